From an optimization exercise on the open Yosys and OpenROAD flow, aimed at small area and a short achievable clock period; shortcuts taken in it are not production practice.
RTL that was checked went through simulation tests only; none was proved equivalent to the original.
The runs stand in the order in which they began. Some may have run side by side, so a run need not build on the results above it, and the first need not be the original design.
Some runs may be left out. An edit can pass the tests and still lose a function that they never use.
The RTL of run 2 was laid out without a check of its function.
No activity file was given, so power comes from the tool's default toggle rates.

==> flow/run.sh <==
#!/bin/bash
# synth_recipe.tcl (not shown) runs the flow's synth.tcl, then flattens the netlist and writes it again
# the make line also repeats each setting of config.mk as NAME=value (left out here)
make -C /OpenROAD-flow-scripts/flow DESIGN_CONFIG=/design/flow/config.mk WORK_HOME=/design/flow/orfs CLKGATE_MAP_FILE= SYNTH_SCRIPT=/design/flow/synth_recipe.tcl finish
==> flow/design.v <==
`timescale 1ns/100ps
`default_nettype none
module alloc_unit #(
    parameter int ENT_NUM = 8
) (
    input  wire  [ENT_NUM-1:0] busy_i,
    output logic [ENT_NUM-1:0] free_1_o,
    output logic [ENT_NUM-1:0] free_2_o,
    output logic               ge_1_o,
    output logic               ge_2_o
);
    logic [ENT_NUM:0] none_below;
    logic [ENT_NUM:0] one_below;
    assign none_below[0] = 1'b1;
    assign one_below[0] = 1'b0;
    for (genvar i = 0; i < ENT_NUM; i++) begin : g_scan
        assign free_1_o[i] = ~busy_i[i] & none_below[i];
        assign free_2_o[i] = ~busy_i[i] & one_below[i];
        assign none_below[i+1] = none_below[i] & busy_i[i];
        assign one_below[i+1] = busy_i[i] ? one_below[i] : none_below[i];
    end
    assign ge_1_o = ~&busy_i;
    assign ge_2_o = |free_2_o;
endmodule
`default_nettype wire
`timescale 1ns/100ps
`default_nettype none
module oldest_finder #(
    parameter int ENT_NUM = 8
) (
    input  wire  [ENT_NUM-1:0]      ready_i,
    input  wire  [ENT_NUM-1:0]      phase_i,
    input  wire                     cur_phase_i,
    input  wire  [ENT_NUM-1:0][5:0] tag_i,
    output logic [ENT_NUM-1:0]      sel_o,
    output logic                    valid_o
);
    logic [ENT_NUM-1:0][ENT_NUM-1:0] first;
    for (genvar i = 0; i < ENT_NUM; i++) begin : g_row
        for (genvar j = 0; j < ENT_NUM; j++) begin : g_col
            if (i < j) begin : g_pair
                logic tag_le;
                assign tag_le = tag_i[i] <= tag_i[j];
                assign first[i][j] = (phase_i[i] ^ phase_i[j]) ? (phase_i[i] ^ cur_phase_i) : tag_le;
            end else begin : g_none
                assign first[i][j] = 1'b0;
            end
        end
    end
    always_comb begin
        for (int i = 0; i < ENT_NUM; i++) begin
            sel_o[i] = ready_i[i];
            for (int j = 0; j < ENT_NUM; j++) begin
                if (j < i) begin
                    sel_o[i] = sel_o[i] & (~ready_i[j] | ~first[j][i]);
                end else if (j > i) begin
                    sel_o[i] = sel_o[i] & (~ready_i[j] | first[i][j]);
                end
            end
        end
    end
    assign valid_o = |ready_i;
endmodule
`default_nettype wire
`timescale 1ns/100ps
`default_nettype none
module wake_opnd (
    input  wire  [32:0] opnd_i,
    input  wire  [38:0] res_0_i,
    input  wire  [38:0] res_1_i,
    output logic        hit_0_o,
    output logic        hit_1_o
);
    assign hit_0_o = ~opnd_i[0] & res_0_i[38] & (res_0_i[37:32] == opnd_i[6:1]);
    assign hit_1_o = ~opnd_i[0] & res_1_i[38] & (res_1_i[37:32] == opnd_i[6:1]) & ~hit_0_o;
endmodule
module opnd_next (
    input  wire  [32:0] cur_i,
    input  wire  [32:0] new_1_i,
    input  wire         new_1_hit_0_i,
    input  wire         new_1_hit_1_i,
    input  wire  [32:0] new_2_i,
    input  wire         new_2_hit_0_i,
    input  wire         new_2_hit_1_i,
    input  wire         we_1_i,
    input  wire         we_2_i,
    input  wire  [38:0] res_0_i,
    input  wire  [38:0] res_1_i,
    output logic [32:0] nxt_o
);
    logic hit_0;
    logic hit_1;
    logic hold;
    logic sel_n1;
    logic sel_n2;
    logic sel_b0;
    logic sel_b1;
    logic sel_q;
    wake_opnd u_wake (.opnd_i(cur_i), .res_0_i(res_0_i), .res_1_i(res_1_i),
                      .hit_0_o(hit_0), .hit_1_o(hit_1));
    assign hold   = ~we_1_i & ~we_2_i;
    assign sel_n1 = we_1_i & ~new_1_hit_0_i & ~new_1_hit_1_i;
    assign sel_n2 = we_2_i & ~new_2_hit_0_i & ~new_2_hit_1_i;
    assign sel_b0 = (we_1_i & new_1_hit_0_i) | (we_2_i & new_2_hit_0_i) | (hold & hit_0);
    assign sel_b1 = (we_1_i & new_1_hit_1_i) | (we_2_i & new_2_hit_1_i) | (hold & hit_1);
    assign sel_q  = hold & ~hit_0 & ~hit_1;
    assign nxt_o[32:1] = ({32{sel_n1}} & new_1_i[32:1])
                       | ({32{sel_n2}} & new_2_i[32:1])
                       | ({32{sel_b0}} & res_0_i[31:0])
                       | ({32{sel_b1}} & res_1_i[31:0])
                       | ({32{sel_q}}  & cur_i[32:1]);
    assign nxt_o[0] = (we_1_i & (new_1_i[0] | new_1_hit_0_i | new_1_hit_1_i))
                    | (we_2_i & (new_2_i[0] | new_2_hit_0_i | new_2_hit_1_i))
                    | (hold & (cur_i[0] | hit_0 | hit_1));
endmodule
`default_nettype wire
`timescale 1ns/100ps
`default_nettype none
module rs_alu #(
    parameter int ENT_NUM = 8
) (
    input  wire                clk_i,
    input  wire                reset_i,
    input  wire                next_rrf_cycle_i,
    input  wire  [ENT_NUM-1:0] we_1_i,
    input  wire  [ENT_NUM-1:0] we_2_i,
    input  wire  [140:0]       wslot_1_i,
    input  wire  [140:0]       wslot_2_i,
    input  wire  [3:0]         new_hit_i,    
    input  wire  [3:0]         new_hit_1_i,  
    input  wire  [77:0]        result_i,
    output logic [ENT_NUM-1:0] busy_o,
    output logic [138:0]       issue_o,
    output logic               issue_valid_o
);
    logic [ENT_NUM-1:0]        busy;
    logic [ENT_NUM-1:0]        phase;
    logic                      cur_phase;
    logic [ENT_NUM-1:0][74:0]  fix;
    logic [ENT_NUM-1:0][32:0]  src1;
    logic [ENT_NUM-1:0][32:0]  src2;
    logic [ENT_NUM-1:0]        ready;
    logic [ENT_NUM-1:0]        sel;
    logic [ENT_NUM-1:0][5:0]   tag;
    logic [74:0]               fix_1;
    logic [74:0]               fix_2;
    assign busy_o = busy;
    assign fix_1 = {wslot_1_i[140:109], wslot_1_i[42:0]};
    assign fix_2 = {wslot_2_i[140:109], wslot_2_i[42:0]};
    for (genvar i = 0; i < ENT_NUM; i++) begin : g_ent
        logic [74:0] fix_nxt;
        logic [32:0] src1_nxt;
        logic [32:0] src2_nxt;
        logic        hold;
        assign ready[i] = busy[i] & src1[i][0] & src2[i][0];
        assign tag[i] = fix[i][10:5];
        assign hold = ~we_1_i[i] & ~we_2_i[i];
        assign fix_nxt = ({75{we_1_i[i]}} & fix_1) | ({75{we_2_i[i]}} & fix_2)
                       | ({75{hold}} & fix[i]);
        opnd_next u_src1 (.cur_i(src1[i]),
                          .new_1_i(wslot_1_i[108:76]), .new_1_hit_0_i(new_hit_i[0]),
                          .new_1_hit_1_i(new_hit_1_i[0]),
                          .new_2_i(wslot_2_i[108:76]), .new_2_hit_0_i(new_hit_i[2]),
                          .new_2_hit_1_i(new_hit_1_i[2]),
                          .we_1_i(we_1_i[i]), .we_2_i(we_2_i[i]),
                          .res_0_i(result_i[38:0]), .res_1_i(result_i[77:39]),
                          .nxt_o(src1_nxt));
        opnd_next u_src2 (.cur_i(src2[i]),
                          .new_1_i(wslot_1_i[75:43]), .new_1_hit_0_i(new_hit_i[1]),
                          .new_1_hit_1_i(new_hit_1_i[1]),
                          .new_2_i(wslot_2_i[75:43]), .new_2_hit_0_i(new_hit_i[3]),
                          .new_2_hit_1_i(new_hit_1_i[3]),
                          .we_1_i(we_1_i[i]), .we_2_i(we_2_i[i]),
                          .res_0_i(result_i[38:0]), .res_1_i(result_i[77:39]),
                          .nxt_o(src2_nxt));
        always_ff @(posedge clk_i) begin
            fix[i] <= fix_nxt;
            src1[i] <= src1_nxt;
            src2[i] <= src2_nxt;
            if (!hold) begin
                phase[i] <= cur_phase;
            end
            if (reset_i) begin
                busy[i] <= 1'b0;
            end else if (!hold) begin
                busy[i] <= 1'b1;
            end else if (sel[i]) begin
                busy[i] <= 1'b0;
            end
        end
    end
    always_ff @(posedge clk_i) begin
        if (reset_i) begin
            cur_phase <= 1'b0;
        end else if (next_rrf_cycle_i) begin
            cur_phase <= ~cur_phase;
        end
    end
    oldest_finder #(
        .ENT_NUM(ENT_NUM)
    ) u_oldest_finder (
        .ready_i    (ready),
        .phase_i    (phase),
        .cur_phase_i(cur_phase),
        .tag_i      (tag),
        .sel_o      (sel),
        .valid_o    (issue_valid_o)
    );
    always_comb begin
        logic [74:0] f;
        logic [31:0] o1;
        logic [31:0] o2;
        f = '0;
        o1 = '0;
        o2 = '0;
        for (int i = 0; i < ENT_NUM; i++) begin
            f = f | ({75{sel[i]}} & fix[i]);
            o1 = o1 | ({32{sel[i]}} & src1[i][32:1]);
            o2 = o2 | ({32{sel[i]}} & src2[i][32:1]);
        end
        issue_o = {f[74:43], o1, o2, f[42:0]};
    end
endmodule
`default_nettype wire
`timescale 1ns/100ps
`default_nettype none
module rs_mem #(
    parameter int ENT_NUM = 4,
    parameter int ENT_SEL = 2
) (
    input  wire                clk_i,
    input  wire                reset_i,
    input  wire                push_1_i,     
    input  wire                push_2_i,     
    input  wire                first_2_i,    
    input  wire  [140:0]       wslot_1_i,
    input  wire  [140:0]       wslot_2_i,
    input  wire  [3:0]         new_hit_i,
    input  wire  [3:0]         new_hit_1_i,
    input  wire  [77:0]        result_i,
    output logic               ge_1_o,
    output logic               ge_2_o,
    output logic [138:0]       issue_o,
    output logic               issue_valid_o
);
    logic [ENT_NUM-1:0]        busy;
    logic [ENT_NUM-1:0][74:0]  fix;
    logic [ENT_NUM-1:0][32:0]  src1;
    logic [ENT_NUM-1:0][32:0]  src2;
    logic [ENT_SEL-1:0]        head;
    logic [ENT_SEL-1:0]        tail;
    logic [ENT_SEL-1:0]        tail_plus_1;
    logic [ENT_NUM-1:0]        head_oh;
    logic [ENT_NUM-1:0]        we_1;
    logic [ENT_NUM-1:0]        we_2;
    logic [74:0]               fix_1;
    logic [74:0]               fix_2;
    assign fix_1 = {wslot_1_i[140:109], wslot_1_i[42:0]};
    assign fix_2 = {wslot_2_i[140:109], wslot_2_i[42:0]};
    assign tail_plus_1 = tail + ENT_SEL'(1);
    always_comb begin
        ge_1_o = 1'b0;
        ge_2_o = 1'b0;
        for (int i = 0; i < ENT_NUM; i++) begin
            ge_2_o = ge_2_o | (ge_1_o & ~busy[i]);
            ge_1_o = ge_1_o | ~busy[i];
        end
    end
    for (genvar i = 0; i < ENT_NUM; i++) begin : g_ent
        logic [74:0] fix_nxt;
        logic [32:0] src1_nxt;
        logic [32:0] src2_nxt;
        logic        hold;
        logic        at_tail;
        logic        at_tail_1;
        assign head_oh[i] = head == ENT_SEL'(i);
        assign at_tail = tail == ENT_SEL'(i);
        assign at_tail_1 = tail_plus_1 == ENT_SEL'(i);
        assign we_1[i] = push_1_i & ~first_2_i & at_tail;
        assign we_2[i] = (push_1_i & first_2_i & at_tail) | (push_2_i & at_tail_1);
        assign hold = ~we_1[i] & ~we_2[i];
        assign fix_nxt = ({75{we_1[i]}} & fix_1) | ({75{we_2[i]}} & fix_2)
                       | ({75{hold}} & fix[i]);
        opnd_next u_src1 (.cur_i(src1[i]),
                          .new_1_i(wslot_1_i[108:76]), .new_1_hit_0_i(new_hit_i[0]),
                          .new_1_hit_1_i(new_hit_1_i[0]),
                          .new_2_i(wslot_2_i[108:76]), .new_2_hit_0_i(new_hit_i[2]),
                          .new_2_hit_1_i(new_hit_1_i[2]),
                          .we_1_i(we_1[i]), .we_2_i(we_2[i]),
                          .res_0_i(result_i[38:0]), .res_1_i(result_i[77:39]),
                          .nxt_o(src1_nxt));
        opnd_next u_src2 (.cur_i(src2[i]),
                          .new_1_i(wslot_1_i[75:43]), .new_1_hit_0_i(new_hit_i[1]),
                          .new_1_hit_1_i(new_hit_1_i[1]),
                          .new_2_i(wslot_2_i[75:43]), .new_2_hit_0_i(new_hit_i[3]),
                          .new_2_hit_1_i(new_hit_1_i[3]),
                          .we_1_i(we_1[i]), .we_2_i(we_2[i]),
                          .res_0_i(result_i[38:0]), .res_1_i(result_i[77:39]),
                          .nxt_o(src2_nxt));
        always_ff @(posedge clk_i) begin
            fix[i] <= fix_nxt;
            src1[i] <= src1_nxt;
            src2[i] <= src2_nxt;
            if (reset_i) begin
                busy[i] <= 1'b0;
            end else if (!hold) begin
                busy[i] <= 1'b1;
            end else if (issue_valid_o && head_oh[i]) begin
                busy[i] <= 1'b0;
            end
        end
    end
    always_ff @(posedge clk_i) begin
        if (reset_i) begin
            head <= '0;
            tail <= '0;
        end else begin
            if (issue_valid_o) begin
                head <= head + ENT_SEL'(1);
            end
            tail <= tail + ENT_SEL'(push_1_i) + ENT_SEL'(push_2_i);
        end
    end
    always_comb begin
        logic [74:0] f;
        logic [31:0] o1;
        logic [31:0] o2;
        f = '0;
        o1 = '0;
        o2 = '0;
        issue_valid_o = 1'b0;
        for (int i = 0; i < ENT_NUM; i++) begin
            f = f | ({75{head_oh[i]}} & fix[i]);
            o1 = o1 | ({32{head_oh[i]}} & src1[i][32:1]);
            o2 = o2 | ({32{head_oh[i]}} & src2[i][32:1]);
            issue_valid_o = issue_valid_o | (head_oh[i] & busy[i] & src1[i][0] & src2[i][0]);
        end
        issue_o = {f[74:43], o1, o2, f[42:0]};
    end
endmodule
`default_nettype wire
`timescale 1ns/100ps
`default_nettype none
module sw_unit (
    input  wire          clk_i,
    input  wire          reset_i,
    input  wire  [142:0] dp_slot_1_i,
    input  wire  [142:0] dp_slot_2_i,
    input  wire          stall_dp_i,
    input  wire          kill_dp_i,
    input  wire          next_rrf_cycle_i,
    input  wire  [77:0]  exe_result_i,
    output logic         allocatable_o,
    output logic [138:0] alu_issue_o,
    output logic         alu_issue_valid_o,
    output logic [138:0] mem_issue_o,
    output logic         mem_issue_valid_o
);
    localparam int ALU_ENT_NUM = 8;
    localparam int LDST_ENT_NUM = 4;
    localparam int LDST_ENT_SEL = 2;
    logic                   slot_1_alu;
    logic                   slot_2_alu;
    logic                   slot_1_mem;
    logic                   slot_2_mem;
    logic [ALU_ENT_NUM-1:0] alu_busy;
    logic [ALU_ENT_NUM-1:0] alu_free_1;
    logic [ALU_ENT_NUM-1:0] alu_free_2;
    logic                   alu_ge_1;
    logic                   alu_ge_2;
    logic                   mem_ge_1;
    logic                   mem_ge_2;
    logic                   alu_ok;
    logic                   mem_ok;
    logic                   accept;
    logic [ALU_ENT_NUM-1:0] alu_we_1;
    logic [ALU_ENT_NUM-1:0] alu_we_2;
    logic [3:0]             new_hit_0;
    logic [3:0]             new_hit_1;
    assign slot_1_alu = dp_slot_1_i[142] & ~dp_slot_1_i[141];
    assign slot_2_alu = dp_slot_2_i[142] & ~dp_slot_2_i[141];
    assign slot_1_mem = dp_slot_1_i[142] & dp_slot_1_i[141];
    assign slot_2_mem = dp_slot_2_i[142] & dp_slot_2_i[141];
    alloc_unit #(
        .ENT_NUM(ALU_ENT_NUM)
    ) u_alloc_unit (
        .busy_i  (alu_busy),
        .free_1_o(alu_free_1),
        .free_2_o(alu_free_2),
        .ge_1_o  (alu_ge_1),
        .ge_2_o  (alu_ge_2)
    );
    assign alu_ok = (~slot_1_alu & ~slot_2_alu) | (alu_ge_1 & ~(slot_1_alu & slot_2_alu)) | alu_ge_2;
    assign mem_ok = (~slot_1_mem & ~slot_2_mem) | (mem_ge_1 & ~(slot_1_mem & slot_2_mem)) | mem_ge_2;
    assign allocatable_o = alu_ok & mem_ok;
    assign accept = ~stall_dp_i & ~kill_dp_i & allocatable_o;
    assign alu_we_1 = {ALU_ENT_NUM{accept & slot_1_alu}} & alu_free_1;
    assign alu_we_2 = {ALU_ENT_NUM{accept & slot_2_alu}} & (slot_1_alu ? alu_free_2 : alu_free_1);
    wake_opnd u_new_1_src1 (.opnd_i(dp_slot_1_i[108:76]), .res_0_i(exe_result_i[38:0]),
                            .res_1_i(exe_result_i[77:39]), .hit_0_o(new_hit_0[0]), .hit_1_o(new_hit_1[0]));
    wake_opnd u_new_1_src2 (.opnd_i(dp_slot_1_i[75:43]), .res_0_i(exe_result_i[38:0]),
                            .res_1_i(exe_result_i[77:39]), .hit_0_o(new_hit_0[1]), .hit_1_o(new_hit_1[1]));
    wake_opnd u_new_2_src1 (.opnd_i(dp_slot_2_i[108:76]), .res_0_i(exe_result_i[38:0]),
                            .res_1_i(exe_result_i[77:39]), .hit_0_o(new_hit_0[2]), .hit_1_o(new_hit_1[2]));
    wake_opnd u_new_2_src2 (.opnd_i(dp_slot_2_i[75:43]), .res_0_i(exe_result_i[38:0]),
                            .res_1_i(exe_result_i[77:39]), .hit_0_o(new_hit_0[3]), .hit_1_o(new_hit_1[3]));
    rs_alu #(
        .ENT_NUM(ALU_ENT_NUM)
    ) u_rs_alu (
        .clk_i           (clk_i),
        .reset_i         (reset_i),
        .next_rrf_cycle_i(next_rrf_cycle_i),
        .we_1_i          (alu_we_1),
        .we_2_i          (alu_we_2),
        .wslot_1_i       (dp_slot_1_i[140:0]),
        .wslot_2_i       (dp_slot_2_i[140:0]),
        .new_hit_i       (new_hit_0),
        .new_hit_1_i     (new_hit_1),
        .result_i        (exe_result_i),
        .busy_o          (alu_busy),
        .issue_o         (alu_issue_o),
        .issue_valid_o   (alu_issue_valid_o)
    );
    rs_mem #(
        .ENT_NUM(LDST_ENT_NUM),
        .ENT_SEL(LDST_ENT_SEL)
    ) u_rs_mem (
        .clk_i           (clk_i),
        .reset_i         (reset_i),
        .push_1_i        (accept & (slot_1_mem | slot_2_mem)),
        .push_2_i        (accept & slot_1_mem & slot_2_mem),
        .first_2_i       (~slot_1_mem),
        .wslot_1_i       (dp_slot_1_i[140:0]),
        .wslot_2_i       (dp_slot_2_i[140:0]),
        .new_hit_i       (new_hit_0),
        .new_hit_1_i     (new_hit_1),
        .result_i        (exe_result_i),
        .ge_1_o          (mem_ge_1),
        .ge_2_o          (mem_ge_2),
        .issue_o         (mem_issue_o),
        .issue_valid_o   (mem_issue_valid_o)
    );
endmodule
`default_nettype wire
==> flow/config.mk <==
export PLATFORM = sky130hd
export DESIGN_NAME = sw_unit
export DESIGN_NICKNAME = sw_unit
export VERILOG_FILES = /design/flow/design.v
export SDC_FILE = /design/flow/constraint.sdc
export NUM_CORES = 8
export LEC_CHECK = 0
export CAP_MARGIN = 20
export CORE_MARGIN = 2
export CORE_UTILIZATION = 35
export PLACE_DENSITY = 0.5
export SETUP_SLACK_MARGIN = 0.2
export SLEW_MARGIN = 20
==> flow/constraint.sdc <==
create_clock -name core_clock -period 10.0 [get_ports {clk_i}]
set_input_delay 2.0000 -clock core_clock [delete_from_list [all_inputs] [get_ports {clk_i}]]
set_output_delay 2.0000 -clock core_clock [all_outputs]
set_load 0.01 [all_outputs]
==> impl_metrics.ini, run 1 <==
[outcome]
outcome = finished clean

[clocking]
cts_resized = 0
cts-root-buf = clkbuf_16
cts_tree = done
cts_buffers = 214
worstSkewPairLatency_ns = 0.93
clk_pin_slew_ns = 0.06
cts_setup_buffers = 0
cts-htree-levels = 4
cts_sinks = 1717
clockBufferDepth = 4
ctsHoldBuffers = 0

[placement]
place_area_um2 = 106000
portBuffers = 649
hpwlAfterDp_mm = 343
placed_cells = 14800
place_congestion = 0.997

[finish]
multi_input_area_um2 = 55200
fill_cells = 27300
nNetsFinal = 11900
layout_commonest_cell = dfxtp_1
regArea_um2 = 34500
drive_above_1_share_pct = 7.81
area_growth_syn_to_layout_pct = 16.5
layout_common_cells = dfxtp_1, a22oi_1, nand2_1
final_area_um2 = 113000
fin_cells = 15200

[route]
drt_iter0_drc = 23600
via_count = 112000
viasPerCell = 7.34
ant_nets = 0
wl_per_cell_um = 39.1
detailedRoute.firstPassIterationCount = 11
drc = 0
wl_mm = 596

[setup_path]
cp.arrival_ns = 6.60
startpoint_type = register
path_cells = clkinv_1 > or3_1 > o21ai_0 > nor3_1 > nor4_1 > o221a_4 > buf_12 > a32oi_1 > nand4_1 > a221o_1 > clkdlybuf4s50_1
required_ns = 8.00
critPathSlowestCell = clkinv_1
critPathMaxFanout = 64
cp-end-kind = primary output
crit_buf_inv = 3
cp_top_family = buffers and inverters
crit_type = register to primary output
critical-path-max-stage-delay_ns = 0.88

[sta]
rsz0062_at_grt = false
fin_setup_tns_ns = 0
worst_slew_pin_slew_ns = 1.26
fin_crit_sh_pct = 86.0
finalMaxSlewViolations = 0
setup_viol = 0
finalHoldViolations = 0
max_freq_mhz = 116
relSlewSlack_pct = 15.4
skew_ns = 0.0762
fin_crit_ns = 8.60

[synth]
synth.avg_cell_area_um2 = 8.27
synth_edf_count = 8
synth_nets = 12200
synth_area_leaders = dfxtp_1, a22oi_1, a222oi_1, a221o_1, nand2_1
post-synth-top-area-fraction_pct = 35.4
yosys_warnings = 3
ys.flop_type = dfxtp_1
synth_cells = 11700
synth_cell_types = 98
yosys.area.top_type = dfxtp_1
synthArstFlopShare_pct = 0
ys_seq_area_share_pct = 35.6
ys_ff_latch = 1717
syn_area_um2 = 96800

[global_routing]
antenna_found_initial = 96
grt_remaining_overflow = 0
grt_use_total_pct = 39.9
grt_max_degree = 189
grt_pass1_vias = 105000
grt_pass1_wl_mm = 816

[floorplan]
ios = 650
die_area_um2 = 281000
start_util_pct = 35.1
rows = 193
fp.dieH_um = 530
dieWidth_um = 530
core_area_um2 = 276000

[power]
powerDensity_nw_per_um2 = 223
ir_drop_uv = 167
power_leakage_nw = 44.0

[job]
drv_cap = 0

[hold_path]
min_path_type = register to register
-- registers in the layout, indices dropped and copies added (netlist names) --
signal / count
u_rs_alu.busy: 8
u_rs_alu.phase: 8
u_rs_mem.head: 2
u_rs_alu.fix: 600
u_rs_mem.src1: 132
u_rs_mem.src2: 132
u_rs_mem.busy: 4
u_rs_mem.tail: 2
u_rs_alu.src2: 264
u_rs_alu.src1: 264
u_rs_alu.cur_phase: 1
u_rs_mem.fix: 300
-- final cells by class --
type	instances	share of cell area, %
multi-input combinational	7818	49.0
sequential	1717	30.6
timing repair buffer	985	8.10
clock buffer	324	5.68
tap	3705	4.11
inverter	578	1.93
clock inverter	53	0.456
antenna	57	0.127
-- report_power, final --
| group | switching (W) | internal (W) | leakage, nW |
|---|---|---|---|
| registers | 0.00170 | 0.00893 | 14.2 |
| clock network | 0.00336 | 0.00457 | 3.42 |
| logic | 0.00335 | 0.00325 | 26.4 |
| total | 0.00841 | 0.0167 | 44.0 |
-- worst register-to-register path: stages, from the launching register on --
cell and delay (ns):
dfxtp_1 0.52, ha_1 0.57, mux2i_1 0.21, a211o_1 0.38, and2_1 0.20, a311oi_2 0.42, or4_4 0.58, nand2_8 0.38
clkinv_2 0.23, buf_4 0.67, buf_4 0.68, nand2_4 0.72, buf_4 0.54, nand2_1 0.10, o21ai_0 0.09
-- kinds of logic after synthesis --
| logic type | count (synthesis) | share of synthesized area, % |
|---|---|---|
| buffers and inverters | 2165 | 8.73 |
| flip-flops | 1717 | 35.6 |
| XOR/XNOR | 340 | 3.08 |
| multiplexers | 4 | 0.0427 |
| adder cells (fa/ha/maj) | 179 | 2.31 |
| AO/OA/AOI/OAI | 4310 | 35.5 |
| AND/OR/NAND/NOR | 2985 | 14.7 |
-- worst paths after layout --
kind | to | cells after the start | start | slack (ns)
hold / removal | u_rs_alu.src1[57]$_DFF_P_ | 2 | u_rs_alu.src1[57]$_DFF_P_ | 0.45
setup reg to reg | u_rs_alu.fix[484]$_DFF_P_ | 14 | u_rs_alu.busy[0]$_SDFFE_PP0P_ | 3.59
hold reg to reg | u_rs_alu.src1[57]$_DFF_P_ | 2 | u_rs_alu.src1[57]$_DFF_P_ | 0.45
setup / recovery | alu_issue_o[76] | 11 | u_rs_alu.cur_phase$_SDFFE_PP0P_ | 1.40
-- routing by layer --
layer / track usage, % / vias up / routed length [µm]
met5: 1.44 / - / 1020
met4: 26.6 / 50 / 43400
met3: 13.9 / 2261 / 82700
met2: 56.7 / 10100 / 243000
met1: 50.5 / 55000 / 226000
li1: - / 44400 / -
-- cells in the mapped netlist, types with 162 or more instances --
cell type,instances
ha_1,175
buf_2,185
a22oi_1,1490
clkbuf_1,1285
nand4_1,362
nand3_1,241
a221o_1,565
nor2_1,247
a222oi_1,683
and2_1,162
inv_1,574
xor2_1,180
dfxtp_1,1709
nand2_1,1448
o21ai_0,536
-- stage by stage --
stage / util (%) / setup WS [ns] / total power (W) / hold slack (ns)
2_1_floorplan: - / 3.82 / 0.0145 / 0.424
3_3_place_gp: 38.3 / 2.27 / 0.0167 / 0.433
3_5_place_dp: 38.3 / 2.20 / 0.0170 / 0.442
4_1_cts: 40.8 / 1.68 / 0.0249 / 0.455
5_1_grt: 40.8 / 1.38 / 0.0260 / 0.470
6_report: 40.9 / 1.40 / 0.0252 / 0.453
==> inputs of run 2 (changes only) <==
--- a/flow/design.v
+++ b/flow/design.v
@@ -40,7 +40,15 @@
         for (genvar j = 0; j < ENT_NUM; j++) begin : g_col
             if (i < j) begin : g_pair
                 logic tag_le;
-                assign tag_le = tag_i[i] <= tag_i[j];
+                logic [5:0] a_gt;
+                always_comb begin
+                    a_gt[0] = tag_i[i][0] & ~tag_i[j][0];
+                    for (int b = 1; b < 6; b++) begin
+                        a_gt[b] = (tag_i[i][b] & ~tag_i[j][b])
+                                | (~(tag_i[i][b] ^ tag_i[j][b]) & a_gt[b-1]);
+                    end
+                end
+                assign tag_le = ~a_gt[5];
                 assign first[i][j] = (phase_i[i] ^ phase_i[j]) ? (phase_i[i] ^ cur_phase_i) : tag_le;
             end else begin : g_none
                 assign first[i][j] = 1'b0;
@@ -139,11 +147,16 @@
     logic [ENT_NUM-1:0][74:0]  fix;
     logic [ENT_NUM-1:0][32:0]  src1;
     logic [ENT_NUM-1:0][32:0]  src2;
-    logic [ENT_NUM-1:0]        ready;
     logic [ENT_NUM-1:0]        sel;
-    logic [ENT_NUM-1:0][5:0]   tag;
     logic [74:0]               fix_1;
     logic [74:0]               fix_2;
+    logic [ENT_NUM-1:0]        busy_nxt;
+    logic [ENT_NUM-1:0]        phase_nxt;
+    logic [ENT_NUM-1:0]        ready_nxt;
+    logic [ENT_NUM-1:0][5:0]   tag_nxt;
+    logic                      cur_phase_nxt;
+    logic [ENT_NUM-1:0]        sel_nxt;
+    logic                      valid_nxt;
     assign busy_o = busy;
     assign fix_1 = {wslot_1_i[140:109], wslot_1_i[42:0]};
     assign fix_2 = {wslot_2_i[140:109], wslot_2_i[42:0]};
@@ -152,9 +165,11 @@
         logic [32:0] src1_nxt;
         logic [32:0] src2_nxt;
         logic        hold;
-        assign ready[i] = busy[i] & src1[i][0] & src2[i][0];
-        assign tag[i] = fix[i][10:5];
         assign hold = ~we_1_i[i] & ~we_2_i[i];
+        assign busy_nxt[i] = ~reset_i & (~hold | (busy[i] & ~sel[i]));
+        assign phase_nxt[i] = hold ? phase[i] : cur_phase;
+        assign ready_nxt[i] = busy_nxt[i] & src1_nxt[0] & src2_nxt[0];
+        assign tag_nxt[i] = fix_nxt[10:5];
         assign fix_nxt = ({75{we_1_i[i]}} & fix_1) | ({75{we_2_i[i]}} & fix_2)
                        | ({75{hold}} & fix[i]);
         opnd_next u_src1 (.cur_i(src1[i]),
@@ -177,35 +192,26 @@
             fix[i] <= fix_nxt;
             src1[i] <= src1_nxt;
             src2[i] <= src2_nxt;
-            if (!hold) begin
-                phase[i] <= cur_phase;
-            end
-            if (reset_i) begin
-                busy[i] <= 1'b0;
-            end else if (!hold) begin
-                busy[i] <= 1'b1;
-            end else if (sel[i]) begin
-                busy[i] <= 1'b0;
-            end
-        end
-    end
-    always_ff @(posedge clk_i) begin
-        if (reset_i) begin
-            cur_phase <= 1'b0;
-        end else if (next_rrf_cycle_i) begin
-            cur_phase <= ~cur_phase;
+            phase[i] <= phase_nxt[i];
+            busy[i] <= busy_nxt[i];
         end
     end
+    assign cur_phase_nxt = ~reset_i & (cur_phase ^ next_rrf_cycle_i);
     oldest_finder #(
         .ENT_NUM(ENT_NUM)
     ) u_oldest_finder (
-        .ready_i    (ready),
-        .phase_i    (phase),
-        .cur_phase_i(cur_phase),
-        .tag_i      (tag),
-        .sel_o      (sel),
-        .valid_o    (issue_valid_o)
+        .ready_i    (ready_nxt),
+        .phase_i    (phase_nxt),
+        .cur_phase_i(cur_phase_nxt),
+        .tag_i      (tag_nxt),
+        .sel_o      (sel_nxt),
+        .valid_o    (valid_nxt)
     );
+    always_ff @(posedge clk_i) begin
+        cur_phase <= cur_phase_nxt;
+        sel <= sel_nxt;
+        issue_valid_o <= valid_nxt;
+    end
     always_comb begin
         logic [74:0] f;
         logic [31:0] o1;
@@ -247,17 +253,16 @@
     logic [ENT_NUM-1:0][74:0]  fix;
     logic [ENT_NUM-1:0][32:0]  src1;
     logic [ENT_NUM-1:0][32:0]  src2;
-    logic [ENT_SEL-1:0]        head;
-    logic [ENT_SEL-1:0]        tail;
-    logic [ENT_SEL-1:0]        tail_plus_1;
-    logic [ENT_NUM-1:0]        head_oh;
+    logic [ENT_NUM-1:0]        head_oh;      
+    logic [ENT_NUM-1:0]        tail_oh;
+    logic [ENT_NUM-1:0]        tail_oh_1;
     logic [ENT_NUM-1:0]        we_1;
     logic [ENT_NUM-1:0]        we_2;
     logic [74:0]               fix_1;
     logic [74:0]               fix_2;
     assign fix_1 = {wslot_1_i[140:109], wslot_1_i[42:0]};
     assign fix_2 = {wslot_2_i[140:109], wslot_2_i[42:0]};
-    assign tail_plus_1 = tail + ENT_SEL'(1);
+    assign tail_oh_1 = {tail_oh[ENT_NUM-2:0], tail_oh[ENT_NUM-1]};
     always_comb begin
         ge_1_o = 1'b0;
         ge_2_o = 1'b0;
@@ -273,9 +278,8 @@
         logic        hold;
         logic        at_tail;
         logic        at_tail_1;
-        assign head_oh[i] = head == ENT_SEL'(i);
-        assign at_tail = tail == ENT_SEL'(i);
-        assign at_tail_1 = tail_plus_1 == ENT_SEL'(i);
+        assign at_tail = tail_oh[i];
+        assign at_tail_1 = tail_oh_1[i];
         assign we_1[i] = push_1_i & ~first_2_i & at_tail;
         assign we_2[i] = (push_1_i & first_2_i & at_tail) | (push_2_i & at_tail_1);
         assign hold = ~we_1[i] & ~we_2[i];
@@ -312,13 +316,17 @@
     end
     always_ff @(posedge clk_i) begin
         if (reset_i) begin
-            head <= '0;
-            tail <= '0;
+            head_oh <= ENT_NUM'(1);
+            tail_oh <= ENT_NUM'(1);
         end else begin
             if (issue_valid_o) begin
-                head <= head + ENT_SEL'(1);
+                head_oh <= {head_oh[ENT_NUM-2:0], head_oh[ENT_NUM-1]};
+            end
+            if (push_2_i) begin
+                tail_oh <= {tail_oh_1[ENT_NUM-2:0], tail_oh_1[ENT_NUM-1]};
+            end else if (push_1_i) begin
+                tail_oh <= tail_oh_1;
             end
-            tail <= tail + ENT_SEL'(push_1_i) + ENT_SEL'(push_2_i);
         end
     end
     always_comb begin
--- a/flow/config.mk
+++ b/flow/config.mk
@@ -5,9 +5,10 @@
 export SDC_FILE = /design/flow/constraint.sdc
 export NUM_CORES = 8
 export LEC_CHECK = 0
+export ABC_CLOCK_PERIOD_IN_PS = 5000
 export CAP_MARGIN = 20
 export CORE_MARGIN = 2
 export CORE_UTILIZATION = 35
 export PLACE_DENSITY = 0.5
-export SETUP_SLACK_MARGIN = 0.2
+export SETUP_SLACK_MARGIN = 5
 export SLEW_MARGIN = 20
==> run 2 against run 1 <==
Sequential power barely moved. Largest cell class unchanged. Count of clock-buffer cells in the layout fell by 19. Hold slack got worse by 0.016 ns. Maximum frequency rose by 60%. Highest routed layer unchanged. Sequential share of layout area rose by 0.24 points. Final area fell by 0.13%. Critical path depth fell by 3. Die area fell by 5.2%. Core utilization rose by 2.4 points. Critical endpoint is now allocatable_o. Non-clock buffer count rose by 230. Synthesized cell count rose by 0.68%. Sequential cell count rose by 13.
==> impl_metrics.ini, run 2 <==
[global_routing]
grt_pass1_wl_mm = 797
grt_remaining_overflow = 0
grt_pass1_vias = 100000
grt_max_degree = 65
grt_use_total_pct = 41.5
antenna_found_initial = 84

[sta]
setup_viol = 0
rsz0062_at_grt = true
fin_crit_ns = 5.36
max_freq_mhz = 187
skew_ns = 0.0651
fin_setup_tns_ns = 0
relSlewSlack_pct = 18.2
finalHoldViolations = 0
fin_crit_sh_pct = 53.6
setup_ws_ns = 4.64
finalMaxSlewViolations = 0
worst_slew_pin_slew_ns = 1.22

[synth]
synth.avg_cell_area_um2 = 7.78
ys_ff_latch = 1730
yosys.area.top_type = dfxtp_1
synth_nets = 12300
syn_area_um2 = 91600
synth_cells = 11800
synth_area_leaders = dfxtp_1, a22oi_1, nand2_1, a222oi_1, clkbuf_1
ys_seq_area_share_pct = 37.8
synth_cell_types = 109
ys.flop_type = dfxtp_1
synthTopCellsByCount = nand2_1, a22oi_1, dfxtp_1, clkbuf_1, nand3_1
synth_edf_count = 0
synthArstFlopShare_pct = 0
yosysMostFrequentCell = nand2_1
post-synth-top-area-fraction_pct = 37.8
yosys_warnings = 3

[floorplan]
ios = 650
die_area_um2 = 266000
start_util_pct = 35.3
rows = 187
fp.dieH_um = 516
dieWidth_um = 516
core_area_um2 = 260000

[power]
switching_power_w = 0.00819
power_leakage_nw = 44.4
ir_drop_uv = 195
swShare_pct = 34.0
internal_power_w = 0.0159
pwr-share-seq_pct = 43.0
clockPowerShare_pct = 32.1
power_w = 0.0241
combinationalPowerShare_pct = 24.9
powerDensity_nw_per_um2 = 214

[route]
wl_per_cell_um = 37.8
detailedRoute.firstPassIterationCount = 14
via_count = 107000
wl_mm = 586
drc = 0
ant_nets = 0
viasPerCell = 6.91
drt_iter0_drc = 21700

[setup_path]
critPathSlowestCell = nand4bb_4
crit_type = input port to primary output
startpoint_type = input port
rr_startpoint = u_rs_alu.busy[0]$_DFF_P_
critPathMostFrequentCell = buf_8
cp-end-kind = primary output
setup.worst_path.start = dp_slot_1_i[141]
cp_top_family = simple AND/OR/NAND/NOR gates
critPathMaxFanout = 4
cp.arrival_ns = 3.36
path_cells = buf_8 > nand2b_4 > a221oi_2 > nand4_1 > nand4bb_4 > nand2_8 > inv_12 > buf_8
required_ns = 8.00
crit_buf_inv = 3
critical-path-max-stage-delay_ns = 0.32

[clocking]
cts_buffers = 204
cts_sinks = 1730
clockBufferDepth = 3
ctsHoldBuffers = 0
cts-root-buf = clkbuf_16
cts_tree = done
cts-htree-levels = 4
clk_pin_slew_ns = 0.06
worstSkewPairLatency_ns = 0.90

[placement]
portBuffers = 649
place_congestion = 0.990
hpwlAfterDp_mm = 330
place_area_um2 = 101000
pre_cts_ws_ns = 1.94

[finish]
layout_common_cells = nand2_1, a22oi_1, dfxtp_1
reg_top3 = u_rs_alu.fix: 600 flops, u_rs_mem.fix: 300 flops
fill_cells = 25500
multi_input_area_um2 = 53700
nNetsFinal = 12300
regArea_um2 = 34700
drive_above_1_share_pct = 11.4
area_growth_syn_to_layout_pct = 22.8
layout_commonest_cell = nand2_1
final_area_um2 = 113000
top_register = u_rs_alu.fix
largest_reg_flops = 600

[outcome]
outcome = finished clean

[hold_path]
min_from = u_rs_alu.fix[506]$_DFF_P_
min_path_type = register to register

[job]
drv_cap = 0
==> run 2: cell types whose count changed after synthesis, moves of 103 or more <==
cell      change
a221o_1     -558
a22oi_1     +312
a32oi_1     -147
and2_1      -148
buf_2       -103
inv_1       -441
nand2_1    +1847
nand3_1     +534
nand4_1     -161
o211ai_1    -117
o21ai_0     -393
==> run 2: cell type report <==
type	count	share of cell area, %
diodes	48	0.107
clock buffers	305	5.36
clock inverters	64	0.696
inverters	151	0.540
multi-input cells	8501	47.8
flip-flops and latches	1730	30.8
well taps	3496	3.89
repair buffers	1215	10.8
==> run 2: cell families after synthesis <==
family                   synth area share [%]
buffers and inverters                    6.60
flip-flops                               37.8
AND/OR/NAND/NOR                          22.3
XOR/XNOR                                 3.26
multiplexers                            0.187
adder cells (fa/ha/maj)                  1.62
AO/OA/AOI/OAI                            28.3
==> run 2: repair_timing <==
item / 4_1_cts / 5_1_grt
endpoints found under the setup margin: 1825 / 705
setup buffers: 161 / 55
endpoints found under the hold margin: 0 / 0
pin swaps: 65 / 53
gates cloned: 28 / 9
resized for setup: 336 / 119
==> run 2: worst paths after layout <==
kind | to | slack [ns] | cells after the start
min reg2reg | u_rs_alu.fix[506]$_DFF_P_ | 0.44 | 2
min | u_rs_alu.fix[506]$_DFF_P_ | 0.44 | 2
max reg2reg | u_rs_alu.sel[1]$_DFF_P_ | 4.84 | 22
max | allocatable_o | 4.64 | 8
==> run 2: worst reg2reg max path: cells and delay by family (launching register included) <==
kind	cells	cell delay, ns
AO/OA/AOI/OAI	7	1.67
AND/OR/NAND/NOR	7	1.08
buffers and inverters	5	0.96
adder cells (fa/ha/maj)	2	0.63
flip-flops	1	0.49
multiplexers	1	0.23
==> run 2: layer usage <==
layer	global-route usage, %	share of wire (%)	up-vias
li1	-	-	43700
met1	51.6	37	52200
met2	60.3	42	9123
met3	13.2	13	1999
met4	29.7	7.9	44
met5	0.0731	0.056	-
==> run 2: stage by stage <==
step | util, % | hold slack (ns) | std cells
after floorplan | - | 0.415 | 11800
after global placement | 38.9 | 0.423 | 14800
after detailed placement | 38.9 | 0.429 | 14800
after CTS | 42.8 | 0.437 | 15400
after global routing | 43.3 | 0.450 | 15500
final | 43.3 | 0.437 | 15500
==> run 2: power by group through the flow <==
| stage | combinational (W) | clock (W) | sequential [W] |
|---|---|---|---|
| CTS | 0.00573 | 0.00776 | 0.0102 |
| floorplan | 0.00364 | 0 | 0.00988 |
| finish | 0.00600 | 0.00775 | 0.0104 |
| global placement | 0.00541 | 0 | 0.0103 |
| global route | 0.00642 | 0.00804 | 0.0105 |
| detailed placement | 0.00556 | 0 | 0.0104 |
==> inputs of run 3 (changes only) <==
--- a/flow/design.v
+++ b/flow/design.v
@@ -22,34 +22,48 @@
     assign ge_1_o = ~&busy_i;
     assign ge_2_o = |free_2_o;
 endmodule
+module free_cnt #(
+    parameter int ENT_NUM = 8
+) (
+    input  wire                clk_i,
+    input  wire  [ENT_NUM-1:0] busy_nxt_i,
+    output logic               full_o,
+    output logic               one_o
+);
+    logic ge_1;
+    logic ge_2;
+    always_comb begin
+        ge_1 = 1'b0;
+        ge_2 = 1'b0;
+        for (int i = 0; i < ENT_NUM; i++) begin
+            ge_2 = ge_2 | (ge_1 & ~busy_nxt_i[i]);
+            ge_1 = ge_1 | ~busy_nxt_i[i];
+        end
+    end
+    always_ff @(posedge clk_i) begin
+        full_o <= ~ge_1;
+        one_o <= ge_1 & ~ge_2;
+    end
+endmodule
 `default_nettype wire
 `timescale 1ns/100ps
 `default_nettype none
 module oldest_finder #(
     parameter int ENT_NUM = 8
 ) (
-    input  wire  [ENT_NUM-1:0]      ready_i,
-    input  wire  [ENT_NUM-1:0]      phase_i,
-    input  wire                     cur_phase_i,
-    input  wire  [ENT_NUM-1:0][5:0] tag_i,
-    output logic [ENT_NUM-1:0]      sel_o,
-    output logic                    valid_o
+    input  wire  [ENT_NUM-1:0]              ready_i,
+    input  wire  [ENT_NUM-1:0]              phase_i,
+    input  wire                             cur_phase_i,
+    input  wire  [ENT_NUM-1:0][ENT_NUM-1:0] tag_le_i,
+    output logic [ENT_NUM-1:0]              sel_o,
+    output logic                            valid_o
 );
     logic [ENT_NUM-1:0][ENT_NUM-1:0] first;
     for (genvar i = 0; i < ENT_NUM; i++) begin : g_row
         for (genvar j = 0; j < ENT_NUM; j++) begin : g_col
             if (i < j) begin : g_pair
-                logic tag_le;
-                logic [5:0] a_gt;
-                always_comb begin
-                    a_gt[0] = tag_i[i][0] & ~tag_i[j][0];
-                    for (int b = 1; b < 6; b++) begin
-                        a_gt[b] = (tag_i[i][b] & ~tag_i[j][b])
-                                | (~(tag_i[i][b] ^ tag_i[j][b]) & a_gt[b-1]);
-                    end
-                end
-                assign tag_le = ~a_gt[5];
-                assign first[i][j] = (phase_i[i] ^ phase_i[j]) ? (phase_i[i] ^ cur_phase_i) : tag_le;
+                assign first[i][j] = (phase_i[i] ^ phase_i[j]) ? (phase_i[i] ^ cur_phase_i)
+                                                               : tag_le_i[i][j];
             end else begin : g_none
                 assign first[i][j] = 1'b0;
             end
@@ -69,6 +83,22 @@
     end
     assign valid_o = |ready_i;
 endmodule
+module tag_cmp (
+    input  wire  [5:0] a_i,
+    input  wire  [5:0] b_i,
+    output logic       lt_o,
+    output logic       eq_o
+);
+    logic [5:0] lt;
+    always_comb begin
+        lt[0] = ~a_i[0] & b_i[0];
+        for (int b = 1; b < 6; b++) begin
+            lt[b] = (~a_i[b] & b_i[b]) | (~(a_i[b] ^ b_i[b]) & lt[b-1]);
+        end
+    end
+    assign lt_o = lt[5];
+    assign eq_o = a_i == b_i;
+endmodule
 `default_nettype wire
 `timescale 1ns/100ps
 `default_nettype none
@@ -138,6 +168,7 @@
     input  wire  [3:0]         new_hit_1_i,  
     input  wire  [77:0]        result_i,
     output logic [ENT_NUM-1:0] busy_o,
+    output logic [ENT_NUM-1:0] busy_nxt_o,
     output logic [138:0]       issue_o,
     output logic               issue_valid_o
 );
@@ -153,11 +184,19 @@
     logic [ENT_NUM-1:0]        busy_nxt;
     logic [ENT_NUM-1:0]        phase_nxt;
     logic [ENT_NUM-1:0]        ready_nxt;
-    logic [ENT_NUM-1:0][5:0]   tag_nxt;
+    logic [ENT_NUM-1:0][ENT_NUM-1:0] tag_le;
+    logic [ENT_NUM-1:0][ENT_NUM-1:0] tag_le_nxt;
+    logic [ENT_NUM-1:0]        new_1_lt;    
+    logic [ENT_NUM-1:0]        new_1_eq;
+    logic [ENT_NUM-1:0]        new_2_lt;
+    logic [ENT_NUM-1:0]        new_2_eq;
+    logic                      new_12_lt;
+    logic                      new_12_eq;
     logic                      cur_phase_nxt;
     logic [ENT_NUM-1:0]        sel_nxt;
     logic                      valid_nxt;
     assign busy_o = busy;
+    assign busy_nxt_o = busy_nxt;
     assign fix_1 = {wslot_1_i[140:109], wslot_1_i[42:0]};
     assign fix_2 = {wslot_2_i[140:109], wslot_2_i[42:0]};
     for (genvar i = 0; i < ENT_NUM; i++) begin : g_ent
@@ -169,7 +208,8 @@
         assign busy_nxt[i] = ~reset_i & (~hold | (busy[i] & ~sel[i]));
         assign phase_nxt[i] = hold ? phase[i] : cur_phase;
         assign ready_nxt[i] = busy_nxt[i] & src1_nxt[0] & src2_nxt[0];
-        assign tag_nxt[i] = fix_nxt[10:5];
+        tag_cmp u_cmp_1 (.a_i(wslot_1_i[10:5]), .b_i(fix[i][10:5]), .lt_o(new_1_lt[i]), .eq_o(new_1_eq[i]));
+        tag_cmp u_cmp_2 (.a_i(wslot_2_i[10:5]), .b_i(fix[i][10:5]), .lt_o(new_2_lt[i]), .eq_o(new_2_eq[i]));
         assign fix_nxt = ({75{we_1_i[i]}} & fix_1) | ({75{we_2_i[i]}} & fix_2)
                        | ({75{hold}} & fix[i]);
         opnd_next u_src1 (.cur_i(src1[i]),
@@ -196,6 +236,35 @@
             busy[i] <= busy_nxt[i];
         end
     end
+    tag_cmp u_cmp_12 (.a_i(wslot_1_i[10:5]), .b_i(wslot_2_i[10:5]), .lt_o(new_12_lt), .eq_o(new_12_eq));
+    for (genvar i = 0; i < ENT_NUM; i++) begin : g_row
+        for (genvar j = 0; j < ENT_NUM; j++) begin : g_col
+            if (i < j) begin : g_pair
+                logic wi;
+                logic wj;
+                assign wi = we_1_i[i] | we_2_i[i];
+                assign wj = we_1_i[j] | we_2_i[j];
+                always_comb begin
+                    if (wi && wj) begin
+                        tag_le_nxt[i][j] = new_12_lt | new_12_eq;
+                    end else if (wi) begin
+                        tag_le_nxt[i][j] = we_1_i[i] ? (new_1_lt[j] | new_1_eq[j])
+                                                     : (new_2_lt[j] | new_2_eq[j]);
+                    end else if (wj) begin
+                        tag_le_nxt[i][j] = we_1_i[j] ? ~new_1_lt[i] : ~new_2_lt[i];
+                    end else begin
+                        tag_le_nxt[i][j] = tag_le[i][j];
+                    end
+                end
+                always_ff @(posedge clk_i) begin
+                    tag_le[i][j] <= tag_le_nxt[i][j];
+                end
+            end else begin : g_none
+                assign tag_le_nxt[i][j] = 1'b0;
+                assign tag_le[i][j] = 1'b0;
+            end
+        end
+    end
     assign cur_phase_nxt = ~reset_i & (cur_phase ^ next_rrf_cycle_i);
     oldest_finder #(
         .ENT_NUM(ENT_NUM)
@@ -203,7 +272,7 @@
         .ready_i    (ready_nxt),
         .phase_i    (phase_nxt),
         .cur_phase_i(cur_phase_nxt),
-        .tag_i      (tag_nxt),
+        .tag_le_i   (tag_le_nxt),
         .sel_o      (sel_nxt),
         .valid_o    (valid_nxt)
     );
@@ -244,8 +313,7 @@
     input  wire  [3:0]         new_hit_i,
     input  wire  [3:0]         new_hit_1_i,
     input  wire  [77:0]        result_i,
-    output logic               ge_1_o,
-    output logic               ge_2_o,
+    output logic [ENT_NUM-1:0] busy_nxt_o,
     output logic [138:0]       issue_o,
     output logic               issue_valid_o
 );
@@ -263,14 +331,6 @@
     assign fix_1 = {wslot_1_i[140:109], wslot_1_i[42:0]};
     assign fix_2 = {wslot_2_i[140:109], wslot_2_i[42:0]};
     assign tail_oh_1 = {tail_oh[ENT_NUM-2:0], tail_oh[ENT_NUM-1]};
-    always_comb begin
-        ge_1_o = 1'b0;
-        ge_2_o = 1'b0;
-        for (int i = 0; i < ENT_NUM; i++) begin
-            ge_2_o = ge_2_o | (ge_1_o & ~busy[i]);
-            ge_1_o = ge_1_o | ~busy[i];
-        end
-    end
     for (genvar i = 0; i < ENT_NUM; i++) begin : g_ent
         logic [74:0] fix_nxt;
         logic [32:0] src1_nxt;
@@ -283,6 +343,7 @@
         assign we_1[i] = push_1_i & ~first_2_i & at_tail;
         assign we_2[i] = (push_1_i & first_2_i & at_tail) | (push_2_i & at_tail_1);
         assign hold = ~we_1[i] & ~we_2[i];
+        assign busy_nxt_o[i] = ~reset_i & (~hold | (busy[i] & ~(issue_valid_o & head_oh[i])));
         assign fix_nxt = ({75{we_1[i]}} & fix_1) | ({75{we_2[i]}} & fix_2)
                        | ({75{hold}} & fix[i]);
         opnd_next u_src1 (.cur_i(src1[i]),
@@ -305,13 +366,7 @@
             fix[i] <= fix_nxt;
             src1[i] <= src1_nxt;
             src2[i] <= src2_nxt;
-            if (reset_i) begin
-                busy[i] <= 1'b0;
-            end else if (!hold) begin
-                busy[i] <= 1'b1;
-            end else if (issue_valid_o && head_oh[i]) begin
-                busy[i] <= 1'b0;
-            end
+            busy[i] <= busy_nxt_o[i];
         end
     end
     always_ff @(posedge clk_i) begin
@@ -374,12 +429,15 @@
     logic [ALU_ENT_NUM-1:0] alu_busy;
     logic [ALU_ENT_NUM-1:0] alu_free_1;
     logic [ALU_ENT_NUM-1:0] alu_free_2;
-    logic                   alu_ge_1;
-    logic                   alu_ge_2;
-    logic                   mem_ge_1;
-    logic                   mem_ge_2;
-    logic                   alu_ok;
-    logic                   mem_ok;
+    logic [ALU_ENT_NUM-1:0] alu_busy_nxt;
+    logic [LDST_ENT_NUM-1:0] mem_busy_nxt;
+    logic                   full_alu;
+    logic                   full_mem;
+    logic                   one_alu;
+    logic                   one_mem;
+    logic                   blk_1;
+    logic                   blk_2;
+    logic                   blk_12;
     logic                   accept;
     logic [ALU_ENT_NUM-1:0] alu_we_1;
     logic [ALU_ENT_NUM-1:0] alu_we_2;
@@ -395,12 +453,18 @@
         .busy_i  (alu_busy),
         .free_1_o(alu_free_1),
         .free_2_o(alu_free_2),
-        .ge_1_o  (alu_ge_1),
-        .ge_2_o  (alu_ge_2)
+        .ge_1_o  (),
+        .ge_2_o  ()
     );
-    assign alu_ok = (~slot_1_alu & ~slot_2_alu) | (alu_ge_1 & ~(slot_1_alu & slot_2_alu)) | alu_ge_2;
-    assign mem_ok = (~slot_1_mem & ~slot_2_mem) | (mem_ge_1 & ~(slot_1_mem & slot_2_mem)) | mem_ge_2;
-    assign allocatable_o = alu_ok & mem_ok;
+    free_cnt #(.ENT_NUM(ALU_ENT_NUM)) u_alu_cnt (
+        .clk_i(clk_i), .busy_nxt_i(alu_busy_nxt), .full_o(full_alu), .one_o(one_alu));
+    free_cnt #(.ENT_NUM(LDST_ENT_NUM)) u_mem_cnt (
+        .clk_i(clk_i), .busy_nxt_i(mem_busy_nxt), .full_o(full_mem), .one_o(one_mem));
+    assign blk_1 = dp_slot_1_i[141] ? full_mem : full_alu;
+    assign blk_2 = dp_slot_2_i[141] ? full_mem : full_alu;
+    assign blk_12 = dp_slot_1_i[141] ? (dp_slot_2_i[141] & one_mem) : (~dp_slot_2_i[141] & one_alu);
+    assign allocatable_o = ~(dp_slot_1_i[142] & blk_1) & ~(dp_slot_2_i[142] & blk_2)
+                         & ~(dp_slot_1_i[142] & dp_slot_2_i[142] & blk_12);
     assign accept = ~stall_dp_i & ~kill_dp_i & allocatable_o;
     assign alu_we_1 = {ALU_ENT_NUM{accept & slot_1_alu}} & alu_free_1;
     assign alu_we_2 = {ALU_ENT_NUM{accept & slot_2_alu}} & (slot_1_alu ? alu_free_2 : alu_free_1);
@@ -426,6 +490,7 @@
         .new_hit_1_i     (new_hit_1),
         .result_i        (exe_result_i),
         .busy_o          (alu_busy),
+        .busy_nxt_o      (alu_busy_nxt),
         .issue_o         (alu_issue_o),
         .issue_valid_o   (alu_issue_valid_o)
     );
@@ -443,8 +508,7 @@
         .new_hit_i       (new_hit_0),
         .new_hit_1_i     (new_hit_1),
         .result_i        (exe_result_i),
-        .ge_1_o          (mem_ge_1),
-        .ge_2_o          (mem_ge_2),
+        .busy_nxt_o      (mem_busy_nxt),
         .issue_o         (mem_issue_o),
         .issue_valid_o   (mem_issue_valid_o)
     );
--- a/flow/config.mk
+++ b/flow/config.mk
@@ -9,6 +9,9 @@
 export CAP_MARGIN = 20
 export CORE_MARGIN = 2
 export CORE_UTILIZATION = 35
+export CTS_BUF_LIST = sky130_fd_sc_hd__clkbuf_16
+export CTS_CLUSTER_DIAMETER = 100
+export CTS_CLUSTER_SIZE = 20
 export PLACE_DENSITY = 0.5
 export SETUP_SLACK_MARGIN = 5
 export SLEW_MARGIN = 20
==> run 3 against run 2 <==
Synthesized cell count is 1.6% lower. Clock power is 36% lower. Register-to-register slack better by 0.47 ns. Via count is 2.4% lower. Non-clock buffer count is 92 lower. Clock skew is 0.028 ns lower. Total power is 13% lower.
==> impl_metrics.ini, run 3 <==
[power]
power_leakage_nw = 42.2
pwr-share-seq_pct = 50.4
switching_power_w = 0.00732
powerDensity_nw_per_um2 = 195
ir_drop_uv = 155
clockPowerShare_pct = 23.7
combinationalPowerShare_pct = 25.8
swShare_pct = 35.0
internal_power_w = 0.0136

[finish]
layout_commonest_cell = nand2_1
reg_top3 = u_rs_alu.fix: 600 flops, u_rs_mem.fix: 300 flops
largest_reg_flops = 600
fill_cells = 25800
top_register = u_rs_alu.fix
final_area_um2 = 107000
layout_common_cells = nand2_1, a22oi_1, dfxtp_1
postLayoutCoreUtil_pct = 41.2
nNetsFinal = 11900
drive_above_1_share_pct = 8.14
area_growth_syn_to_layout_pct = 16.8

[global_routing]
antenna_found_initial = 94
grt_max_degree = 77
grt_use_total_pct = 40.0
grt_pass1_wl_mm = 771
grt_remaining_overflow = 0
grt_pass1_vias = 98700

[synth]
ys_seq_area_share_pct = 38.5
synthTopCellsByCount = nand2_1, a22oi_1, dfxtp_1, clkbuf_1, nand3_1
synth_edf_count = 0
synth_cell_types = 98
synthArstFlopShare_pct = 0
yosysMostFrequentCell = nand2_1
yosys.area.top_type = dfxtp_1
yosys_warnings = 76
syn_area_um2 = 91600
synth_area_leaders = dfxtp_1, a22oi_1, nand2_1, clkbuf_1, a222oi_1
ys.flop_type = dfxtp_1
ys_ff_latch = 1762
synth.avg_cell_area_um2 = 7.90
synth_nets = 12100
synth_cells = 11600
post-synth-top-area-fraction_pct = 38.5

[placement]
hpwlAfterDp_mm = 317
place_congestion = 0.991
place_area_um2 = 101000
portBuffers = 649

[sta]
finalMaxSlewViolations = 0
relSlewSlack_pct = 19.3
skew_ns = 0.0373
rsz0062_at_grt = true
finalHoldViolations = 0
fin_crit_ns = 5.07
setup_viol = 0
worst_slew_pin_slew_ns = 1.21
fin_crit_sh_pct = 50.7
fin_setup_tns_ns = 0
max_freq_mhz = 197

[route]
detailedRoute.firstPassIterationCount = 19
wl_per_cell_um = 37.4
ant_nets = 0
viasPerCell = 6.96
wl_mm = 562
drt_iter0_drc = 19700
via_count = 105000
drc = 0

[setup_path]
startpoint_type = input port
rr_startpoint = u_rs_alu.busy[6]$_DFF_P_
cp.arrival_ns = 5.82
crit_type = input port to register
required_ns = 10.75
r2r_slack_ns = 5.31
timing.rr.end = u_rs_alu.sel[0]$_DFF_P_
r2r_cells = 10
cp-end-kind = register
critPathMaxFanout = 32

[outcome]
outcome = finished clean

[floorplan]
ios = 650
start_util_pct = 35.2
rows = 187
core_area_um2 = 260000
die_area_um2 = 266000
dieWidth_um = 516
fp.dieH_um = 516

[clocking]
clk_pin_slew_ns = 0.08
cts-htree-levels = 3
cts_tree = done
cts-root-buf = clkbuf_16
cts_sinks = 1762
clockBufferDepth = 3
ctsHoldBuffers = 0
worstSkewPairLatency_ns = 0.85
cts_buffers = 106

[hold_path]
holdPathEnd = u_rs_alu.fix[344]$_DFF_P_
min_from = u_rs_alu.fix[344]$_DFF_P_
min_path_cells = 2
min_path_type = register to register

[job]
drv_cap = 0
[run 3: changes by cell type in the layout (fill, tap and decap cells not counted), sizes merged, moves of 43 or more]
cell / delta
nand3: -308
a22o: -43
inv: -99
o21ai: -52
buf: -88
nand4: +99
a22oi: +791
nand2: -220
clkbuf: -199
a222oi: -330
[run 3: worst max path at each step]
stage / start / to / slack, ns / cells past startpoint
after floorplan: dp_slot_1_i[5] / u_rs_alu.sel[0]$_DFF_P_ / 5.06 / 12
after global placement: dp_slot_1_i[141] / u_rs_alu.sel[6]$_DFF_P_ / 2.91 / 13
after detailed placement: dp_slot_1_i[141] / u_rs_alu.sel[6]$_DFF_P_ / 2.84 / 13
after CTS: dp_slot_2_i[141] / allocatable_o / 4.80 / 5
after global routing: dp_slot_2_i[141] / allocatable_o / 4.88 / 5
final: exe_result_i[37] / u_rs_alu.src2[149]$_DFF_P_ / 4.93 / 12
[run 3: routing by layer]
layer	GRT usage, %	part of all wire [%]	up-vias
li1	-	-	42700
met1	49.2	37	51000
met2	59.9	42	8678
met3	11.7	13	2122
met4	27.5	7.8	94
met5	0.0548	0.11	-
[run 3: critical path, cell delays in order]
cell,delay (ns)
buf_2,0.29
buf_4,0.50
xnor2_1,0.18
nand4_1,0.12
nor4_2,0.51
nor2b_2,0.27
buf_4,0.33
a22oi_1,0.19
nand2_1,0.25
buf_4,0.67
a222oi_1,0.24
nand3_1,0.16
[run 3: metrics by stage]
step           total power, W  setup WS [ns]  hold slack, ns  instances
2_1_floorplan          0.0135           5.06           0.416      11600
3_3_place_gp           0.0155           2.91           0.423      14700
3_5_place_dp           0.0157           2.84           0.429      14700
4_1_cts                0.0206           4.80           0.441      15000
5_1_grt                0.0217           4.88           0.457      15000
6_report               0.0209           4.93           0.442      15000
[run 3: layout make-up]
| class | instances | area, µm² | share of cell area (%) |
|---|---|---|---|
| multi-input combinational | 8408 | 52700 | 49.2 |
| antenna | 43 | 108 | 0.101 |
| clock buffer | 108 | 2700 | 2.53 |
| sequential | 1762 | 35300 | 33.0 |
| clock inverter | 35 | 487 | 0.455 |
| tap | 3496 | 4370 | 4.09 |
| inverter | 49 | 221 | 0.207 |
| timing repair buffer | 1123 | 11100 | 10.4 |
[run 3: logic make-up (layout without fill, tap and decap cells)]
| logic type | Yosys count | after routing | synth area share (%) |
|---|---|---|---|
| xor gates and xnor gates | 343 | 343 | 3.28 |
| other | 0 | 43 | 0 |
| and+or+nand+nor | 4317 | 4329 | 20.1 |
| AOI/OAI and AO/OA | 3580 | 3581 | 30.1 |
| buffers and inverters | 1433 | 1315 | 5.97 |
| muxes | 49 | 49 | 0.590 |
| adders and majority gates | 106 | 106 | 1.44 |
| DFF | 1762 | 1762 | 38.5 |
[run 3: power groups by stage]
stage	clock (W)	sequential, W	combinational, W
finish	0.00496	0.0105	0.00540
global route	0.00519	0.0107	0.00581
CTS	0.00497	0.0104	0.00524
detailed placement	0	0.0106	0.00514
global placement	0	0.0105	0.00499
floorplan	0	0.0101	0.00337
[run 3: timing repair]
item	4_1_cts	5_1_grt
pin swaps	35	15
resized for setup	179	72
setup buffers	110	26
endpoints found under the hold margin	0	0
setup endpoints to repair	1353	549
gates cloned	24	2
==> inputs of run 4 (changes only) <==
==> flow/flow/run.sh (new file) <==
#!/bin/bash
# The standard layout (standard.sh, standard synthesis unchanged) with two changes:
# port buffers are the smallest buffer instead of the delay buffer buffer_ports picks by
# default, and clock tree synthesis inserts no dummy loads.
set -uo pipefail
bash standard.sh \
  "BUFFER_PORTS_ARGS=-buffer_cell sky130_fd_sc_hd__buf_1" \
  "CTS_ARGS=-sink_clustering_enable -repair_clock_nets -dont_use_dummy_load -sink_clustering_size 20 -sink_clustering_max_diameter 100 -buf_list sky130_fd_sc_hd__clkbuf_16" \
  finish > orfs_make.log 2>&1
status=$?
tail -n 40 orfs_make.log
exit $status
==> flow/standard.sh (new file) <==
#!/bin/bash
# synth_recipe.tcl (not shown) runs the flow's synth.tcl, then flattens the netlist and writes it again
# the make line also repeats each setting of config.mk as NAME=value (left out here)
make -C /OpenROAD-flow-scripts/flow DESIGN_CONFIG=/design/flow/config.mk WORK_HOME=/design/flow/orfs CLKGATE_MAP_FILE= SYNTH_SCRIPT=/design/flow/synth_recipe.tcl "${@:-finish}"
removed: flow/run.sh
==> run 4 against run 3 <==
Still clean on timing, DRC and antenna. Synthesized cell count unchanged. Routed wire length is 5.7% lower. Sequential share of layout area is 1.8 points higher. Worst setup slack got worse by 0.031 ns. Non-clock buffer count fell by 91. Critical path type unchanged.
==> impl_metrics.ini, run 4 <==
[setup_path]
cp-end-kind = register
crit_type = input port to register
required_ns = 10.66
cp.arrival_ns = 5.76
critical-path-max-stage-delay_ns = 1.00
cp_top_family = simple AND/OR/NAND/NOR gates
critPathMaxFanout = 28
path_cells = clkbuf_2 > buf_4 > xnor2_1 > nand3_1 > nor4_1 > buf_4 > o31ai_1 > o221ai_1 > nand3_1 > a211oi_1 > o32ai_1 > nor4_1
crit_buf_inv = 3
startpoint_type = input port
critPathSlowestCell = nor4_1

[sta]
rsz0062_at_grt = true
fin_crit_sh_pct = 51.0
fin_crit_ns = 5.10
finalMaxSlewViolations = 0
skew_ns = 0.0735
fin_setup_tns_ns = 0
setup_viol = 0
max_freq_mhz = 196
relSlewSlack_pct = 13.9
worst_slew_pin_slew_ns = 1.29
finalHoldViolations = 0

[synth]
post-synth-top-area-fraction_pct = 38.5
ys_seq_area_share_pct = 38.5
yosys.area_share.simple_pct = 20.1
ys_ff_latch = 1762
synth_comb_area_leader = compound AO/OA/AOI/OAI gates
synth_compound_area_share_pct = 30.1
synthTopCellsByCount = nand2_1, a22oi_1, dfxtp_1, clkbuf_1, nand3_1
synth_edf_count = 0
yosys_warnings = 76
synth.area.mux_share_pct = 0.590
synth.avg_cell_area_um2 = 7.90
yosysMostFrequentCell = nand2_1
synth_nets = 12100
synthArstFlopShare_pct = 0
synth_area_leaders = dfxtp_1, a22oi_1, nand2_1, clkbuf_1, a222oi_1
synth_xor_area_share_pct = 3.28
ys.flop_type = dfxtp_1
yosys.area.top_type = dfxtp_1
synth_cells = 11600
synth_fa_ha_area_share_pct = 1.44
synth_cell_types = 98
syn_area_um2 = 91600

[clocking]
worstSkewPairLatency_ns = 0.82
clockBufferDepth = 3
clk_pin_slew_ns = 0.08
cts-root-buf = clkbuf_16
cts_buffers = 104
cts-htree-levels = 3
cts_tree = done
cts_sinks = 1762
ctsHoldBuffers = 0

[floorplan]
die_area_um2 = 266000
start_util_pct = 35.2
ios = 650
fp.dieH_um = 516
rows = 187
dieWidth_um = 516
core_area_um2 = 260000

[global_routing]
grt_pass1_wl_mm = 736
antenna_found_initial = 103
grt_max_degree = 65
grt_pass1_vias = 98000
grt_use_total_pct = 37.7
grt_remaining_overflow = 0

[hold_path]
min_path_type = register to register

[route]
drt_iter0_drc = 18400
via_count = 103000
detailedRoute.firstPassIterationCount = 10
drc = 0
ant_nets = 0
wl_mm = 531
viasPerCell = 6.89
wl_per_cell_um = 35.6

[outcome]
outcome = finished clean

[power]
powerDensity_nw_per_um2 = 196
power_leakage_nw = 39.6
ir_drop_uv = 153

[finish]
drive_above_1_share_pct = 7.19
largest_reg_flops = 600
reg_top3 = u_rs_alu.fix: 600 flops, u_rs_mem.fix: 300 flops
area_growth_syn_to_layout_pct = 10.7
final_area_um2 = 101000
fill_cells = 26400
layout_common_cells = nand2_1, a22oi_1, dfxtp_1
nNetsFinal = 11800
top_register = u_rs_alu.fix
multi_input_area_um2 = 52600
layout_commonest_cell = nand2_1
regArea_um2 = 35300

[placement]
hpwlAfterDp_mm = 310
portBuffers = 649
place_area_um2 = 97000
place_congestion = 0.980

[job]
drv_cap = 0
[run 4: cell counts after synthesis]
No cell type changed its count.
[run 4: worst paths after layout]
path	startpoint	endpoint	slack, ns	cells after the start
worst min-delay path	u_rs_alu.fix[411]$_DFF_P_	u_rs_alu.fix[411]$_DFF_P_	0.44	2
worst max register to register	u_rs_alu.busy[3]$_DFF_P_	u_rs_alu.src2[158]$_DFF_P_	5.50	10
worst min register to register	u_rs_alu.fix[411]$_DFF_P_	u_rs_alu.fix[411]$_DFF_P_	0.44	2
worst max-delay path	exe_result_i[33]	u_rs_alu.sel[4]$_DFF_P_	4.90	12
[run 4: area by class of cell]
type / instances / area share (%)
diodes: 44 / 0.109
clock buffers: 104 / 2.57
inverters: 49 / 0.207
multi-input cells: 8409 / 51.9
flip-flops and latches: 1762 / 34.8
well taps: 3496 / 4.32
repair buffers: 1032 / 6.04
[run 4: kinds of logic (layout without fill, tap and decap cells)]
family                   after synthesis  in the layout
AND/OR/NAND/NOR                     4317           4329
AO/OA/AOI/OAI                       3580           3582
flip-flops                          1762           1762
buffers and inverters               1433           1185
XOR/XNOR                             343            343
adder cells (fa/ha/maj)              106            106
multiplexers                          49             49
other                                  0             44
[run 4: worst register-to-register path: cells and delay by family, from the launching register on]
family	cells	cell delay (ns)
buffers and inverters	4	1.58
and+or+nand+nor	4	1.46
DFF	1	0.69
AOI/OAI and AO/OA	2	0.68
[run 4: routing by layer]
metal / part of all wire, % / global-route usage (%)
met2: 43 / 57.3
met3: 13 / 11.4
met1: 37 / 46.5
met5: 0.13 / 0
met4: 6.8 / 23.3
[run 4: what timing repair did]
item,CTS,global route
pin swaps,23,8
gates resized for setup,132,68
setup endpoints to repair,916,460
setup buffers,42,12
cloned,15,1
[run 4: through the flow]
| step | worst slack, ns | utilization, % | hold slack (ns) | power [W] | std cells |
|---|---|---|---|---|---|
| after floorplan | 5.06 | - | 0.416 | 0.0135 | 11600 |
| after global placement | 3.20 | 37.3 | 0.424 | 0.0150 | 14700 |
| after detailed placement | 3.15 | 37.3 | 0.429 | 0.0153 | 14700 |
| after CTS | 4.99 | 38.8 | 0.440 | 0.0197 | 14800 |
| after global routing | 4.80 | 39.0 | 0.455 | 0.0207 | 14900 |
| final | 4.90 | 39.0 | 0.441 | 0.0199 | 14900 |
[run 4: report_power, final]
part           switching [W]  internal, W
Sequential           0.00148      0.00902
Combinational        0.00287      0.00206
Clock                0.00265      0.00184
Total                0.00700       0.0129
==> inputs of run 5 (changes only) <==
--- a/flow/design.v
+++ b/flow/design.v
@@ -435,9 +435,6 @@
     logic                   full_mem;
     logic                   one_alu;
     logic                   one_mem;
-    logic                   blk_1;
-    logic                   blk_2;
-    logic                   blk_12;
     logic                   accept;
     logic [ALU_ENT_NUM-1:0] alu_we_1;
     logic [ALU_ENT_NUM-1:0] alu_we_2;
@@ -460,11 +457,12 @@
         .clk_i(clk_i), .busy_nxt_i(alu_busy_nxt), .full_o(full_alu), .one_o(one_alu));
     free_cnt #(.ENT_NUM(LDST_ENT_NUM)) u_mem_cnt (
         .clk_i(clk_i), .busy_nxt_i(mem_busy_nxt), .full_o(full_mem), .one_o(one_mem));
-    assign blk_1 = dp_slot_1_i[141] ? full_mem : full_alu;
-    assign blk_2 = dp_slot_2_i[141] ? full_mem : full_alu;
-    assign blk_12 = dp_slot_1_i[141] ? (dp_slot_2_i[141] & one_mem) : (~dp_slot_2_i[141] & one_alu);
-    assign allocatable_o = ~(dp_slot_1_i[142] & blk_1) & ~(dp_slot_2_i[142] & blk_2)
-                         & ~(dp_slot_1_i[142] & dp_slot_2_i[142] & blk_12);
+    assign allocatable_o = ~((dp_slot_1_i[142] & dp_slot_1_i[141] & full_mem)
+                           | (dp_slot_1_i[142] & ~dp_slot_1_i[141] & full_alu)
+                           | (dp_slot_2_i[142] & dp_slot_2_i[141] & full_mem)
+                           | (dp_slot_2_i[142] & ~dp_slot_2_i[141] & full_alu)
+                           | (dp_slot_1_i[142] & dp_slot_2_i[142] & dp_slot_1_i[141] & dp_slot_2_i[141] & one_mem)
+                           | (dp_slot_1_i[142] & dp_slot_2_i[142] & ~dp_slot_1_i[141] & ~dp_slot_2_i[141] & one_alu));
     assign accept = ~stall_dp_i & ~kill_dp_i & allocatable_o;
     assign alu_we_1 = {ALU_ENT_NUM{accept & slot_1_alu}} & alu_free_1;
     assign alu_we_2 = {ALU_ENT_NUM{accept & slot_2_alu}} & (slot_1_alu ? alu_free_2 : alu_free_1);
--- a/flow/config.mk
+++ b/flow/config.mk
@@ -8,10 +8,10 @@
 export ABC_CLOCK_PERIOD_IN_PS = 5000
 export CAP_MARGIN = 20
 export CORE_MARGIN = 2
-export CORE_UTILIZATION = 35
+export CORE_UTILIZATION = 50
 export CTS_BUF_LIST = sky130_fd_sc_hd__clkbuf_16
 export CTS_CLUSTER_DIAMETER = 100
 export CTS_CLUSTER_SIZE = 20
-export PLACE_DENSITY = 0.5
+export PLACE_DENSITY = 0.65
 export SETUP_SLACK_MARGIN = 5
 export SLEW_MARGIN = 20
==> run 5 against run 4 <==
Maximum frequency shrank 1.1%. Sequential power is essentially flat. Non-clock buffer count grew 5. Worst setup slack lost 0.058 ns. Combinational power is essentially flat. First-iteration DRC count grew 32%. Sequential share of layout area grew 0.65 points. Critical path depth grew 1. Largest cell class unchanged.
==> impl_metrics.ini, run 5 <==
[synth]
synthArstFlopShare_pct = 0
yosys.area_share.simple_pct = 18.8
ys_ff_latch = 1762
synth_nets = 11900
yosys_warnings = 76
ys.flop_type = dfxtp_1
yosysMostFrequentCell = nand2_1
synth_comb_area_leader = compound AO/OA/AOI/OAI gates
synth_xor_area_share_pct = 3.28
synth_compound_area_share_pct = 31.2
synth.area.mux_share_pct = 0.571
synth_cells = 11400
yosys.area.top_type = dfxtp_1
syn_area_um2 = 91100
synth_cell_types = 93
synth.avg_cell_area_um2 = 7.97
ys_seq_area_share_pct = 38.7
post-synth-top-area-fraction_pct = 38.7
synth_fa_ha_area_share_pct = 1.44
synthTopCellsByCount = nand2_1, a22oi_1, dfxtp_1, clkbuf_1, nand3_1
synth_area_leaders = dfxtp_1, a22oi_1, nand2_1, clkbuf_1, a222oi_1
synth_edf_count = 0

[sta]
fin_crit_ns = 5.16
relSlewSlack_pct = 17.7
finalMaxSlewViolations = 0
fin_setup_tns_ns = 0
fin_crit_sh_pct = 51.6
finalHoldViolations = 0
setup_viol = 0
holdWs_ns = 0.440
rsz0062_at_grt = true
max_freq_mhz = 194
skew_ns = 0.0440
worst_slew_pin_slew_ns = 1.22

[floorplan]
die_area_um2 = 186000
rows = 156
dieWidth_um = 431
core_area_um2 = 181000
ios = 650
fp.dieH_um = 431
start_util_pct = 50.4

[finish]
top_register = u_rs_alu.fix
drive_above_1_share_pct = 7.21
layout_commonest_cell = nand2_1
layout_common_cells = nand2_1, a22oi_1, dfxtp_1
nNetsFinal = 11700
largest_reg_flops = 600
reg_top3 = u_rs_alu.fix: 600 flops, u_rs_mem.fix: 300 flops
area_growth_syn_to_layout_pct = 9.21

[setup_path]
cp-end-kind = register
crit_type = register to register
cp.arrival_ns = 5.89
required_ns = 10.73
critPathMaxFanout = 40
startpoint_type = register

[route]
detailedRoute.firstPassIterationCount = 13
via_count = 105000
drt_iter0_drc = 24200
wl_mm = 503
ant_nets = 0
drc = 0
viasPerCell = 7.71
wl_per_cell_um = 36.8

[placement]
hpwlAfterDp_mm = 276
portBuffers = 649
place_congestion = 1.03

[global_routing]
grt_use_total_pct = 50.7
grt_pass1_wl_mm = 698
antenna_found_initial = 73
grt_pass1_vias = 97300
grt_remaining_overflow = 0
grt_max_degree = 60

[clocking]
clk_pin_slew_ns = 0.10
clockBufferDepth = 3
cts_buffers = 99
worstSkewPairLatency_ns = 0.83
cts-root-buf = clkbuf_16
cts-htree-levels = 3
cts_sinks = 1762
cts_tree = done

[power]
internal_power_w = 0.0129
swShare_pct = 35.2
power_leakage_nw = 39.9
clockPowerShare_pct = 21.8
combinationalPowerShare_pct = 24.9
ir_drop_uv = 158
powerDensity_nw_per_um2 = 199
switching_power_w = 0.00700
pwr-share-seq_pct = 53.3

[hold_path]
min_path_type = register to register

[job]
drv_cap = 0

[outcome]
outcome = finished clean
-- run 5: cell types whose count changed after synthesis, moves of 11 or more --
cell,before,now
a22o_1,35,97
a222oi_1,384,411
nand4_1,301,210
buf_2,55,38
nand2_1,3079,2933
a22oi_1,2596,2608
buf_1,43,93
clkbuf_1,1281,1243
a21oi_1,138,168
o221ai_1,92,75
nand3_1,473,460
a31oi_1,11,22
-- run 5: cells by family (layout without fill, tap and decap cells) --
kind of cell / after synthesis / after routing
AOI/OAI and AO/OA: 3697 / 3698
xor gates and xnor gates: 341 / 341
adders and majority gates: 105 / 105
buffers and inverters: 1432 / 1190
DFF: 1762 / 1762
muxes: 47 / 47
other: 0 / 57
and+or+nand+nor: 4053 / 4070
-- run 5: worst paths after layout --
path / from / to / slack, ns / cells after the start
max: u_rs_alu.busy[0]$_DFF_P_ / u_rs_alu.sel[4]$_DFF_P_ / 4.84 / 13
min: u_rs_alu.fix[237]$_DFF_P_ / u_rs_alu.fix[237]$_DFF_P_ / 0.44 / 2
max reg2reg: u_rs_alu.busy[0]$_DFF_P_ / u_rs_alu.sel[4]$_DFF_P_ / 4.84 / 13
min reg2reg: u_rs_alu.fix[237]$_DFF_P_ / u_rs_alu.fix[237]$_DFF_P_ / 0.44 / 2
-- run 5: per-stage QoR --
| stage | cells | area [µm²] | utilization, % | total power, W | worst slack, ns |
|---|---|---|---|---|---|
| final | 13600 | 99500 | 55.0 | 0.0198 | 4.84 |
| after global routing | 13600 | 99500 | 55.0 | 0.0205 | 4.94 |
| after CTS | 13500 | 98600 | 54.5 | 0.0194 | 4.92 |
| after detailed placement | 13400 | 94800 | 52.4 | 0.0153 | 3.26 |
| after global placement | 13400 | 94700 | 52.3 | 0.0150 | 3.36 |
| after floorplan | 11400 | 91200 | - | 0.0135 | 5.01 |
-- run 5: power groups by stage --
stage	combinational (W)	clock, W	sequential, W
6_report	0.00495	0.00432	0.0106
5_1_grt	0.00531	0.00451	0.0107
4_1_cts	0.00471	0.00427	0.0104
3_5_place_dp	0.00467	0	0.0106
3_3_place_gp	0.00449	0	0.0105
2_1_floorplan	0.00339	0	0.0101
-- run 5: repair_timing --
item / in CTS / in global routing
endpoints found under the setup margin: 1071 / 662
hold buffers: 0 / 0
gates cloned: 18 / 3
hold endpoints to repair: 0 / 0
setup buffers: 47 / 39
pin swaps: 22 / 20
resized for setup: 117 / 74
-- run 5: layout make-up --
cell class	count	area [µm²]
Antenna cell	57	143
Clock buffer	99	2480
Fill cell	16800	81400
Inverter	54	211
Multi-Input combinational cell	8261	52100
Sequential cell	1762	35300
Tap cell	2370	2970
Timing Repair Buffer	1037	6350
-- run 5: critical path: stages (launching register included) --
cell and delay [ns]:
dfxtp_1 0.57, ha_1 0.55, nand4_2 0.29, nor2_1 0.81, and4_4 0.35, buf_12 0.23
buf_4 0.72, nand2_1 0.09, o21ai_0 0.11, a21oi_1 0.08, o21ai_0 0.55, o21ai_0 0.25
and3_1 0.24, nor4_2 0.15
-- run 5: layer usage --
metal / vias up / wire length, µm / global-route usage, %
li1: 42100 / - / -
met5: - / 291 / 0.312
met4: 44 / 51700 / 43.5
met3: 2985 / 79300 / 19.8
met1: 49400 / 169000 / 59.9
met2: 10700 / 202000 / 71.3
==> inputs of run 6 (changes only) <==
--- a/flow/design.v
+++ b/flow/design.v
@@ -142,11 +142,11 @@
     assign sel_b0 = (we_1_i & new_1_hit_0_i) | (we_2_i & new_2_hit_0_i) | (hold & hit_0);
     assign sel_b1 = (we_1_i & new_1_hit_1_i) | (we_2_i & new_2_hit_1_i) | (hold & hit_1);
     assign sel_q  = hold & ~hit_0 & ~hit_1;
-    assign nxt_o[32:1] = ({32{sel_n1}} & new_1_i[32:1])
-                       | ({32{sel_n2}} & new_2_i[32:1])
-                       | ({32{sel_b0}} & res_0_i[31:0])
-                       | ({32{sel_b1}} & res_1_i[31:0])
-                       | ({32{sel_q}}  & cur_i[32:1]);
+    assign nxt_o[32:1] = (new_1_i[32:1] | ~{32{sel_n1}})
+                       & (new_2_i[32:1] | ~{32{sel_n2}})
+                       & (res_0_i[31:0] | ~{32{sel_b0}})
+                       & (res_1_i[31:0] | ~{32{sel_b1}})
+                       & (cur_i[32:1]   | ~{32{sel_q}});
     assign nxt_o[0] = (we_1_i & (new_1_i[0] | new_1_hit_0_i | new_1_hit_1_i))
                     | (we_2_i & (new_2_i[0] | new_2_hit_0_i | new_2_hit_1_i))
                     | (hold & (cur_i[0] | hit_0 | hit_1));
@@ -178,7 +178,7 @@
     logic [ENT_NUM-1:0][74:0]  fix;
     logic [ENT_NUM-1:0][32:0]  src1;
     logic [ENT_NUM-1:0][32:0]  src2;
-    logic [ENT_NUM-1:0]        sel;
+    logic [ENT_NUM-1:0]        sel_n;       
     logic [74:0]               fix_1;
     logic [74:0]               fix_2;
     logic [ENT_NUM-1:0]        busy_nxt;
@@ -205,13 +205,13 @@
         logic [32:0] src2_nxt;
         logic        hold;
         assign hold = ~we_1_i[i] & ~we_2_i[i];
-        assign busy_nxt[i] = ~reset_i & (~hold | (busy[i] & ~sel[i]));
+        assign busy_nxt[i] = ~reset_i & (~hold | (busy[i] & sel_n[i]));
         assign phase_nxt[i] = hold ? phase[i] : cur_phase;
         assign ready_nxt[i] = busy_nxt[i] & src1_nxt[0] & src2_nxt[0];
         tag_cmp u_cmp_1 (.a_i(wslot_1_i[10:5]), .b_i(fix[i][10:5]), .lt_o(new_1_lt[i]), .eq_o(new_1_eq[i]));
         tag_cmp u_cmp_2 (.a_i(wslot_2_i[10:5]), .b_i(fix[i][10:5]), .lt_o(new_2_lt[i]), .eq_o(new_2_eq[i]));
-        assign fix_nxt = ({75{we_1_i[i]}} & fix_1) | ({75{we_2_i[i]}} & fix_2)
-                       | ({75{hold}} & fix[i]);
+        assign fix_nxt = (fix_1 | ~{75{we_1_i[i]}}) & (fix_2 | ~{75{we_2_i[i]}})
+                       & (fix[i] | ~{75{hold}});
         opnd_next u_src1 (.cur_i(src1[i]),
                           .new_1_i(wslot_1_i[108:76]), .new_1_hit_0_i(new_hit_i[0]),
                           .new_1_hit_1_i(new_hit_1_i[0]),
@@ -278,20 +278,20 @@
     );
     always_ff @(posedge clk_i) begin
         cur_phase <= cur_phase_nxt;
-        sel <= sel_nxt;
+        sel_n <= ~sel_nxt;
         issue_valid_o <= valid_nxt;
     end
     always_comb begin
         logic [74:0] f;
         logic [31:0] o1;
         logic [31:0] o2;
-        f = '0;
-        o1 = '0;
-        o2 = '0;
+        f = '1;
+        o1 = '1;
+        o2 = '1;
         for (int i = 0; i < ENT_NUM; i++) begin
-            f = f | ({75{sel[i]}} & fix[i]);
-            o1 = o1 | ({32{sel[i]}} & src1[i][32:1]);
-            o2 = o2 | ({32{sel[i]}} & src2[i][32:1]);
+            f = f & (fix[i] | {75{sel_n[i]}});
+            o1 = o1 & (src1[i][32:1] | {32{sel_n[i]}});
+            o2 = o2 & (src2[i][32:1] | {32{sel_n[i]}});
         end
         issue_o = {f[74:43], o1, o2, f[42:0]};
     end
@@ -344,8 +344,8 @@
         assign we_2[i] = (push_1_i & first_2_i & at_tail) | (push_2_i & at_tail_1);
         assign hold = ~we_1[i] & ~we_2[i];
         assign busy_nxt_o[i] = ~reset_i & (~hold | (busy[i] & ~(issue_valid_o & head_oh[i])));
-        assign fix_nxt = ({75{we_1[i]}} & fix_1) | ({75{we_2[i]}} & fix_2)
-                       | ({75{hold}} & fix[i]);
+        assign fix_nxt = (fix_1 | ~{75{we_1[i]}}) & (fix_2 | ~{75{we_2[i]}})
+                       & (fix[i] | ~{75{hold}});
         opnd_next u_src1 (.cur_i(src1[i]),
                           .new_1_i(wslot_1_i[108:76]), .new_1_hit_0_i(new_hit_i[0]),
                           .new_1_hit_1_i(new_hit_1_i[0]),
@@ -388,14 +388,14 @@
         logic [74:0] f;
         logic [31:0] o1;
         logic [31:0] o2;
-        f = '0;
-        o1 = '0;
-        o2 = '0;
+        f = '1;
+        o1 = '1;
+        o2 = '1;
         issue_valid_o = 1'b0;
         for (int i = 0; i < ENT_NUM; i++) begin
-            f = f | ({75{head_oh[i]}} & fix[i]);
-            o1 = o1 | ({32{head_oh[i]}} & src1[i][32:1]);
-            o2 = o2 | ({32{head_oh[i]}} & src2[i][32:1]);
+            f = f & (fix[i] | ~{75{head_oh[i]}});
+            o1 = o1 & (src1[i][32:1] | ~{32{head_oh[i]}});
+            o2 = o2 & (src2[i][32:1] | ~{32{head_oh[i]}});
             issue_valid_o = issue_valid_o | (head_oh[i] & busy[i] & src1[i][0] & src2[i][0]);
         end
         issue_o = {f[74:43], o1, o2, f[42:0]};
--- a/flow/config.mk
+++ b/flow/config.mk
@@ -8,10 +8,10 @@
 export ABC_CLOCK_PERIOD_IN_PS = 5000
 export CAP_MARGIN = 20
 export CORE_MARGIN = 2
-export CORE_UTILIZATION = 50
+export CORE_UTILIZATION = 35
 export CTS_BUF_LIST = sky130_fd_sc_hd__clkbuf_16
 export CTS_CLUSTER_DIAMETER = 100
 export CTS_CLUSTER_SIZE = 20
-export PLACE_DENSITY = 0.65
+export PLACE_DENSITY = 0.5
 export SETUP_SLACK_MARGIN = 5
 export SLEW_MARGIN = 20
==> run 6 against run 5 <==
Still clean. Synthesized cell count increased by 4.6%. Sequential share of layout area decreased by 0.23 points. First-iteration DRC count decreased by 29%. Routed wire length increased by 8.4%. Core utilization decreased by 15 points. Die area increased by 39%. Sequential power about the same. Clock power increased by 5.3%. Final area increased by 0.63%. Synthesized area decreased by 2.4%. Maximum frequency increased by 1.3%. Critical path type is now input port to register. Largest cell class unchanged.
==> impl_metrics.ini, run 6 <==
[setup_path]
path_cells = clkbuf_2 > buf_4 > xor2_1 > nor4_1 > nor3_1 > o21ai_0 > and3_1 > o31ai_1 > nor4_2 > nand3_1
rr_startpoint = u_rs_alu.busy[0]$_DFF_P_
cp-end-kind = register
r2r_slack_ns = 5.13
required_ns = 10.66
critPathSlowestCell = nor4_1
critical-path-max-stage-delay_ns = 0.75
crit_type = input port to register
cp.arrival_ns = 5.76
timing.rr.end = u_rs_alu.sel_n[4]$_DFF_P_
startpoint_type = input port
critPathMaxFanout = 15
r2r_cells = 13

[finish]
postLayoutCoreUtil_pct = 39.5
layout_commonest_cell = nor2_1
layout_common_cells = nor2_1, o22ai_1, dfxtp_1
reg_top3 = u_rs_alu.fix: 600 flops, u_rs_mem.fix: 300 flops
nNetsFinal = 12300
area_growth_syn_to_layout_pct = 12.6
largest_reg_flops = 600
final_area_um2 = 100000
drive_above_1_share_pct = 8.00
top_register = u_rs_alu.fix
fin_cells = 15200
fill_cells = 25800

[floorplan]
dieWidth_um = 508
core_area_um2 = 253000
rows = 185
die_area_um2 = 258000
start_util_pct = 35.1
ios = 650
fp.dieH_um = 508

[synth]
synth_cells = 12000
synth_area_leaders = dfxtp_1, o22ai_1, nor2_1, clkbuf_1, nor4_1
yosys.area.top_type = dfxtp_1
synthTopCellsByCount = nor2_1, o22ai_1, dfxtp_1, clkbuf_1, nor3_1
synth_edf_count = 0
synth.area.mux_share_pct = 0.354
yosys.area_share.simple_pct = 21.4
synth_xor_area_share_pct = 3.37
synthArstFlopShare_pct = 0
synth.avg_cell_area_um2 = 7.44
ys_ff_latch = 1762
yosys_warnings = 76
synth_compound_area_share_pct = 27.0
syn_area_um2 = 89000
synth_fa_ha_area_share_pct = 1.45
ys_seq_area_share_pct = 39.6
ys.flop_type = dfxtp_1
yosysMostFrequentCell = nor2_1
synth_comb_area_leader = compound AO/OA/AOI/OAI gates
synth_cell_types = 81
post-synth-top-area-fraction_pct = 39.6
synth_nets = 12400

[clocking]
worstSkewPairLatency_ns = 0.85
ctsHoldBuffers = 0
clockBufferDepth = 3
cts-htree-levels = 3
cts_tree = done
cts-root-buf = clkbuf_16
cts_buffers = 108
clk_pin_slew_ns = 0.09
cts_sinks = 1762

[global_routing]
antenna_found_initial = 104
grt_pass1_wl_mm = 745
grt_max_degree = 64
grt_remaining_overflow = 0
grt_use_total_pct = 39.4
grt_pass1_vias = 98000

[route]
routedLengthMet1_mm = 210
wl_met2_mm = 223
via_count = 106000
wl_per_cell_um = 35.8
ant_nets = 0
top_layer = met5
detailedRoute.firstPassIterationCount = 9
drt_iter0_drc = 17200
met3_length_mm = 72.9
viasPerCell = 6.95
drc = 0
wl_mm = 545

[sta]
setup_ws_ns = 4.91
fin_setup_tns_ns = 0
rsz0062_at_grt = true
fin_crit_sh_pct = 50.9
fin_crit_ns = 5.09
setup_viol = 0
max_freq_mhz = 196
finalMaxSlewViolations = 0
relSlewSlack_pct = 12.1
finalHoldViolations = 0
skew_ns = 0.118
worst_slew_pin_slew_ns = 1.32

[power]
powerDensity_nw_per_um2 = 210
power_leakage_nw = 37.8
ir_drop_uv = 153

[hold_path]
holdPathEnd = u_rs_mem.fix[251]$_DFF_P_
min_path_type = register to register
min_path_cells = 2
min_from = u_rs_mem.fix[251]$_DFF_P_

[placement]
hpwlAfterDp_mm = 310
place_congestion = 1.05
pre_cts_ws_ns = 2.79
portBuffers = 649
placed_cells = 15000
place_area_um2 = 94400

[outcome]
outcome = finished clean

[job]
drv_cap = 0
==> run 6: metal layers <==
metal | vias up | GRT usage (%)
met1 | 51300 | 51.0
met5 | - | 0.296
met4 | 56 | 25.3
met3 | 2027 | 12.5
met2 | 9006 | 56.3
li1 | 43600 | -
==> run 6: where the power goes <==
group	switching, W	total, W	internal (W)
sequential	0.00159	0.0108	0.00923
combinational	0.00325	0.00567	0.00242
clock	0.00265	0.00455	0.00191
total	0.00749	0.0210	0.0136
==> run 6: how the worst max path moves through the flow <==
stage,from,endpoint,slack [ns],cells past startpoint
4_1_cts,kill_dp_i,u_rs_alu.sel_n[4]$_DFF_P_,4.88,14
5_1_grt,exe_result_i[75],u_rs_alu.sel_n[5]$_DFF_P_,4.87,10
6_report,exe_result_i[75],u_rs_alu.sel_n[5]$_DFF_P_,4.91,10
2_1_floorplan,dp_slot_1_i[141],u_rs_alu.sel_n[7]$_DFF_P_,4.80,14
3_3_place_gp,dp_slot_1_i[142],u_rs_alu.sel_n[4]$_DFF_P_,2.83,12
3_5_place_dp,dp_slot_1_i[142],u_rs_alu.sel_n[4]$_DFF_P_,2.79,12
==> run 6: what timing repair did <==
action                     4_1_cts  5_1_grt
resized for setup              245      111
setup buffers                   73       24
pin swaps                       20       11
setup endpoints to repair     1301      458
gates cloned                    13        7
==> run 6: area by class of cell <==
cell class | count | area, µm² | share of cell area, %
multi-input cells | 8623 | 50000 | 49.9
flip-flops and latches | 1762 | 35300 | 35.3
repair buffers | 1115 | 6960 | 6.95
well taps | 3366 | 4210 | 4.21
clock buffers | 108 | 2700 | 2.70
inverters | 206 | 840 | 0.838
diodes | 60 | 150 | 0.150
==> run 6: metrics by stage <==
step           hold WS, ns  power (W)
5_1_grt              0.474     0.0218
3_5_place_dp         0.444     0.0162
6_report             0.459     0.0210
2_1_floorplan        0.432     0.0142
3_3_place_gp         0.439     0.0160
4_1_cts              0.458     0.0207
==> run 6: cells by family (layout without fill, tap and decap cells) <==
kind of cell	after synthesis	after routing
simple gates	4377	4389
compound gates	3757	3759
other cells	0	60
mux	30	30
buf+inv	1587	1429
fa+ha+maj	103	103
flops	1762	1762
xor+xnor	342	342
==> run 6: critical path, delay by kind of cell <==
| kind | cells | cell delay, ns |
|---|---|---|
| xor+xnor | 1 | 0.12 |
| simple gates | 5 | 1.99 |
| buf+inv | 2 | 1.03 |
| compound gates | 2 | 0.58 |
==> inputs of run 7 (changes only) <==
==> flow/flow/run.sh (replaced) <==
#!/bin/bash
set -uo pipefail
bash standard.sh \
  "BUFFER_PORTS_ARGS=-buffer_cell sky130_fd_sc_hd__buf_1" \
  "CTS_ARGS=-sink_clustering_enable -repair_clock_nets -dont_use_dummy_load -sink_clustering_size 20 -sink_clustering_max_diameter 100 -buf_list sky130_fd_sc_hd__clkbuf_16" \
  SETUP_SLACK_MARGIN=5.25 \
  finish > orfs_make.log 2>&1
status=$?
tail -n 40 orfs_make.log
exit $status
==> run 7 against run 6 <==
Total power is 0.19% lower. Sequential share of layout area fell by 0.64 points. Hold slack lost 0.0021 ns. Critical path depth up 2. Synthesized area unchanged. Maximum frequency up 1.3%. Count of clock-buffer cells in the layout fell by 1. Worst setup slack gained 0.064 ns. Cell count is 0.56% higher. Global-route usage increased by 0.26 points. Critical path type unchanged. Largest power group unchanged.
==> impl_metrics.ini, run 7 <==
[outcome]
outcome = finished clean

[floorplan]
fp.dieH_um = 508
start_util_pct = 35.1
ios = 650
die_area_um2 = 258000
rows = 185
core_area_um2 = 253000
dieWidth_um = 508

[synth]
synth.avg_cell_area_um2 = 7.44
synthTopCellsByCount = nor2_1, o22ai_1, dfxtp_1, clkbuf_1, nor3_1
synth_cells = 12000
yosys_warnings = 76
ys_seq_area_share_pct = 39.6
synth_edf_count = 0
ys.flop_type = dfxtp_1
synth_area_leaders = dfxtp_1, o22ai_1, nor2_1, clkbuf_1, nor4_1
synth_cell_types = 81
syn_area_um2 = 89000
ys_ff_latch = 1762
yosys.area.top_type = dfxtp_1
post-synth-top-area-fraction_pct = 39.6
synthArstFlopShare_pct = 0
yosysMostFrequentCell = nor2_1
synth_nets = 12400

[route]
ant_nets = 0
via_count = 107000
viasPerCell = 6.95
drt_iter0_drc = 17500
wl_per_cell_um = 35.9
wl_mm = 551
drc = 0
detailedRoute.firstPassIterationCount = 9

[power]
pwr-share-seq_pct = 51.5
internal_power_w = 0.0136
switching_power_w = 0.00742
combinationalPowerShare_pct = 26.9
ir_drop_uv = 153
clockPowerShare_pct = 21.6
power_leakage_nw = 38.6
powerDensity_nw_per_um2 = 206
swShare_pct = 35.3

[setup_path]
critical-path-max-stage-delay_ns = 0.53
setup.worst_path.start = dp_slot_2_i[141]
cp_top_family = compound AO/OA/AOI/OAI gates
crit_buf_inv = 3
critPathMostFrequentCell = buf_4
cp.depth = 12
critPathMaxFanout = 9
required_ns = 10.68
path_cells = buf_8 > mux2_4 > buf_4 > buf_4 > a211o_2 > o31ai_1 > nand2_2 > o21ai_0 > o221ai_1 > and3_1 > a221o_1 > or4_1
startpoint_type = input port
rr_startpoint = u_rs_alu.busy[0]$_DFF_P_
r2r_slack_ns = 5.26
critPathSlowestCell = a211o_2
cp-end-kind = register
timing.rr.end = u_rs_alu.src1[258]$_DFF_P_
cp.arrival_ns = 5.70
crit_type = input port to register
crit_path_end = u_rs_alu.sel_n[4]$_DFF_P_
r2r_cells = 11

[clocking]
cts-htree-levels = 3
worstSkewPairLatency_ns = 0.85
clk_pin_slew_ns = 0.09
cts_sinks = 1762
cts_buffers = 107
cts_tree = done
clockBufferDepth = 3
cts-root-buf = clkbuf_16

[finish]
reg_top3 = u_rs_alu.fix: 600 flops, u_rs_mem.fix: 300 flops
layout_commonest_cell = nor2_1
top_register = u_rs_alu.fix
layout_common_cells = nor2_1, o22ai_1, dfxtp_1
area_growth_syn_to_layout_pct = 14.6
postLayoutCoreUtil_pct = 40.2
largest_reg_flops = 600
regArea_um2 = 35300
multi_input_area_um2 = 50500
drive_above_1_share_pct = 9.23
fill_cells = 25900
nNetsFinal = 12400

[sta]
finalHoldViolations = 0
fin_setup_tns_ns = 0
setup_viol = 0
worst_slew_pin_slew_ns = 1.17
fin_crit_sh_pct = 50.3
relSlewSlack_pct = 22.0
fin_crit_ns = 5.03
max_freq_mhz = 199
rsz0062_at_grt = true
setup_ws_ns = 4.97
skew_ns = 0.116
finalMaxSlewViolations = 0

[placement]
portBuffers = 649
place_congestion = 1.02
hpwlAfterDp_mm = 313
pre_cts_ws_ns = 2.72

[global_routing]
grt_remaining_overflow = 0
grt_max_degree = 59
grt_use_total_pct = 39.7
grt_pass1_wl_mm = 750
antenna_found_initial = 107
grt_pass1_vias = 99400

[hold_path]
min_path_type = register to register

[job]
drv_cap = 0
run 7: logic make-up after synthesis:
kind of cell,after synthesis,share of synthesized area (%)
XOR/XNOR,342,3.37
buffers and inverters,1587,6.79
flip-flops,1762,39.6
AO/OA/AOI/OAI,3757,27.0
adder cells (fa/ha/maj),103,1.45
multiplexers,30,0.354
AND/OR/NAND/NOR,4377,21.4
run 7: worst min-delay path by stage:
stage                                            to  cells past startpoint                       from  slack, ns
after global placement    u_rs_mem.fix[192]$_DFF_P_                      2  u_rs_mem.fix[192]$_DFF_P_       0.44
after global routing      u_rs_mem.fix[248]$_DFF_P_                      2  u_rs_mem.fix[248]$_DFF_P_       0.47
final                     u_rs_mem.fix[197]$_DFF_P_                      2  u_rs_mem.fix[197]$_DFF_P_       0.46
after detailed placement  u_rs_mem.fix[154]$_DFF_P_                      2  u_rs_mem.fix[154]$_DFF_P_       0.45
after CTS                 u_rs_mem.fix[247]$_DFF_P_                      2  u_rs_mem.fix[247]$_DFF_P_       0.46
after floorplan           u_rs_mem.fix[138]$_DFF_P_                      2  u_rs_mem.fix[138]$_DFF_P_       0.43
run 7: cell type report:
class / instances / share of cell area [%]
diodes: 50 / 0.123
clock buffers: 107 / 2.63
inverters: 206 / 0.877
multi-input cells: 8631 / 49.5
flip-flops and latches: 1762 / 34.6
well taps: 3366 / 4.13
repair buffers: 1203 / 8.15
repair inverters: 1 / 0.00491
run 7: routing by layer:
layer | GRT usage [%] | up-vias | part of all wire [%]
li1 | - | 43800 | -
met1 | 50.1 | 51800 | 38
met2 | 57.2 | 8819 | 41
met3 | 14.4 | 2116 | 14
met4 | 24.6 | 90 | 7.1
met5 | 0.315 | - | 0.12
run 7: worst min-delay path, cell delays in order (launching register included):
cell	delay, ns
dfxtp_1	0.31
inv_1	0.06
a21oi_1	0.05
run 7: what timing repair did:
item	in CTS	in global routing
setup endpoints to repair	1666	627
gates resized for setup	422	158
hold buffers	0	0
pin swaps	27	13
setup buffers	130	54
cloned	26	13
run 7: power groups by stage:
stage | Sequential [W] | Clock [W] | Combinational [W]
global route | 0.0110 | 0.00475 | 0.00607
detailed placement | 0.0109 | 0 | 0.00528
floorplan | 0.0104 | 0 | 0.00386
CTS | 0.0107 | 0.00453 | 0.00539
finish | 0.0108 | 0.00454 | 0.00565
global placement | 0.0108 | 0 | 0.00508
run 7: per-stage QoR:
step	cell area (µm²)	std cells	total power, W	hold slack (ns)
2_1_floorplan	89200	12000	0.0142	0.432
3_3_place_gp	94200	14900	0.0159	0.439
3_5_place_dp	94200	14900	0.0161	0.446
4_1_cts	101000	15200	0.0206	0.460
5_1_grt	102000	15300	0.0218	0.472
6_report	102000	15300	0.0210	0.457
==> inputs of run 8 (changes only) <==
==> flow/flow/run.sh (replaced) <==
#!/bin/bash
# The standard layout (standard.sh, standard synthesis unchanged) with two changes:
# port buffers are the smallest buffer instead of the delay buffer buffer_ports picks by
# default, and clock tree synthesis inserts no dummy loads.
set -uo pipefail
bash standard.sh \
  "BUFFER_PORTS_ARGS=-buffer_cell sky130_fd_sc_hd__buf_1" \
  "CTS_ARGS=-sink_clustering_enable -repair_clock_nets -dont_use_dummy_load -sink_clustering_size 20 -sink_clustering_max_diameter 100 -buf_list sky130_fd_sc_hd__clkbuf_16" \
  finish > orfs_make.log 2>&1
status=$?
tail -n 40 orfs_make.log
exit $status
--- a/flow/config.mk
+++ b/flow/config.mk
@@ -12,6 +12,6 @@
 export CTS_BUF_LIST = sky130_fd_sc_hd__clkbuf_16
 export CTS_CLUSTER_DIAMETER = 100
 export CTS_CLUSTER_SIZE = 20
-export PLACE_DENSITY = 0.5
+export PLACE_DENSITY = 0.65
 export SETUP_SLACK_MARGIN = 5
 export SLEW_MARGIN = 20
==> run 8 against run 7 <==
Count of clock-buffer cells in the layout is 2 lower. Sequential share of layout area is 0.66 points higher. Routed wire length decreased by 6.9%. Maximum frequency shrank 4.2%. Worst setup slack worse by 0.22 ns. Via count rose by 0.12%. Register-to-register slack got worse by 0.21 ns. Clock skew increased by 0.046 ns. Critical path depth fell by 1. Critical endpoint is now u_rs_alu.src1[44]$_DFF_P_. Largest power group unchanged. Highest routed layer unchanged.
==> impl_metrics.ini, run 8 <==
[sta]
max_freq_mhz = 191
skew_ns = 0.162
fin_crit_sh_pct = 52.5
fin_setup_tns_ns = 0
finalMaxSlewViolations = 0
rsz0062_at_grt = true
setup_viol = 0
holdWs_ns = 0.459
worst_slew_pin_slew_ns = 1.34
finalHoldViolations = 0
fin_crit_ns = 5.25
relSlewSlack_pct = 10.6

[placement]
place_congestion = 1.00
hpwlAfterDp_mm = 279
portBuffers = 649

[finish]
layout_common_cells = nor2_1, o22ai_1, dfxtp_1
largest_reg_flops = 600
layout_commonest_cell = nor2_1
area_growth_syn_to_layout_pct = 12.5
postLayoutCoreUtil_pct = 39.5
top_register = u_rs_alu.fix
drive_above_1_share_pct = 8.01
nNetsFinal = 12200
reg_top3 = u_rs_alu.fix: 600 flops, u_rs_mem.fix: 300 flops

[setup_path]
startpoint_type = input port
cp.arrival_ns = 5.97
cp-end-kind = register
path_cells = clkbuf_2 > buf_4 > xnor2_1 > nand4_1 > nor4_2 > nor2b_1 > nor2_1 > a222oi_1 > buf_4 > nor2_1 > nor3_1
cp_top_family = simple AND/OR/NAND/NOR gates
critical-path-max-stage-delay_ns = 0.60
crit_buf_inv = 3
critPathSlowestCell = buf_4
required_ns = 10.73
critPathMaxFanout = 32
crit_type = input port to register

[clocking]
cts_sinks = 1762
cts-htree-levels = 3
cts_tree = done
cts_buffers = 105
ctsHoldBuffers = 0
cts-root-buf = clkbuf_16
clk_pin_slew_ns = 0.09
clockBufferDepth = 3
worstSkewPairLatency_ns = 0.87

[synth]
ys_ff_latch = 1762
synthArstFlopShare_pct = 0
synth_cells = 12000
ys.flop_type = dfxtp_1
post-synth-top-area-fraction_pct = 39.6
ys_seq_area_share_pct = 39.6
synthTopCellsByCount = nor2_1, o22ai_1, dfxtp_1, clkbuf_1, nor3_1
synth_cell_types = 81
synth_area_leaders = dfxtp_1, o22ai_1, nor2_1, clkbuf_1, nor4_1
synth.avg_cell_area_um2 = 7.44
synth_nets = 12400
syn_area_um2 = 89000
yosysMostFrequentCell = nor2_1
synth_edf_count = 0
yosys.area.top_type = dfxtp_1
yosys_warnings = 76

[job]
drv_cap = 0

[route]
detailedRoute.firstPassIterationCount = 16
drc = 0
wl_mm = 513
ant_nets = 0
drt_iter0_drc = 21700
wl_per_cell_um = 33.7
via_count = 107000
viasPerCell = 7.02

[floorplan]
core_area_um2 = 253000
start_util_pct = 35.1
fp.dieH_um = 508
die_area_um2 = 258000
rows = 185
ios = 650
dieWidth_um = 508

[outcome]
outcome = finished clean

[power]
switching_power_w = 0.00735
power_w = 0.0209
clockPowerShare_pct = 21.4
combinationalPowerShare_pct = 26.9
pwr-share-seq_pct = 51.7
powerDensity_nw_per_um2 = 208
ir_drop_uv = 174
internal_power_w = 0.0135
power_leakage_nw = 37.6
swShare_pct = 35.2

[global_routing]
grt_remaining_overflow = 0
antenna_found_initial = 113
grt_use_total_pct = 37.3
grt_pass1_wl_mm = 710
grt_max_degree = 95
grt_pass1_vias = 95900

[hold_path]
min_path_type = register to register
==> run 8: final cells by class <==
cell class	count	area, µm²
well taps	3366	4210
repair buffers	1069	6590
clock buffers	105	2630
repair inverters	3	26.3
diodes	64	160
inverters	206	883
flip-flops and latches	1762	35300
fillers	26100	153000
multi-input cells	8623	50300
==> run 8: kinds of logic after synthesis <==
group | Yosys count | synth area share, %
AO/OA/AOI/OAI | 3757 | 27.0
XOR/XNOR | 342 | 3.37
adder cells (fa/ha/maj) | 103 | 1.45
buffers and inverters | 1587 | 6.79
flip-flops | 1762 | 39.6
multiplexers | 30 | 0.354
AND/OR/NAND/NOR | 4377 | 21.4
==> run 8: worst register-to-register path, stage by stage, from the launching register on <==
cell       delay [ns]
dfxtp_1          0.57
ha_1             0.48
nand4_1          0.20
or2_2            0.52
nand2b_1         0.55
a211o_4          0.62
nand2_8          0.40
a2bb2oi_1        0.29
o31ai_1          0.34
a21oi_1          0.14
a211o_1          0.27
or4_1            0.42
==> run 8: path summary, 6_finish.rpt <==
kind	from	end	slack, ns	cells after the start
max reg2reg	u_rs_alu.busy[0]$_DFF_P_	u_rs_alu.sel_n[7]$_DFF_P_	5.05	11
min reg2reg	u_rs_mem.fix[204]$_DFF_P_	u_rs_mem.fix[204]$_DFF_P_	0.46	2
max	exe_result_i[32]	u_rs_alu.src1[44]$_DFF_P_	4.75	11
min	u_rs_mem.fix[204]$_DFF_P_	u_rs_mem.fix[204]$_DFF_P_	0.46	2
==> run 8: per-layer routing <==
layer | up-vias | wire length (µm) | track usage [%] | part of all wire (%)
li1 | 43500 | - | - | -
met1 | 49600 | 181000 | 45.8 | 35
met2 | 10700 | 200000 | 51.2 | 39
met3 | 2772 | 86700 | 17.1 | 17
met4 | 86 | 44300 | 25.8 | 8.6
met5 | - | 818 | 0.667 | 0.16
==> run 8: what timing repair did <==
item                       in CTS  in global routing
setup endpoints to repair    1395                734
cloned                         23                  1
resized for setup             271                153
pin swaps                      18                 10
setup buffers                  68                 42
==> run 8: power groups by stage <==
stage	Sequential [W]	Clock (W)	Combinational [W]
final	0.0108	0.00446	0.00561
after global routing	0.0109	0.00464	0.00603
after CTS	0.0107	0.00438	0.00530
after detailed placement	0.0108	0	0.00522
after global placement	0.0108	0	0.00513
after floorplan	0.0104	0	0.00386
==> run 8: metrics by stage <==
stage | setup slack, ns | instances | instance area [µm²]
2_1_floorplan | 4.80 | 12000 | 89000
3_3_place_gp | 2.89 | 14900 | 93900
3_5_place_dp | 2.92 | 14900 | 93900
4_1_cts | 4.85 | 15100 | 98900
5_1_grt | 4.97 | 15200 | 100000
6_report | 4.75 | 15200 | 100000
==> inputs of run 9 (changes only) <==
--- a/flow/config.mk
+++ b/flow/config.mk
@@ -8,10 +8,10 @@
 export ABC_CLOCK_PERIOD_IN_PS = 5000
 export CAP_MARGIN = 20
 export CORE_MARGIN = 2
-export CORE_UTILIZATION = 35
+export CORE_UTILIZATION = 40
 export CTS_BUF_LIST = sky130_fd_sc_hd__clkbuf_16
 export CTS_CLUSTER_DIAMETER = 100
 export CTS_CLUSTER_SIZE = 20
-export PLACE_DENSITY = 0.65
+export PLACE_DENSITY = 0.55
 export SETUP_SLACK_MARGIN = 5
 export SLEW_MARGIN = 20
==> run 9 against run 8 <==
Global-route usage grew 8.1 points. Worst setup slack lost 0.047 ns. Largest power group unchanged. Highest routed layer unchanged. Critical path type unchanged. Final area shrank 0.17%. Maximum frequency shrank 0.88%. Largest cell class unchanged. Still clean. Clock power is essentially flat.
==> impl_metrics.ini, run 9 <==
[outcome]
outcome = finished clean

[synth]
yosys.area.top_type = dfxtp_1
synthArstFlopShare_pct = 0
ys_ff_latch = 1762
syn_area_um2 = 89000
synth_nets = 12400
synth_edf_count = 0
synth.avg_cell_area_um2 = 7.44
synthTopCellsByCount = nor2_1, o22ai_1, dfxtp_1, clkbuf_1, nor3_1
ys.flop_type = dfxtp_1
synth_cells = 12000
synth_cell_types = 81
yosysMostFrequentCell = nor2_1
yosys_warnings = 76
post-synth-top-area-fraction_pct = 39.6
ys_seq_area_share_pct = 39.6
synth_area_leaders = dfxtp_1, o22ai_1, nor2_1, clkbuf_1, nor4_1

[clocking]
cts_sinks = 1762
cts-htree-levels = 3
worstSkewPairLatency_ns = 0.83
cts_tree = done
cts-root-buf = clkbuf_16
cts_buffers = 105
clockBufferDepth = 3
clk_pin_slew_ns = 0.08

[setup_path]
crit_buf_inv = 3
rr_startpoint = u_rs_alu.busy[0]$_DFF_P_
required_ns = 10.72
r2r_slack_ns = 4.71
critical-path-max-stage-delay_ns = 0.92
critPathSlowestCell = buf_1
cp.arrival_ns = 6.01
cp-end-kind = register
timing.rr.end = u_rs_alu.sel_n[7]$_DFF_P_
cp_top_family = simple AND/OR/NAND/NOR gates
path_cells = buf_1 > xor2_1 > nor4_4 > nor3b_2 > nor2_1 > buf_4 > nand2_2 > buf_4 > o22ai_1 > nor3_1
critPathMaxFanout = 17
startpoint_type = input port
setup.worst_path.start = dp_slot_1_i[81]
critPathMostFrequentCell = buf_4
crit_type = input port to register
r2r_cells = 14
cp.depth = 10

[placement]
hpwlAfterDp_mm = 306
portBuffers = 649
place_congestion = 1.01
pre_cts_ws_ns = 2.87

[floorplan]
start_util_pct = 40.1
fp.dieH_um = 476
die_area_um2 = 226000
ios = 650
core_area_um2 = 222000
rows = 173
dieWidth_um = 476

[hold_path]
min_path_type = register to register
holdPathEnd = u_rs_mem.fix[193]$_DFF_P_
min_from = u_rs_mem.fix[193]$_DFF_P_
min_path_cells = 2

[sta]
relSlewSlack_pct = 13.5
fin_crit_sh_pct = 52.9
finalMaxSlewViolations = 0
setup_viol = 0
max_freq_mhz = 189
setup_ws_ns = 4.71
fin_setup_tns_ns = 0
finalHoldViolations = 0
worst_slew_pin_slew_ns = 1.30
skew_ns = 0.0614
fin_crit_ns = 5.29
rsz0062_at_grt = true

[route]
viasPerCell = 7.35
drt_iter0_drc = 21100
via_count = 109000
wl_mm = 549
drc = 0
detailedRoute.firstPassIterationCount = 9
ant_nets = 0
wl_per_cell_um = 36.9

[global_routing]
grt_pass1_wl_mm = 748
grt_remaining_overflow = 0
grt_pass1_vias = 99400
grt_use_total_pct = 45.4
grt_max_degree = 62
antenna_found_initial = 126

[finish]
area_growth_syn_to_layout_pct = 12.3
largest_reg_flops = 600
reg_top3 = u_rs_alu.fix: 600 flops, u_rs_mem.fix: 300 flops
drive_above_1_share_pct = 8.10
layout_commonest_cell = nor2_1
nNetsFinal = 12300
multi_input_area_um2 = 50000
regArea_um2 = 35300
top_register = u_rs_alu.fix
fill_cells = 22200
layout_common_cells = nor2_1, o22ai_1, dfxtp_1

[power]
power_leakage_nw = 37.9
powerDensity_nw_per_um2 = 211
ir_drop_uv = 142

[job]
drv_cap = 0
==> run 9: worst reg2reg max path: cells and delay by family (launching register included) <==
| kind | cells | cell delay, ns |
|---|---|---|
| DFF | 1 | 0.57 |
| AOI/OAI and AO/OA | 6 | 1.92 |
| muxes | 1 | 0.22 |
| buffers and inverters | 3 | 0.85 |
| and+or+nand+nor | 3 | 1.17 |
| adders and majority gates | 1 | 0.42 |
==> run 9: timing repair <==
| item | in CTS | in global routing |
|---|---|---|
| resized for setup | 277 | 116 |
| endpoints found under the setup margin | 1459 | 515 |
| gates cloned | 26 | 7 |
| setup buffers | 94 | 26 |
| pin swaps | 26 | 11 |
| hold buffers | 0 | 0 |
==> run 9: area by class of cell <==
type	instances	area share, %
multi-input combinational	8629	50.1
sequential	1762	35.3
timing repair buffer	1122	7.14
tap	2975	3.72
clock buffer	105	2.63
inverter	206	0.876
antenna	85	0.213
timing repair inverter	2	0.0175
==> run 9: cell families after synthesis <==
kind of cell / Yosys count / share of synthesized area (%)
and+or+nand+nor: 4377 / 21.4
AOI/OAI and AO/OA: 3757 / 27.0
adders and majority gates: 103 / 1.45
xor gates and xnor gates: 342 / 3.37
muxes: 30 / 0.354
DFF: 1762 / 39.6
buffers and inverters: 1587 / 6.79
==> run 9: layer usage <==
metal  global-route usage [%]  wire length [µm]  vias to the layer above
li1                         -                 -                    43700
met1                     56.2            198000                    52000
met2                     62.3            216000                    10800
met3                     19.0             87700                     2788
met4                     33.5             46400                       90
met5                     1.49               907                        -
==> run 9: power by group <==
part	switching (W)	leakage, nW	total, W	internal (W)
Clock	0.00263	1.29	0.00449	0.00186
Sequential	0.00162	14.7	0.0109	0.00923
Combinational	0.00328	21.9	0.00570	0.00242
==> run 9: worst max path at each step <==
stage                                       endpoint  slack (ns)
after detailed placement   u_rs_mem.src1[30]$_DFF_P_        2.87
after global routing       u_rs_alu.sel_n[7]$_DFF_P_        4.82
final                     u_rs_alu.src1[171]$_DFF_P_        4.71
after global placement     u_rs_alu.src2[59]$_DFF_P_        2.93
after floorplan            u_rs_alu.sel_n[7]$_DFF_P_        4.80
after CTS                  u_rs_alu.sel_n[4]$_DFF_P_        4.97
==> run 9: metrics by stage <==
stage | hold WS [ns] | area, µm² | power (W) | utilization, % | instances
floorplan | 0.432 | 89000 | 0.0142 | - | 12000
detailed placement | 0.447 | 93700 | 0.0162 | 42.3 | 14500
CTS | 0.459 | 99000 | 0.0206 | 44.7 | 14800
global placement | 0.439 | 93600 | 0.0159 | 42.2 | 14500
finish | 0.458 | 99900 | 0.0210 | 45.1 | 14900
global route | 0.474 | 99800 | 0.0217 | 45.0 | 14800
==> inputs of run 10 (changes only) <==
--- a/flow/config.mk
+++ b/flow/config.mk
@@ -8,10 +8,10 @@
 export ABC_CLOCK_PERIOD_IN_PS = 5000
 export CAP_MARGIN = 20
 export CORE_MARGIN = 2
-export CORE_UTILIZATION = 40
+export CORE_UTILIZATION = 35
 export CTS_BUF_LIST = sky130_fd_sc_hd__clkbuf_16
 export CTS_CLUSTER_DIAMETER = 100
 export CTS_CLUSTER_SIZE = 20
-export PLACE_DENSITY = 0.55
-export SETUP_SLACK_MARGIN = 5
+export PLACE_DENSITY = 0.5
+export SETUP_SLACK_MARGIN = 4.8
 export SLEW_MARGIN = 20
==> run 10 against run 9 <==
Sequential share of layout area rose by 0.33 points. Still clean. Critical endpoint is now mem_issue_o[105]. Register-to-register slack improved by 0.34 ns. Largest power group unchanged. Largest cell class unchanged. Routed wire length fell by 0.49%. Combinational power barely moved. Maximum frequency fell by 0.65%. Worst setup slack got worse by 0.035 ns.
==> impl_metrics.ini, run 10 <==
[outcome]
outcome = finished clean

[power]
powerDensity_nw_per_um2 = 213
ir_drop_uv = 155
internal_power_w = 0.0135
clockPowerShare_pct = 21.5
switching_power_w = 0.00752
pwr-share-seq_pct = 51.5
swShare_pct = 35.7
combinationalPowerShare_pct = 27.0
power_leakage_nw = 37.2

[clocking]
cts_buffers = 106
clockBufferDepth = 3
cts-root-buf = clkbuf_16
clk_pin_slew_ns = 0.09
cts_tree = done
cts-htree-levels = 3
cts_sinks = 1762
worstSkewPairLatency_ns = 0.83

[placement]
pre_cts_ws_ns = 2.95
placed_cells = 14900
place_congestion = 1.04
portBuffers = 649
hpwlAfterDp_mm = 312

[route]
ant_nets = 0
viasPerCell = 7.00
via_count = 106000
wl_per_cell_um = 36.0
drt_iter0_drc = 17900
drc = 0
detailedRoute.firstPassIterationCount = 7
wl_mm = 546

[floorplan]
fp.dieH_um = 508
start_util_pct = 35.1
core_area_um2 = 253000
dieWidth_um = 508
ios = 650
die_area_um2 = 258000
rows = 185

[setup_path]
crit_type = register to primary output
critPathMaxFanout = 51
path_cells = inv_4 > buf_8 > o22ai_1 > nor2_1 > buf_1
r2r_cells = 12
rr_startpoint = u_rs_alu.busy[0]$_DFF_P_
startpoint_type = register
critPathSlowestCell = nor2_1
critical-path-max-stage-delay_ns = 0.60
crit_buf_inv = 3
required_ns = 8.00
cp.arrival_ns = 3.33
timing.rr.end = u_rs_alu.sel_n[4]$_DFF_P_
cp-end-kind = primary output
r2r_slack_ns = 5.05
cp_top_family = buffers and inverters

[finish]
area_growth_syn_to_layout_pct = 11.3
largest_reg_flops = 600
layout_commonest_cell = nor2_1
drive_above_1_share_pct = 7.11
top_register = u_rs_alu.fix
fin_cells = 15200
nNetsFinal = 12200
layout_common_cells = nor2_1, o22ai_1, dfxtp_1
reg_top3 = u_rs_alu.fix: 600 flops, u_rs_mem.fix: 300 flops

[sta]
max_freq_mhz = 188
skew_ns = 0.0783
finalHoldViolations = 0
fin_setup_tns_ns = 0
fin_crit_sh_pct = 53.3
relSlewSlack_pct = 15.0
setup_viol = 0
rsz0062_at_grt = true
fin_crit_ns = 5.33
finalMaxSlewViolations = 0
holdWs_ns = 0.456
setup_ws_ns = 4.67
worst_slew_pin_slew_ns = 1.26

[synth]
ys.flop_type = dfxtp_1
yosys_warnings = 76
synth_cell_types = 81
synthArstFlopShare_pct = 0
yosys.area.top_type = dfxtp_1
syn_area_um2 = 89000
synth_area_leaders = dfxtp_1, o22ai_1, nor2_1, clkbuf_1, nor4_1
yosysMostFrequentCell = nor2_1
synthTopCellsByCount = nor2_1, o22ai_1, dfxtp_1, clkbuf_1, nor3_1
synth_cells = 12000
synth_nets = 12400
synth.avg_cell_area_um2 = 7.44
ys_seq_area_share_pct = 39.6
synth_edf_count = 0
ys_ff_latch = 1762
post-synth-top-area-fraction_pct = 39.6

[hold_path]
min_path_cells = 2
min_path_type = register to register
min_from = u_rs_mem.fix[245]$_DFF_P_
holdPathEnd = u_rs_mem.fix[245]$_DFF_P_

[global_routing]
antenna_found_initial = 112
grt_pass1_wl_mm = 751
grt_pass1_vias = 98700
grt_max_degree = 72
grt_remaining_overflow = 0
grt_use_total_pct = 39.8

[job]
drv_cap = 0
run 10: cell counts after synthesis:
No cell type changed its count.
run 10: kinds of logic after synthesis:
logic type | count (synthesis) | share of synthesized area (%)
fa+ha+maj | 103 | 1.45
flops | 1762 | 39.6
compound gates | 3757 | 27.0
xor+xnor | 342 | 3.37
simple gates | 4377 | 21.4
mux | 30 | 0.354
buf+inv | 1587 | 6.79
run 10: layout make-up:
| cell class | count | area, µm² |
|---|---|---|
| fill | 26000 | 154000 |
| multi-input combinational | 8617 | 49600 |
| sequential | 1762 | 35300 |
| timing repair buffer | 1061 | 6210 |
| tap | 3366 | 4210 |
| clock buffer | 106 | 2650 |
| inverter | 206 | 836 |
| antenna | 70 | 175 |
run 10: worst max-delay path by stage:
| stage | from | endpoint | slack, ns | depth (start not counted) |
|---|---|---|---|---|
| floorplan | dp_slot_1_i[141] | u_rs_alu.sel_n[7]$_DFF_P_ | 4.77 | 14 |
| global placement | dp_slot_1_i[141] | u_rs_alu.sel_n[7]$_DFF_P_ | 3.00 | 13 |
| detailed placement | dp_slot_1_i[141] | u_rs_alu.sel_n[7]$_DFF_P_ | 2.95 | 13 |
| CTS | u_rs_alu.sel_n[2]$_DFF_P_ | alu_issue_o[3] | 4.80 | 4 |
| global route | kill_dp_i | u_rs_alu.sel_n[4]$_DFF_P_ | 4.65 | 13 |
| finish | u_rs_mem.head_oh[2]$_SDFFE_PP0N_ | mem_issue_o[105] | 4.67 | 5 |
run 10: metrics by stage:
| step | total power, W | util [%] | instance area (µm²) |
|---|---|---|---|
| 6_report | 0.0210 | 39.1 | 99000 |
| 2_1_floorplan | 0.0142 | - | 89000 |
| 4_1_cts | 0.0207 | 38.8 | 98300 |
| 3_5_place_dp | 0.0163 | 37.2 | 94400 |
| 5_1_grt | 0.0218 | 39.0 | 98900 |
| 3_3_place_gp | 0.0160 | 37.2 | 94300 |
run 10: timing repair:
item | CTS | global route
gates cloned | 12 | 2
setup buffers | 23 | 29
pin swaps | 10 | 5
setup endpoints to repair | 998 | 467
hold buffers | 0 | 0
resized for setup | 157 | 58
run 10: worst min-delay path: stages, from the launching register on:
cell,delay (ns)
dfxtp_1,0.30
inv_1,0.06
a21oi_1,0.05
run 10: metal layers:
| layer | global-route usage [%] | vias to the layer above | routed length [µm] |
|---|---|---|---|
| met5 | 0 | - | 374 |
| met4 | 26.0 | 54 | 38700 |
| met3 | 13.4 | 2109 | 76700 |
| met2 | 56.3 | 9239 | 223000 |
| met1 | 51.1 | 51600 | 208000 |
| li1 | - | 43400 | - |
run 10: power groups by stage:
stage / logic, W / clock network, W / registers (W)
floorplan: 0.00386 / 0 / 0.0104
global placement: 0.00518 / 0 / 0.0108
detailed placement: 0.00538 / 0 / 0.0109
CTS: 0.00544 / 0.00450 / 0.0107
global route: 0.00609 / 0.00473 / 0.0110
finish: 0.00568 / 0.00452 / 0.0108

## what the ideal ports hide
Ports are ideal in the flow. The routed layouts listed here were re-timed in OpenROAD. Step 1: set_driving_cell puts a clkbuf_16 on clk_i and a buf_2 on each other input, an assumption about the parent block. Step 2, shift: input delay + t, output delay - t, t = (earliest + latest rising clock arrival at the registers) / 2. This alone moves slack from input paths to output paths. a / b / c = ideal ports / drivers / drivers and shift; a / b = the first two.
run	t (ns)	setup WS [ns]	slew at the worst register clock pin (ns)
run 1	1.006	1.404 / 1.290 / 1.952	0.07 / 0.07
run 2	0.974	4.644 / 4.534 / 3.727	0.07 / 0.07
run 3	0.930	4.929 / 4.730 / 3.995	0.11 / 0.11
run 4	0.873	4.898 / 4.804 / 3.983	0.11 / 0.11
run 5	0.915	4.840 / 4.795 / 4.010	0.11 / 0.11
run 6	0.888	4.908 / 4.819 / 4.016	0.10 / 0.10
run 7	0.884	4.972 / 4.885 / 4.071	0.11 / 0.11
run 8	0.897	4.752 / 4.698 / 3.900	0.10 / 0.10
run 9	0.906	4.705 / 4.710 / 3.827	0.10 / 0.10
run 10	0.895	4.671 / 4.566 / 3.844	0.11 / 0.11
After both steps every run listed still meets setup and hold. For run 3, which loses most, drivers alone change the setup slack by -0.199 ns; drivers and shift together by -0.934 ns.
